Source: an optimization exercise on an open RTL-to-GDS flow (aim: small area, a short achievable clock period and few clock cycles). Production flows keep margins and buffers that such runs may drop. In this exercise RTL edits were held to simulation tests only and were not proved equivalent to the original. Order is by start time. A run may have started before the one above it ended, and the first run may already hold edits. Not every run is shown, and edits may drop behaviour that the tests do not exercise. Power is estimated from default activity; no workload was simulated.

--- design/flow/design.v ---
package dost_pkg;
    localparam int DEF_TIMER_SLOTS = 16;
    localparam int DEF_TIME_WIDTH  = 32;
    localparam logic [1:0] FUNC_TICK  = 2'd0;
    localparam logic [1:0] FUNC_START = 2'd1;
    localparam logic [1:0] FUNC_STOP  = 2'd2;
    localparam logic KIND_PLAIN  = 1'b0;
    localparam logic KIND_TICKED = 1'b1;
    typedef struct packed {
        logic [1:0]  func;
        logic        timer_kind;
        logic [3:0]  timer_id;
        logic [31:0] duration;
        logic [31:0] delta;
    } t_req;
    typedef struct packed {
        logic        event_kind;
        logic [3:0]  event_id;
        logic [31:0] event_delta;
        logic        last;
    } t_evt;
    typedef struct packed {
        logic expired;
        logic emit;
    } t_unit_res;
endpackage
module dost_unit #(
    parameter int TIME_WIDTH = dost_pkg::DEF_TIME_WIDTH
) (
    input  logic [TIME_WIDTH-1:0] i_base,
    input  logic [TIME_WIDTH-1:0] i_delta,
    input  logic [TIME_WIDTH-1:0] i_duration,
    input  logic                  i_kind,
    output logic [TIME_WIDTH-1:0] o_sum,
    output logic [1:0]            o_res
);
    logic [TIME_WIDTH:0] sum_ext;
    assign sum_ext = {1'b0, i_base} + {1'b0, i_delta};
    assign o_sum   = sum_ext[TIME_WIDTH] ? {TIME_WIDTH{1'b1}} : sum_ext[TIME_WIDTH-1:0];
    dost_pkg::t_unit_res res;
    always_comb begin
        res.expired = (o_sum >= i_duration);
        res.emit    = (i_kind == dost_pkg::KIND_PLAIN) ? res.expired : !res.expired;
    end
    assign o_res = res;
endmodule
module dost_slot_ram #(
    parameter int DEPTH = 32,
    parameter int WIDTH = 32,
    parameter int AW    = (DEPTH > 1) ? $clog2(DEPTH) : 1
) (
    input  logic             i_clk,
    input  logic             i_we,
    input  logic [AW-1:0]    i_waddr,
    input  logic [WIDTH-1:0] i_wdata,
    input  logic [AW-1:0]    i_raddr,
    output logic [WIDTH-1:0] o_rdata
);
    logic [WIDTH-1:0] r_mem [DEPTH];
    logic [WIDTH-1:0] r_rdata;
    always_ff @(posedge i_clk) begin
        if (i_we) begin
            r_mem[i_waddr] <= i_wdata;
        end
        r_rdata <= r_mem[i_raddr];
    end
    assign o_rdata = r_rdata;
endmodule
module deferred_one_shot_timer_array #(
    parameter int TIMER_SLOTS = dost_pkg::DEF_TIMER_SLOTS,
    parameter int TIME_WIDTH  = dost_pkg::DEF_TIME_WIDTH
) (
    input  logic            i_clk,
    input  logic            i_rst_n,
    input  logic            start,
    input  logic [70:0]     i_req,
    output logic            busy,
    output logic            o_strobe,
    output logic [37:0]     o_evt
);
    localparam int NS  = 16;
    localparam int NA  = 2 * NS;
    localparam int TW  = 33;
    dost_pkg::t_req req;
    assign req = i_req;
    logic            r_busy;
    logic            r_go;
    logic [1:0]      r_func;
    logic            r_kind;
    logic [3:0]      r_id;
    logic [TW-1:0]   r_dsum;
    logic [TW-1:0]   r_tnew;
    logic [31:0]     r_delta;
    logic [TW-1:0]   r_time;
    logic [NA-1:0]   r_active;
    logic [NA-1:0]   r_startp;
    logic [NA-1:0]   r_stop;
    logic [NA-1:0]   r_em;
    logic            r_strobe;
    logic [37:0]     r_evt;
    logic [TW-1:0]   r_dl [NA];
    logic take;
    assign take = start && !r_busy;
    always_ff @(posedge i_clk) begin
        if (!i_rst_n) begin
            r_go <= 1'b0;
        end else begin
            r_go <= take;
        end
        r_func <= req.func;
        r_kind <= req.timer_kind;
        r_id   <= req.timer_id;
        r_dsum <= r_time + {1'b0, req.duration};
        r_tnew <= r_time + {1'b0, req.delta};
        if (take) begin
            r_delta <= req.delta;
        end
    end
    logic          is_tick, is_start, is_stop;
    logic [4:0]    slot;
    logic [NA-1:0] sel;
    logic [NA-1:0] act_n;
    logic [NA-1:0] ge;
    logic [NA-1:0] expd;
    logic [NA-1:0] em;
    logic [NA-1:0] em_src;
    logic [NA-1:0] em_rest;
    logic [NA-1:0] stop_n;
    logic [NA-1:0] dwe;
    logic [4:0]    first;
    logic          any_ev;
    logic          multi_ev;
    assign is_tick  = r_go && (r_func == dost_pkg::FUNC_TICK);
    assign is_start = r_go && (r_func == dost_pkg::FUNC_START);
    assign is_stop  = r_go && (r_func == dost_pkg::FUNC_STOP);
    assign slot     = {r_kind, r_id};
    always_comb begin
        sel = '0;
        sel[slot] = 1'b1;
    end
    assign dwe   = {NA{is_start}} & sel & ~r_active & ~r_startp;
    assign act_n = (r_active & ~r_stop) | r_startp;
    function automatic logic f_ge(input logic [TW-1:0] a, input logic [TW-1:0] b);
        logic [31:0] g, p;
        logic [15:0] g1, p1;
        logic [7:0]  g2, p2;
        logic [3:0]  g3, p3;
        logic [1:0]  g4, p4;
        logic        c;
        g = a[31:0] & ~b[31:0];
        p = a[31:0] | ~b[31:0];
        for (int k = 0; k < 16; k++) begin
            g1[k] = g[2*k+1] | (p[2*k+1] & g[2*k]);
            p1[k] = p[2*k+1] & p[2*k];
        end
        for (int k = 0; k < 8; k++) begin
            g2[k] = g1[2*k+1] | (p1[2*k+1] & g1[2*k]);
            p2[k] = p1[2*k+1] & p1[2*k];
        end
        for (int k = 0; k < 4; k++) begin
            g3[k] = g2[2*k+1] | (p2[2*k+1] & g2[2*k]);
            p3[k] = p2[2*k+1] & p2[2*k];
        end
        for (int k = 0; k < 2; k++) begin
            g4[k] = g3[2*k+1] | (p3[2*k+1] & g3[2*k]);
            p4[k] = p3[2*k+1] & p3[2*k];
        end
        c = g4[1] | (p4[1] & (g4[0] | p4[0]));
        f_ge = !(a[TW-1] ^ b[TW-1] ^ !c);
    endfunction
    always_comb begin
        for (int i = 0; i < NA; i++) begin
            ge[i] = f_ge(r_tnew, r_dl[i]);
        end
    end
    assign expd = act_n & ge;
    assign em   = {act_n[NA-1:NS] & ~ge[NA-1:NS], expd[NS-1:0]};
    always_comb begin
        for (int j = 0; j < NS; j++) begin
            stop_n[j]      = act_n[j]      & (expd[j] | expd[NS+j]);
            stop_n[NS + j] = act_n[NS + j] & (expd[j] | expd[NS+j]);
        end
    end
    assign em_src  = is_tick ? em : r_em;
    assign em_rest = em_src & (em_src - NA'(1));
    assign any_ev  = |em_src;
    assign multi_ev = |em_rest;
    always_comb begin
        first = '0;
        for (int i = NA - 1; i >= 0; i--) begin
            if (em_src[i]) first = 5'(i);
        end
    end
    always_ff @(posedge i_clk) begin
        if (!i_rst_n) begin
            r_busy   <= 1'b0;
            r_time   <= '0;
            r_active <= '0;
            r_startp <= '0;
            r_stop   <= '0;
            r_em     <= '0;
            r_strobe <= 1'b0;
        end else begin
            r_busy   <= (take && (req.func == dost_pkg::FUNC_TICK)) || multi_ev;
            r_em     <= em_rest;
            r_strobe <= any_ev;
            if (is_tick) begin
                r_time   <= r_tnew;
                r_active <= act_n;
                r_startp <= '0;
                r_stop   <= stop_n;
            end else begin
                r_startp <= r_startp | dwe;
                if (is_stop) begin
                    r_stop[r_id]      <= r_active[r_id];
                    r_stop[NS + r_id] <= r_active[NS + r_id];
                end
            end
        end
    end
    always_ff @(posedge i_clk) begin
        for (int i = 0; i < NA; i++) begin
            if (dwe[i]) r_dl[i] <= r_dsum;
        end
        r_evt <= {first[4], first[3:0], first[4] ? r_delta : 32'd0, !multi_ev};
    end
    assign busy     = r_busy;
    assign o_strobe = r_strobe;
    assign o_evt    = r_evt;
endmodule
--- design/flow/config.mk ---
export PLATFORM = sky130hd
export DESIGN_NAME = deferred_one_shot_timer_array
export DESIGN_NICKNAME = deferred_one_shot_timer_array
export VERILOG_FILES = /design/flow/design.v
export SDC_FILE = /design/flow/constraint.sdc
export NUM_CORES = 4
export LEC_CHECK = 0
export CAP_MARGIN = 20
export CORE_MARGIN = 2
export CORE_UTILIZATION = 40
export PLACE_DENSITY = 0.6
export SLEW_MARGIN = 20
--- design/flow/run.sh ---
#!/bin/bash
# synth_recipe.tcl (not shown) runs the flow's synth.tcl, then flattens the netlist and writes it again
# the make line also repeats each setting of config.mk as NAME=value (left out here)
make -C /OpenROAD-flow-scripts/flow DESIGN_CONFIG=/design/flow/config.mk WORK_HOME=/design/flow/orfs CLKGATE_MAP_FILE= SYNTH_SCRIPT=/design/flow/synth_recipe.tcl finish
--- design/flow/constraint.sdc ---
create_clock -name core_clock -period 12.0 [get_ports {i_clk}]
set_input_delay 2.4000 -clock core_clock [delete_from_list [all_inputs] [get_ports {i_clk}]]
set_output_delay 2.4000 -clock core_clock [all_outputs]
set_load 0.01 [all_outputs]
==> summary.md, run 1 <==
| Metric | Value |
|---|---|
| Status | `finished clean` |
| First-pass GRT wire length | `roughly 300000 um` |
| DRT iter0 DRCs | `about 5800` |
| Rows | `145` |
| DR vias/cell | `6.06` |
| Post-route minimum period | `about 6.4 ns` |
| Fillers | `approximately 14000` |
| Slew HR | `14.8%` |
| RSZ-0062 raised after global routing | `false` |
| Initial antenna violation count | `2` |
| CTS H-Tree Depth | `4` |
| Met3 WL | `18000 um` |
| FF+latch count, synth | `1362` |
| DR top layer | `met4` |
| Most frequent cells in the layout | `edfxtp_1 (1088), nand2_1 (351), nor2_1 (289)` |
| Port Buf Inserts | `roughly 110` |
| Setup TNS | `0 ns` |
| Met1 WL | `86400 um` |
| Post-Syn Instances | `between 5000 and 6000` |
| Syn Area/Cell | `11.7 um^2` |
| Slew Viols, Final | `0` |
| Clock tree buffer depth | `3` |
| Critical path endpoint category | `flip-flop` |
| Overflow after GRT | `0` |
| Antenna-violating nets left | `0` |
| Worst path top cell family by delay | `simple AND/OR/NAND/NOR gates` |
| Worst Path Required | `12.65 ns` |
| Worst min-delay path category | `flip-flop to flip-flop` |
| GR Util All Layers | `24.1%` |
| Routed WL per cell | `25.9 um` |
| Commonest non-fill, non-tap cell in the layout | `edfxtp_1` |
| Drt first pass iters | `6` |
| # DRC | `0` |
| Largest net degree at the start of global routing | `68` |
| Yosys top cell area share | `51.7%` |
| Final WS setup | `around 5.6 ns` |
| Maximum clock frequency | `around 160 MHz` |
| Worst setup SP type | `flip-flop` |
| CTS tree | `built` |
| Max incr delay on CP | `roughly 0.90 ns` |
| Setup Crit Path Kind | `flip-flop to flip-flop` |
| Finish-stage setup viols | `0` |
| Post-synthesis cell type count | `between 90 and 100` |
| Synth area leader | `edfxtp_1` |
| Worst skew pair latency | `0.81 ns` |
| Root Driver | `clkbuf_16` |
| Number of global-route vias before repair | `between 40000 and 50000` |
| Post-Route WL | `200000 um` |
| Arrival time worst endpoint | `7.10 ns` |
| Buffer count from post-CTS setup fixing | `0` |
| Worst-path cell chain | `buf_4 -> nand2b_1 -> maj3_1 -> a211oi_1 -> nor4b_1 -> buf_4 -> o31ai_1 -> and3_1 -> o41ai_1 -> buf_4 -> nor2_1 -> nand3_1 -> nor2_1 -> nand3_1 -> or3_1 -> a2111oi_2 -> a21oi_1` |
| Min Hold Slack | `0.437 ns` |
| Die X-Extent | `around 400 um` |
| Asr flop ratio synth | `0%` |
| Post-cts sizing count | `0` |
| Area of the mapped netlist | `approximately 0.063 mm^2` |
| Initial core utilization | `between 40 and 50%` |
| Clock Sinks | `between 1000 and 1500` |
| Detail Route met2 WL | `between 80000 and 90000 um` |
| Die footprint | `between 0.15 and 0.2 mm^2` |
| Final worst path period share | `53.7%` |
| Power per Cell Area | `approximately 150 mW/mm^2` |
| Hpwl dp | `between 100000 and 150000 um` |
| Register area share after synthesis | `between 60 and 70%` |
| GP Congestion | `between 0.9 and 1` |
| Fraction of layout cells with a size suffix above 1 | `8.32%` |
| Main flop type after synthesis | `edfxtp_1` |
| Most numerous cell on the critical path | `buf_4` |
| Final Net Count | `approximately 5700` |
| Setup Skew | `0.0336 ns` |
| Total number of vias | `~47000` |
| P_leak | `0.0244 uW` |
| Crit-path slowest cell | `o31ai_1` |
| Placed inst area | `approximately 0.067 mm^2` |
| Worst-Margin Slew | `about 1.3 ns` |
| Max-cap violations | `0` |
| Post-synth EDFFs | `1088` |
| Synth top area cells | `edfxtp_1 (52%), dfxtp_1 (8.7%), nand2b_1 (2.6%)` |
| CP max FO | `20` |
| Max IR drop VDD | `0.130 mV` |
| # IOs | `between 100 and 150` |
| Final Hold Fails | `0` |
| Area delta synth->final | `13.7%` |
| Worst slack, placed | `4.91 ns` |
| Worst path bufs/invs | `3` |
| Die Span Y | `about 400 um` |
| Hold_buf cts | `0` |
| Number of buffers created by CTS | `~150` |
| Final non-filler cell area | `about 0.072 mm^2` |
| Core Area | `around 0.16 mm^2` |
| CTS clk-pin slew, worst paths | `around 0.060 ns` |
| Yosys warning total | `2` |
-- metrics by stage --
step	total power (uW)	instances	util, %
after floorplan	6030	5395	-
after global placement	6530	7441	42.9
after detailed placement	6540	7441	42.9
after CTS	11000	7707	45.9
after global routing	11300	7708	45.9
final	11000	7710	45.9
-- cells in the mapped netlist (all sizes together) (74+ instances only) --
library cell     n
maj3           108
nand2          352
inv            306
nand2b         265
nor3           137
a21oi          254
a221oi         117
clkbuf         122
nand3           79
dfxtp          274
o22ai          201
xnor2           83
o21ai          146
buf            151
nor2           290
nor2b          260
o221ai          74
edfxtp        1088
-- sequential cells by signal, summed over array words and instances (netlist names), 32 cells and up --
signal / cells
r_tnew: 33
r_active: 32
r_dsum: 33
r_startp: 32
r_delta: 32
r_evt: 38
r_time: 33
r_dl: 1056
r_stop: 32
-- where the power goes --
group / total (uW) / switching (uW) / leakage, uW / internal, uW
logic: 1220 / 859 / 0.0100 / 358
clock network: 4540 / 1920 / 0.00234 / 2610
registers: 5240 / 50.3 / 0.0120 / 5190
-- worst reg2reg max path, cell delays in order (launching register included) --
cell	delay, ns
dfxtp_1	0.30
buf_4	0.22
nand2b_1	0.19
maj3_1	0.39
a211oi_1	0.83
nor4b_1	0.23
buf_4	0.20
o31ai_1	0.90
and3_1	0.45
o41ai_1	0.12
buf_4	0.19
nor2_1	0.22
nand3_1	0.19
nor2_1	0.46
nand3_1	0.45
or3_1	0.50
a2111oi_2	0.36
a21oi_1	0.10
-- layout make-up --
| class | instances | area [um^2] | area share [%] |
|---|---|---|---|
| sequential | 1362 | 38200 | 53.1 |
| multi-input combinational | 3454 | 23000 | 32.0 |
| clock buffer | 190 | 4100 | 5.71 |
| tap | 2058 | 2570 | 3.58 |
| timing repair buffer | 261 | 2240 | 3.12 |
| inverter | 306 | 1150 | 1.60 |
| clock inverter | 76 | 672 | 0.935 |
| antenna | 3 | 7.51 | 0.0104 |
-- per-layer routing --
| metal | global-route usage, % | vias to the layer above |
|---|---|---|
| met5 | 0 | - |
| met4 | 8.63 | 0 |
| met3 | 4.27 | 319 |
| met2 | 37.2 | 2214 |
| met1 | 34.1 | 23100 |
| li1 | - | 21100 |
-- worst paths after layout --
| path | start | endpoint | slack, ns | cells after the start |
|---|---|---|---|---|
| worst max-delay path | r_tnew[0]$_DFF_P_ | r_busy$_SDFF_PN0_ | 5.55 | 17 |
| worst min-delay path | r_delta[7]$_DFFE_PP_ | r_evt[8]$_SDFF_PN0_ | 0.44 | 1 |
| worst max register to register | r_tnew[0]$_DFF_P_ | r_busy$_SDFF_PN0_ | 5.55 | 17 |
| worst min register to register | r_delta[7]$_DFFE_PP_ | r_evt[8]$_SDFF_PN0_ | 0.44 | 1 |
-- logic make-up after synthesis --
family | Yosys count | synth area share, %
and+or+nand+nor | 1621 | 13.3
AOI/OAI and AO/OA | 1521 | 17.5
DFF | 1362 | 60.3
buffers and inverters | 579 | 3.73
adders and majority gates | 180 | 3.17
xor gates and xnor gates | 111 | 1.54
muxes | 21 | 0.415
Testbench counts, summed over its fixed seeds: cycles 98,575.
==> run 2, diff against run 1 <==
--- a/design/flow/design.v
+++ b/design/flow/design.v
@@ -78,17 +78,41 @@
     output logic            o_strobe,
     output logic [37:0]     o_evt
 );
-    localparam int NS  = 16;
-    localparam int NA  = 2 * NS;
-    localparam int TW  = 33;
+    localparam int NS = 16;
+    localparam int NA = 2 * NS;
+    localparam int TW = 33;
     dost_pkg::t_req req;
     assign req = i_req;
+    function automatic logic [TW-1:0] f_add(input logic [TW-1:0] a, input logic [TW-1:0] b);
+        logic [TW-1:0] g, p, h;
+        h = a ^ b;
+        g = a & b;
+        p = h;
+        for (int d = 1; d < TW; d = d * 2) begin
+            for (int i = TW - 1; i >= d; i--) begin
+                g[i] = g[i] | (p[i] & g[i-d]);
+                p[i] = p[i] & p[i-d];
+            end
+        end
+        f_add = h ^ {g[TW-2:0], 1'b0};
+    endfunction
+    function automatic logic f_ge(input logic [TW-1:0] a, input logic [TW-1:0] nb);
+        logic [31:0] g, p;
+        g = a[31:0] & nb[31:0];
+        p = a[31:0] | nb[31:0];
+        for (int w = 1; w < 32; w = w * 2) begin
+            for (int k = 0; k < 32; k += 2 * w) begin
+                g[k+2*w-1] = g[k+2*w-1] | (p[k+2*w-1] & g[k+w-1]);
+                p[k+2*w-1] = p[k+2*w-1] & p[k+w-1];
+            end
+        end
+        f_ge = !((a[TW-1] ^ nb[TW-1]) ^ (g[31] | p[31]));
+    endfunction
     logic            r_busy;
     logic            r_go;
     logic [1:0]      r_func;
-    logic            r_kind;
-    logic [3:0]      r_id;
-    logic [TW-1:0]   r_dsum;
+    logic [4:0]      r_slot;
+    logic [31:0]     r_dur;
     logic [TW-1:0]   r_tnew;
     logic [31:0]     r_delta;
     logic [TW-1:0]   r_time;
@@ -98,7 +122,7 @@
     logic [NA-1:0]   r_em;
     logic            r_strobe;
     logic [37:0]     r_evt;
-    logic [TW-1:0]   r_dl [NA];
+    logic [TW-1:0]   r_ndl [NA];
     logic take;
     assign take = start && !r_busy;
     always_ff @(posedge i_clk) begin
@@ -108,69 +132,41 @@
             r_go <= take;
         end
         r_func <= req.func;
-        r_kind <= req.timer_kind;
-        r_id   <= req.timer_id;
-        r_dsum <= r_time + {1'b0, req.duration};
-        r_tnew <= r_time + {1'b0, req.delta};
+        r_slot <= {req.timer_kind, req.timer_id};
+        r_dur  <= req.duration;
+        r_tnew <= f_add(r_time, {1'b0, req.delta});
         if (take) begin
             r_delta <= req.delta;
         end
     end
     logic          is_tick, is_start, is_stop;
-    logic [4:0]    slot;
     logic [NA-1:0] sel;
     logic [NA-1:0] act_n;
     logic [NA-1:0] ge;
     logic [NA-1:0] expd;
     logic [NA-1:0] em;
-    logic [NA-1:0] em_src;
-    logic [NA-1:0] em_rest;
+    logic [NA-1:0] src;
+    logic [NA-1:0] pre;
+    logic [NA-1:0] rest;
     logic [NA-1:0] stop_n;
     logic [NA-1:0] dwe;
+    logic [TW-1:0] ndl_w;
     logic [4:0]    first;
     logic          any_ev;
     logic          multi_ev;
     assign is_tick  = r_go && (r_func == dost_pkg::FUNC_TICK);
     assign is_start = r_go && (r_func == dost_pkg::FUNC_START);
     assign is_stop  = r_go && (r_func == dost_pkg::FUNC_STOP);
-    assign slot     = {r_kind, r_id};
     always_comb begin
         sel = '0;
-        sel[slot] = 1'b1;
+        sel[r_slot] = 1'b1;
     end
     assign dwe   = {NA{is_start}} & sel & ~r_active & ~r_startp;
+    assign ndl_w = ~f_add(r_time, {1'b0, r_dur});
     assign act_n = (r_active & ~r_stop) | r_startp;
-    function automatic logic f_ge(input logic [TW-1:0] a, input logic [TW-1:0] b);
-        logic [31:0] g, p;
-        logic [15:0] g1, p1;
-        logic [7:0]  g2, p2;
-        logic [3:0]  g3, p3;
-        logic [1:0]  g4, p4;
-        logic        c;
-        g = a[31:0] & ~b[31:0];
-        p = a[31:0] | ~b[31:0];
-        for (int k = 0; k < 16; k++) begin
-            g1[k] = g[2*k+1] | (p[2*k+1] & g[2*k]);
-            p1[k] = p[2*k+1] & p[2*k];
-        end
-        for (int k = 0; k < 8; k++) begin
-            g2[k] = g1[2*k+1] | (p1[2*k+1] & g1[2*k]);
-            p2[k] = p1[2*k+1] & p1[2*k];
-        end
-        for (int k = 0; k < 4; k++) begin
-            g3[k] = g2[2*k+1] | (p2[2*k+1] & g2[2*k]);
-            p3[k] = p2[2*k+1] & p2[2*k];
-        end
-        for (int k = 0; k < 2; k++) begin
-            g4[k] = g3[2*k+1] | (p3[2*k+1] & g3[2*k]);
-            p4[k] = p3[2*k+1] & p3[2*k];
-        end
-        c = g4[1] | (p4[1] & (g4[0] | p4[0]));
-        f_ge = !(a[TW-1] ^ b[TW-1] ^ !c);
-    endfunction
     always_comb begin
         for (int i = 0; i < NA; i++) begin
-            ge[i] = f_ge(r_tnew, r_dl[i]);
+            ge[i] = f_ge(r_tnew, r_ndl[i]);
         end
     end
     assign expd = act_n & ge;
@@ -181,15 +177,37 @@
             stop_n[NS + j] = act_n[NS + j] & (expd[j] | expd[NS+j]);
         end
     end
-    assign em_src  = is_tick ? em : r_em;
-    assign em_rest = em_src & (em_src - NA'(1));
-    assign any_ev  = |em_src;
-    assign multi_ev = |em_rest;
-    always_comb begin
-        first = '0;
-        for (int i = NA - 1; i >= 0; i--) begin
-            if (em_src[i]) first = 5'(i);
-        end
+    assign src = is_tick ? em : r_em;
+    always_comb begin
+        logic [NA-1:0] q;
+        q = src;
+        for (int d = 1; d < NA; d = d * 2) begin
+            for (int i = NA - 1; i >= d; i--) begin
+                q[i] = q[i] | q[i-d];
+            end
+        end
+        pre = {q[NA-2:0], 1'b0};
+    end
+    assign rest = src & pre;
+    always_comb begin
+        logic [NA-1:0] a;
+        logic [NA-1:0] m;
+        logic [4:0]    ix [NA];
+        for (int i = 0; i < NA; i++) begin
+            a[i]  = src[i];
+            m[i]  = 1'b0;
+            ix[i] = '0;
+        end
+        for (int w = 1; w < NA; w = w * 2) begin
+            for (int k = 0; k < NA; k += 2 * w) begin
+                m[k]  = m[k] | m[k+w] | (a[k] & a[k+w]);
+                ix[k] = a[k] ? ix[k] : (ix[k+w] | 5'(w));
+                a[k]  = a[k] | a[k+w];
+            end
+        end
+        any_ev   = a[0];
+        multi_ev = m[0];
+        first    = ix[0];
     end
     always_ff @(posedge i_clk) begin
         if (!i_rst_n) begin
@@ -202,7 +220,7 @@
             r_strobe <= 1'b0;
         end else begin
             r_busy   <= (take && (req.func == dost_pkg::FUNC_TICK)) || multi_ev;
-            r_em     <= em_rest;
+            r_em     <= rest;
             r_strobe <= any_ev;
             if (is_tick) begin
                 r_time   <= r_tnew;
@@ -212,15 +230,15 @@
             end else begin
                 r_startp <= r_startp | dwe;
                 if (is_stop) begin
-                    r_stop[r_id]      <= r_active[r_id];
-                    r_stop[NS + r_id] <= r_active[NS + r_id];
+                    r_stop[r_slot[3:0]]      <= r_active[r_slot[3:0]];
+                    r_stop[NS + r_slot[3:0]] <= r_active[NS + r_slot[3:0]];
                 end
             end
         end
     end
     always_ff @(posedge i_clk) begin
         for (int i = 0; i < NA; i++) begin
-            if (dwe[i]) r_dl[i] <= r_dsum;
+            if (dwe[i]) r_ndl[i] <= ndl_w;
         end
         r_evt <= {first[4], first[3:0], first[4] ? r_delta : 32'd0, !multi_ev};
     end
==> design/flow/flow/run.sh (new file) <==
#!/bin/bash
# The standard layout, with timing repair aiming well below the clock period:
# repair_timing treats any path with less than SETUP_SLACK_MARGIN ns of slack
# as failing, so it sizes and buffers the design toward a shorter period.
set -euo pipefail
bash standard.sh SETUP_SLACK_MARGIN=8 finish > flow_make.log 2>&1
==> design/flow/standard.sh (new file) <==
#!/bin/bash
# synth_recipe.tcl (not shown) runs the flow's synth.tcl, then flattens the netlist and writes it again
# the make line also repeats each setting of config.mk as NAME=value (left out here)
make -C /OpenROAD-flow-scripts/flow DESIGN_CONFIG=/design/flow/config.mk WORK_HOME=/design/flow/orfs CLKGATE_MAP_FILE= SYNTH_SCRIPT=/design/flow/synth_recipe.tcl "${@:-finish}"
removed: design/flow/run.sh
==> summary.md, run 2 <==
| Metric | Value |
|---|---|
| Yosys top cell area share | `52.1% (+0.43 points)` |
| Fraction of layout cells with a size suffix above 1 | `15.1% (+6.8 points)` |
| Register area share after synthesis | `60.8% (+0.48 points)` |
| Switching Share | `26.6% (+0.78 points)` |
| Status | `finished clean` |
| Largest net degree at the start of global routing | `123 (+81%)` |
| Commonest non-fill, non-tap cell in the layout | `edfxtp_1` |
| Register Area | `0.0382 mm^2 (+0.18%)` |
| Total Power | `11300 uW (+2.9%)` |
| Post-route minimum period | `4.43 ns (-2.02 ns)` |
| Total number of vias | `49700 (+6.3%)` |
| Power per Cell Area | `149 mW/mm^2 (-2.7%)` |
| Syn Area/Cell | `11.4 um^2 (-2.7%)` |
| Count leader, synth | `edfxtp_1` |
| Synth area leader | `edfxtp_1` |
| Dpl cells | `7475 (+0.46%)` |
| Sw power | `3000 uW (+6.0%)` |
| Worst min-delay path category | `flip-flop to flip-flop` |
| Seq pwr share | `46.5% (-1.2 points)` |
| Slew Viols, Final | `0 (unchanged)` |
| Cell internal pwr | `8310 uW (+1.8%)` |
| Synth top area cells | `edfxtp_1 (52%), dfxtp_1 (8.7%), nor2_1 (4.7%)` |
| Slew HR | `22.0% (+7.3 points)` |
| Initial antenna violation count | `2 (unchanged)` |
| Yosys warning total | `3 (+1)` |
| Most frequent cells in the layout | `edfxtp_1 (1088), nor2_1 (775), nand2_1 (401)` |
| Clock tree buffer depth | `3 (unchanged)` |
| P_leak | `0.0257 uW (+5.3%)` |
| Critical path endpoint category | `flip-flop` |
| Rows | `145 (unchanged)` |
| CP max FO | `3 (-85%)` |
| CTS H-Tree Depth | `4 (unchanged)` |
| Worst-Margin Slew | `1.17 ns (-0.0986 ns)` |
| Initial core utilization | `40.2% (-0.20 points)` |
| Fillers | `13600 (-3.2%)` |
| Clock share of power | `39.2% (-2.0 points)` |
| Number of global-route vias before repair | `45800 (+3.6%)` |
| First-pass GRT wire length | `298000 um (+2.3%)` |
| Post-synth EDFFs | `1088 (unchanged)` |
| Final worst path period share | `36.9% (-17 points)` |
| Post-synth top cells | `edfxtp_1 (1088), nor2_1 (789), nand2_1 (405), a22oi_1 (307), dfxtp_1 (273)` |
| Setup TNS | `0 ns (unchanged)` |
| Clock Sinks | `1361 (-0.073%)` |
| Hpwl dp | `124000 um (-3.7%)` |
| Worst skew pair latency | `0.78 ns (-0.03 ns)` |
| Comb power frac | `14.3% (+3.2 points)` |
| Core Area | `0.156 mm^2 (-0.35%)` |
| DR vias/cell | `6.27 (+3.4%)` |
| Setup Crit Path Kind | `input port to flip-flop` |
| Arrival time worst endpoint | `5.08 ns (-2.02 ns)` |
| Largest Register | `r_ndl` |
| Final Net Count | `5896 (+3.9%)` |
| Area of the multi-input gates | `0.0250 mm^2 (+9.0%)` |
| GP Congestion | `0.924 (-0.39%)` |
| Port Buf Inserts | `113 (unchanged)` |
| Final Hold Fails | `0 (unchanged)` |
| Post-synthesis cell type count | `99 (unchanged)` |
| Drt first pass iters | `8 (+2)` |
| Area delta synth->final | `21.2%` |
| CTS tree | `built` |
| Asr flop ratio synth | `0% (unchanged)` |
| Worst Path Required | `12.66 ns (about the same)` |
| Post-Route WL | `212000 um (+6.5%)` |
| Die X-Extent | `400 um (-0.41%)` |
| CTS clk-pin slew, worst paths | `0.06 ns (about the same)` |
| GR Util All Layers | `25.1% (+0.93 points)` |
| Antenna-violating nets left | `0 (unchanged)` |
| Overflow after GRT | `0 (unchanged)` |
| Finish-stage setup viols | `0 (unchanged)` |
| # DRC | `0 (unchanged)` |
| Setup Skew | `0.0261 ns (-0.00755 ns)` |
| Die footprint | `0.160 mm^2 (-0.83%)` |
| Area of the mapped netlist | `0.0627 mm^2 (-0.83%)` |
| Max-cap violations | `0 (unchanged)` |
| WHS Path Cells | `1 (unchanged)` |
| R2R depth | `16 (-1)` |
| FF+latch count, synth | `1361 (-0.073%)` |
| # IOs | `114 (unchanged)` |
| Cell Count, Final, Fillers Out | `7926 (+2.8%)` |
| Post-Syn Instances | `5496 (+1.9%)` |
| Main flop type after synthesis | `edfxtp_1` |
| Routed WL per cell | `26.8 um (+3.6%)` |
| Die Span Y | `400 um (-0.41%)` |
| Worst setup SP type | `input port` |
| Root Driver | `clkbuf_16` |
| Max IR drop VDD | `0.148 mV (+14%)` |
| RSZ-0062 raised after global routing | `true` |
| DRT iter0 DRCs | `6664 (+15%)` |
| Maximum clock frequency | `226 MHz (+46%)` |
| Largest regs | `r_ndl (1056), r_evt (38)` |
| Number of flip-flops under the largest register name | `1056 (unchanged)` |
| Number of buffers created by CTS | `146 (unchanged)` |
[run 2: cell types whose count changed in the layout (fill, tap and decap cells not counted), moves of 46 or more]
cell / change
maj3_1: -93
clkdlybuf4s50_1: -51
nor2_1: +486
a221oi_1: -81
nor2b_1: -242
o211ai_1: +67
nor3_1: +50
inv_1: -217
a22oi_1: +235
o221ai_1: -46
o32ai_1: +48
nand2b_1: -245
o22ai_1: +58
nand2_1: +50
[run 2: layer usage]
| layer | global-route usage (%) | wire length, um | vias to the layer above |
|---|---|---|---|
| met5 | 0 | 0 | - |
| met4 | 9.41 | 7720 | 0 |
| met3 | 4.03 | 20000 | 369 |
| met2 | 39.3 | 97700 | 2532 |
| met1 | 34.9 | 87100 | 24700 |
| li1 | - | - | 22100 |
[run 2: power by group through the flow]
stage | registers [uW] | clock network (uW) | logic [uW]
floorplan | 5330 | 0 | 808
global placement | 5390 | 0 | 1230
detailed placement | 5390 | 0 | 1240
CTS | 5270 | 4480 | 1470
global route | 5260 | 4660 | 1710
finish | 5260 | 4430 | 1620
[run 2: logic make-up after synthesis]
logic type	after synthesis	synth area share (%)
DFF	1361	60.8
AOI/OAI and AO/OA	1718	19.5
buffers and inverters	402	3.12
muxes	23	0.491
xor gates and xnor gates	115	1.61
adders and majority gates	83	1.64
and+or+nand+nor	1794	12.8
[run 2: critical path, cell delays in order]
cell and delay [ns]:
buf_8 0.10, ha_4 0.25, a21o_1 0.12, a21oi_2 0.08, o21bai_4 0.16, a21boi_4 0.08
o31a_1 0.31, a211oi_4 0.32, o2111ai_4 0.20, a311oi_4 0.38, o2111ai_2 0.19, a21boi_2 0.23
mux2i_1 0.20, nand2_1 0.06
[run 2: path summary, 6_finish.rpt]
kind / startpoint / end / slack [ns]
max reg2reg: r_tnew[6]$_DFF_P_ / r_em[23]$_SDFF_PN0_ / 7.69
min: r_delta[5]$_DFFE_PP_ / r_evt[6]$_SDFF_PP0_ / 0.45
min reg2reg: r_delta[5]$_DFFE_PP_ / r_evt[6]$_SDFF_PP0_ / 0.45
max: i_req[1] / r_tnew[29]$_DFF_P_ / 7.57
[run 2: area by class of cell]
class	instances	area share, %
Sequential cell	1361	50.3
Multi-Input combinational cell	3733	32.9
Timing Repair Buffer	431	6.87
Clock buffer	198	5.38
Tap cell	2058	3.39
Clock inverter	66	0.733
Inverter	77	0.387
Antenna cell	2	0.00658
[run 2: per-stage QoR]
stage          hold slack (ns)  util [%]  setup WS, ns  instance area [um^2]
6_report                 0.447      48.7          7.57                 76000
3_5_place_dp             0.450      42.8          5.98                 66700
2_1_floorplan            0.443         -          7.11                 63300
4_1_cts                  0.454      47.5          7.49                 74100
5_1_grt                  0.469      48.7          7.42                 76000
3_3_place_gp             0.448      42.8          5.92                 66700
[run 2: what timing repair did]
action | CTS | global route
pin swaps | 64 | 64
resized for setup | 387 | 177
endpoints found under the setup margin | 603 | 484
setup buffers | 75 | 74
cloned | 16 | 19
hold buffers | 0 | 0
Testbench counts for the RTL of run 2, summed over its fixed seeds: cycles 98,575.
==> run 3, diff against run 2 <==
--- a/design/flow/design.v
+++ b/design/flow/design.v
@@ -25,24 +25,13 @@
     } t_unit_res;
 endpackage
 module dost_unit #(
-    parameter int TIME_WIDTH = dost_pkg::DEF_TIME_WIDTH
+    parameter int TW = 33
 ) (
-    input  logic [TIME_WIDTH-1:0] i_base,
-    input  logic [TIME_WIDTH-1:0] i_delta,
-    input  logic [TIME_WIDTH-1:0] i_duration,
-    input  logic                  i_kind,
-    output logic [TIME_WIDTH-1:0] o_sum,
-    output logic [1:0]            o_res
+    input  logic [TW-1:0] i_a,
+    input  logic [TW-1:0] i_b,
+    output logic [TW-1:0] o_sum
 );
-    logic [TIME_WIDTH:0] sum_ext;
-    assign sum_ext = {1'b0, i_base} + {1'b0, i_delta};
-    assign o_sum   = sum_ext[TIME_WIDTH] ? {TIME_WIDTH{1'b1}} : sum_ext[TIME_WIDTH-1:0];
-    dost_pkg::t_unit_res res;
-    always_comb begin
-        res.expired = (o_sum >= i_duration);
-        res.emit    = (i_kind == dost_pkg::KIND_PLAIN) ? res.expired : !res.expired;
-    end
-    assign o_res = res;
+    assign o_sum = i_a + i_b;
 endmodule
 module dost_slot_ram #(
     parameter int DEPTH = 32,
@@ -83,19 +72,6 @@
     localparam int TW = 33;
     dost_pkg::t_req req;
     assign req = i_req;
-    function automatic logic [TW-1:0] f_add(input logic [TW-1:0] a, input logic [TW-1:0] b);
-        logic [TW-1:0] g, p, h;
-        h = a ^ b;
-        g = a & b;
-        p = h;
-        for (int d = 1; d < TW; d = d * 2) begin
-            for (int i = TW - 1; i >= d; i--) begin
-                g[i] = g[i] | (p[i] & g[i-d]);
-                p[i] = p[i] & p[i-d];
-            end
-        end
-        f_add = h ^ {g[TW-2:0], 1'b0};
-    endfunction
     function automatic logic f_ge(input logic [TW-1:0] a, input logic [TW-1:0] nb);
         logic [31:0] g, p;
         g = a[31:0] & nb[31:0];
@@ -125,6 +101,14 @@
     logic [TW-1:0]   r_ndl [NA];
     logic take;
     assign take = start && !r_busy;
+    logic [TW-1:0] tnew_sum;
+    logic [TW-1:0] dsum;
+    dost_unit #(.TW(TW)) u_tnew (
+        .i_a   (r_time),
+        .i_b   ({1'b0, req.delta}),
+        .o_sum (tnew_sum)
+    );
+    assign dsum = r_time + {1'b0, r_dur};
     always_ff @(posedge i_clk) begin
         if (!i_rst_n) begin
             r_go <= 1'b0;
@@ -134,7 +118,7 @@
         r_func <= req.func;
         r_slot <= {req.timer_kind, req.timer_id};
         r_dur  <= req.duration;
-        r_tnew <= f_add(r_time, {1'b0, req.delta});
+        r_tnew <= tnew_sum;
         if (take) begin
             r_delta <= req.delta;
         end
@@ -145,8 +129,6 @@
     logic [NA-1:0] ge;
     logic [NA-1:0] expd;
     logic [NA-1:0] em;
-    logic [NA-1:0] src;
-    logic [NA-1:0] pre;
     logic [NA-1:0] rest;
     logic [NA-1:0] stop_n;
     logic [NA-1:0] dwe;
@@ -158,11 +140,12 @@
     assign is_start = r_go && (r_func == dost_pkg::FUNC_START);
     assign is_stop  = r_go && (r_func == dost_pkg::FUNC_STOP);
     always_comb begin
-        sel = '0;
-        sel[r_slot] = 1'b1;
+        for (int i = 0; i < NA; i++) begin
+            sel[i] = (r_slot == 5'(i));
+        end
     end
     assign dwe   = {NA{is_start}} & sel & ~r_active & ~r_startp;
-    assign ndl_w = ~f_add(r_time, {1'b0, r_dur});
+    assign ndl_w = ~dsum;
     assign act_n = (r_active & ~r_stop) | r_startp;
     always_comb begin
         for (int i = 0; i < NA; i++) begin
@@ -177,24 +160,19 @@
             stop_n[NS + j] = act_n[NS + j] & (expd[j] | expd[NS+j]);
         end
     end
-    assign src = is_tick ? em : r_em;
-    always_comb begin
+    function automatic logic [NA+6:0] f_pick(input logic [NA-1:0] v);
         logic [NA-1:0] q;
-        q = src;
+        logic [NA-1:0] a;
+        logic [NA-1:0] m;
+        logic [4:0]    ix [NA];
+        q = v;
         for (int d = 1; d < NA; d = d * 2) begin
             for (int i = NA - 1; i >= d; i--) begin
                 q[i] = q[i] | q[i-d];
             end
         end
-        pre = {q[NA-2:0], 1'b0};
-    end
-    assign rest = src & pre;
-    always_comb begin
-        logic [NA-1:0] a;
-        logic [NA-1:0] m;
-        logic [4:0]    ix [NA];
-        for (int i = 0; i < NA; i++) begin
-            a[i]  = src[i];
+        for (int i = 0; i < NA; i++) begin
+            a[i]  = v[i];
             m[i]  = 1'b0;
             ix[i] = '0;
         end
@@ -205,10 +183,12 @@
                 a[k]  = a[k] | a[k+w];
             end
         end
-        any_ev   = a[0];
-        multi_ev = m[0];
-        first    = ix[0];
-    end
+        f_pick = {v & {q[NA-2:0], 1'b0}, a[0], m[0], ix[0]};
+    endfunction
+    logic [NA+6:0] pick_t, pick_e;
+    assign pick_t = f_pick(em);
+    assign pick_e = f_pick(r_em);
+    assign {rest, any_ev, multi_ev, first} = is_tick ? pick_t : pick_e;
     always_ff @(posedge i_clk) begin
         if (!i_rst_n) begin
             r_busy   <= 1'b0;
--- a/design/flow/config.mk
+++ b/design/flow/config.mk
@@ -7,6 +7,9 @@
 export LEC_CHECK = 0
 export CAP_MARGIN = 20
 export CORE_MARGIN = 2
-export CORE_UTILIZATION = 40
-export PLACE_DENSITY = 0.6
+export CORE_UTILIZATION = 65
+export CTS_BUF_LIST = sky130_fd_sc_hd__clkbuf_8
+export PLACE_DENSITY = 0.75
 export SLEW_MARGIN = 20
+export SYNTH_HIERARCHICAL = 1
+export SYNTH_MINIMUM_KEEP_SIZE = 0
==> summary.md, run 3 <==
| Metric | Value |
|---|---|
| Final non-filler cell area | `0.0752 mm^2 (-1.0%)` |
| Setup Crit Path Kind | `flip-flop to flip-flop` |
| Number of buffers created by CTS | `214 (+47%)` |
| Count leader, synth | `edfxtp_1` |
| Comb power frac | `16.2% (+1.9 points)` |
| CTS tree | `built` |
| # DRC | `0 (unchanged)` |
| Core Util, Final | `77.9% (+29 points)` |
| Cell Count, Final, Fillers Out | `7219 (-8.9%)` |
| Seq pwr share | `48.8% (+2.3 points)` |
| Rows | `114 (-21%)` |
| GP Congestion | `0.979 (+5.9%)` |
| Initial core utilization | `65.5% (+25 points)` |
| FF-to-FF End | `r_evt[36]$_DFF_P_` |
| Slew Viols, Final | `0 (unchanged)` |
| Post-Route WL | `215000 um (+1.3%)` |
| CTS H-Tree Depth | `4 (unchanged)` |
| FF+latch count, synth | `1361 (unchanged)` |
| R2r setup slk | `7.91 ns (+0.22 ns)` |
| Final Net Count | `5913 (+0.29%)` |
| Post-synthesis cell type count | `94 (-5.1%)` |
| P_leak | `0.0261 uW (+1.6%)` |
| Worst min-delay path category | `flip-flop to flip-flop` |
| Critical path origin | `r_tnew[31]$_DFF_P_` |
| CP max FO | `14 (+11)` |
| HP Start | `r_delta[9]$_DFFE_PP_` |
| Finish-stage setup viols | `0 (unchanged)` |
| Port Buf Inserts | `113 (unchanged)` |
| Hold worst-path end | `r_evt[10]$_SDFF_PN0_` |
| Worst skew pair latency | `0.91 ns (+0.13 ns)` |
| Asr flop ratio synth | `0% (unchanged)` |
| Largest regs | `r_ndl (1056), r_evt (38)` |
| Clock share of power | `35.0% (-4.2 points)` |
| Total number of vias | `52600 (+5.9%)` |
| Core Area | `0.0966 mm^2 (-38%)` |
| Antenna-violating nets left | `0 (unchanged)` |
| Critical path endpoint category | `flip-flop` |
| Die footprint | `0.0998 mm^2 (-38%)` |
| Die X-Extent | `316 um (-21%)` |
| Slew HR | `22.2% (+0.17 points)` |
| Routed WL per cell | `29.8 um (+11%)` |
| CTS clk-pin slew, worst paths | `0.07 ns (about the same)` |
| Final Hold Fails | `0 (unchanged)` |
| Post-synth EDFFs | `1088 (unchanged)` |
| DRT iter0 DRCs | `8923 (+34%)` |
| Clock Sinks | `1361 (unchanged)` |
| Sw power | `3050 uW (+1.5%)` |
| Hold_buf cts | `0 (unchanged)` |
| Maximum clock frequency | `244 MHz (+8.1%)` |
| Worst-Margin Slew | `1.16 ns (-0.00228 ns)` |
| Placed inst area | `0.0662 mm^2 (-0.87%)` |
| Largest Register | `r_ndl` |
| Post-Syn Instances | `5478 (-0.33%)` |
| Synth area leader | `edfxtp_1` |
| Dpl cells | `6647 (-11%)` |
| Synth top area cells | `edfxtp_1 (52%), dfxtp_1 (8.6%), nor2_1 (4.1%)` |
| Worst setup SP type | `flip-flop` |
| Root Driver | `clkbuf_8` |
| Syn Area/Cell | `11.5 um^2 (+1.2%)` |
| Power per Cell Area | `143 mW/mm^2 (-3.8%)` |
| Setup TNS | `0 ns (unchanged)` |
| Final worst path period share | `34.1% (-2.8 points)` |
| Min Hold Slack | `0.439 ns (-0.00812 ns)` |
| Drt first pass iters | `10 (+2)` |
| Post-synth top cells | `edfxtp_1 (1088), nor2_1 (695), nand2_1 (366), a22oi_1 (314), o22ai_1 (279)` |
| Arrival time worst endpoint | `4.84 ns (-0.24 ns)` |
| Number of flip-flops under the largest register name | `1056 (unchanged)` |
| # IOs | `114 (unchanged)` |
| Fraction of layout cells with a size suffix above 1 | `16.5% (+1.4 points)` |
| Clock tree buffer depth | `3 (unchanged)` |
| Yosys top cell area share | `51.7% (-0.43 points)` |
| First-pass GRT wire length | `298000 um (about the same)` |
| Switching Share | `28.3% (+1.7 points)` |
| Main flop type after synthesis | `edfxtp_1` |
| Area of the mapped netlist | `0.0632 mm^2 (+0.83%)` |
| Most frequent cells in the layout | `edfxtp_1 (1088), nor2_1 (682), nand2_1 (363)` |
| Worst Path Required | `12.75 ns (+0.09 ns)` |
| Cell internal pwr | `7730 uW (-7.0%)` |
| R2R depth | `11 (-5)` |
| RSZ-0062 raised after global routing | `true` |
| Commonest non-fill, non-tap cell in the layout | `edfxtp_1` |
| Overflow after GRT | `0 (unchanged)` |
| Max-cap violations | `0 (unchanged)` |
| Post-route minimum period | `4.09 ns (-0.333 ns)` |
| Hpwl dp | `120000 um (-2.7%)` |
| Die Span Y | `316 um (-21%)` |
| DR vias/cell | `7.29 (+16%)` |
| WHS Path Cells | `1 (unchanged)` |
| Status | `finished clean` |
| Yosys warning total | `10 (+7)` |
| Setup Skew | `0.0322 ns (+0.00611 ns)` |
| GR Util All Layers | `40.3% (+15 points)` |
| Max IR drop VDD | `0.136 mV (-8.4%)` |
| Area delta synth->final | `19.0%` |
| Reg2Reg Launch Point | `r_tnew[31]$_DFF_P_` |
| Register area share after synthesis | `60.3% (-0.50 points)` |
| Number of global-route vias before repair | `48200 (+5.3%)` |
| Initial antenna violation count | `3 (+1)` |
| Largest net degree at the start of global routing | `71 (-42%)` |
run 3: cell count changes after synthesis, sizes merged, moves of 20 or more:
cell and delta:
xnor2 -20, a21boi +38, a21oi -71, nand2 -39, nor2 -93, nor2b +52
nor3b +29, o21ai +24, nor3 -37, o22a +20, and3 -40, or4 +22
a31oi +27
run 3: timing repair:
item,in CTS,in global routing
setup buffers,58,67
gates cloned,27,20
pin swaps,32,61
endpoints found under the setup margin,612,421
gates resized for setup,334,214
run 3: kinds of logic (layout without fill, tap and decap cells):
| kind of cell | count (synthesis) | in the layout | synth area share, % |
|---|---|---|---|
| xor gates and xnor gates | 107 | 108 | 1.48 |
| other | 1 | 2 | 0.00593 |
| buffers and inverters | 398 | 861 | 3.06 |
| muxes | 26 | 26 | 0.621 |
| adders and majority gates | 89 | 89 | 1.72 |
| AOI/OAI and AO/OA | 1778 | 1778 | 20.1 |
| and+or+nand+nor | 1718 | 1718 | 12.7 |
| DFF | 1361 | 1361 | 60.3 |
run 3: worst max-delay path, stage by stage, from the launching register on:
cell      delay [ns]
dfxtp_4         0.39
buf_16          0.18
o22a_1          0.17
o21ai_0         0.11
or4_1           0.71
a31oi_1         0.50
or4_1           0.37
mux2i_2         0.49
a2111o_1        0.24
nor2_4          0.07
o311ai_1        0.53
o21ai_0         0.18
run 3: cell type report:
| cell class | instances | area (um^2) |
|---|---|---|
| clock inverter | 162 | 892 |
| sequential | 1361 | 38200 |
| clock buffer | 229 | 3150 |
| fill | 5898 | 21300 |
| tap | 1276 | 1600 |
| multi-input combinational | 3720 | 25900 |
| timing repair buffer | 399 | 5220 |
| antenna | 1 | 2.50 |
| inverter | 71 | 270 |
run 3: routing by layer:
layer	share of wire, %	vias up	track usage [%]
li1	-	22200	-
met1	35	25200	53.8
met2	44	4260	60.6
met3	14	938	11.9
met4	6.7	4	19.6
met5	0.015	-	0
run 3: how the worst max path moves through the flow:
| stage | endpoint | slack (ns) |
|---|---|---|
| after floorplan | r_tnew[32]$_DFF_P_ | 7.61 |
| after global placement | r_em[29]$_SDFF_PN0_ | 6.36 |
| after detailed placement | r_em[29]$_SDFF_PN0_ | 6.31 |
| after CTS | r_em[29]$_SDFF_PN0_ | 7.93 |
| after global routing | r_busy$_SDFF_PN0_ | 7.78 |
| final | r_evt[36]$_DFF_P_ | 7.91 |
run 3: power groups by stage:
stage / combinational (uW) / sequential, uW / clock (uW)
after global routing: 1800 / 5260 / 3970
after detailed placement: 1230 / 5380 / 0
after CTS: 1510 / 5260 / 3760
after floorplan: 838 / 5330 / 0
after global placement: 1200 / 5370 / 0
final: 1740 / 5260 / 3770
run 3: metrics by stage:
step / power [uW] / setup WS, ns
3_3_place_gp: 6580 / 6.36
5_1_grt: 11000 / 7.78
2_1_floorplan: 6160 / 7.61
4_1_cts: 10500 / 7.93
3_5_place_dp: 6610 / 6.31
6_report: 10800 / 7.91
Testbench counts for the RTL of run 3, summed over its fixed seeds: cycles 98,575.
==> run 4, diff against run 3 <==
--- a/design/flow/design.v
+++ b/design/flow/design.v
@@ -108,7 +108,11 @@
         .i_b   ({1'b0, req.delta}),
         .o_sum (tnew_sum)
     );
-    assign dsum = r_time + {1'b0, r_dur};
+    dost_unit #(.TW(TW)) u_dsum (
+        .i_a   (r_time),
+        .i_b   ({1'b0, r_dur}),
+        .o_sum (dsum)
+    );
     always_ff @(posedge i_clk) begin
         if (!i_rst_n) begin
             r_go <= 1'b0;
@@ -160,17 +164,20 @@
             stop_n[NS + j] = act_n[NS + j] & (expd[j] | expd[NS+j]);
         end
     end
-    function automatic logic [NA+6:0] f_pick(input logic [NA-1:0] v);
+    function automatic logic [NA-1:0] f_drop(input logic [NA-1:0] v);
         logic [NA-1:0] q;
-        logic [NA-1:0] a;
-        logic [NA-1:0] m;
-        logic [4:0]    ix [NA];
         q = v;
         for (int d = 1; d < NA; d = d * 2) begin
             for (int i = NA - 1; i >= d; i--) begin
                 q[i] = q[i] | q[i-d];
             end
         end
+        f_drop = v & {q[NA-2:0], 1'b0};
+    endfunction
+    function automatic logic [6:0] f_pick(input logic [NA-1:0] v);
+        logic [NA-1:0] a;
+        logic [NA-1:0] m;
+        logic [4:0]    ix [NA];
         for (int i = 0; i < NA; i++) begin
             a[i]  = v[i];
             m[i]  = 1'b0;
@@ -183,12 +190,13 @@
                 a[k]  = a[k] | a[k+w];
             end
         end
-        f_pick = {v & {q[NA-2:0], 1'b0}, a[0], m[0], ix[0]};
+        f_pick = {a[0], m[0], ix[0]};
     endfunction
-    logic [NA+6:0] pick_t, pick_e;
+    logic [6:0] pick_t, pick_e;
+    assign rest   = f_drop(r_em);
     assign pick_t = f_pick(em);
-    assign pick_e = f_pick(r_em);
-    assign {rest, any_ev, multi_ev, first} = is_tick ? pick_t : pick_e;
+    assign pick_e = f_pick(rest);
+    assign {any_ev, multi_ev, first} = is_tick ? pick_t : pick_e;
     always_ff @(posedge i_clk) begin
         if (!i_rst_n) begin
             r_busy   <= 1'b0;
@@ -200,7 +208,7 @@
             r_strobe <= 1'b0;
         end else begin
             r_busy   <= (take && (req.func == dost_pkg::FUNC_TICK)) || multi_ev;
-            r_em     <= rest;
+            r_em     <= is_tick ? em : rest;
             r_strobe <= any_ev;
             if (is_tick) begin
                 r_time   <= r_tnew;
==> summary.md, run 4 <==
| Metric | Value |
|---|---|
| Arrival time worst endpoint | `4.77 ns (-0.07 ns)` |
| Syn Area/Cell | `11.0 um^2 (-4.3%)` |
| Main flop type after synthesis | `edfxtp_1` |
| RSZ-0062 raised after global routing | `true` |
| Routed WL per cell | `28.0 um (-6.1%)` |
| Max incr delay on CP | `0.49 ns (-0.22 ns)` |
| Final worst path period share | `33.6% (-0.49 points)` |
| Fraction of layout cells with a size suffix above 1 | `12.7% (-3.7 points)` |
| # DRC | `0 (unchanged)` |
| Critical path origin | `i_req[25]` |
| Post-synth top cells | `edfxtp_1 (1088), nor2_1 (919), a22oi_1 (408), nand2_1 (372), dfxtp_1 (274)` |
| Clock tree buffer depth | `3 (unchanged)` |
| Area of the mapped netlist | `0.0657 mm^2 (+3.8%)` |
| Hpwl dp | `128000 um (+6.6%)` |
| Initial antenna violation count | `5 (+2)` |
| CTS H-Tree Depth | `4 (unchanged)` |
| Yosys top cell area share | `49.8% (-1.9 points)` |
| GR Util All Layers | `39.3% (-0.98 points)` |
| Port Buf Inserts | `113 (unchanged)` |
| Setup TNS | `0 ns (unchanged)` |
| Post-route minimum period | `4.04 ns (-0.0584 ns)` |
| FF-to-FF End | `r_busy$_SDFF_PN0_` |
| Max-cap violations | `0 (unchanged)` |
| Worst skew pair latency | `0.91 ns (about the same)` |
| Drt first pass iters | `7 (-3)` |
| Area delta synth->final | `13.8%` |
| DRT iter0 DRCs | `8255 (-7.5%)` |
| Slew HR | `15.3% (-6.9 points)` |
| Slew Viols, Final | `0 (unchanged)` |
| Yosys warning total | `10 (unchanged)` |
| Maximum clock frequency | `248 MHz (+1.4%)` |
| Commonest non-fill, non-tap cell in the layout | `edfxtp_1` |
| Critical path endpoint category | `flip-flop` |
| R2R depth | `13 (+2)` |
| Worst min-delay path category | `flip-flop to flip-flop` |
| Final Hold Fails | `0 (unchanged)` |
| Final non-filler cell area | `0.0747 mm^2 (-0.70%)` |
| Crit-path slowest cell | `clkdlybuf4s50_1` |
| Worst-path cell chain | `clkdlybuf4s50_1 -> ha_4 -> nand4_1 -> buf_4 -> nor4_4 -> o211ai_1 -> a31oi_4 -> nor2_4 -> xnor2_4` |
| Root Driver | `clkbuf_8` |
| Worst setup SP type | `input port` |
| P_leak | `0.0260 uW (-0.29%)` |
| Overflow after GRT | `0 (unchanged)` |
| Synth top area cells | `edfxtp_1 (50%), dfxtp_1 (8.4%), nor2_1 (5.3%)` |
| Total number of vias | `54300 (+3.1%)` |
| First-pass GRT wire length | `304000 um (+1.9%)` |
| HP Start | `r_delta[9]$_DFFE_PP_` |
| Final Net Count | `6246 (+5.6%)` |
| CTS clk-pin slew, worst paths | `0.06 ns (about the same)` |
| FF+latch count, synth | `1362 (+0.073%)` |
| Largest regs | `r_ndl (1056), r_evt (38)` |
| Max IR drop VDD | `0.135 mV (-0.51%)` |
| Hold worst-path end | `r_evt[10]$_SDFF_PN0_` |
| Power per Cell Area | `144 mW/mm^2 (+0.83%)` |
| Worst path bufs/invs | `2 (+1)` |
| Count leader, synth | `edfxtp_1` |
| Number of flip-flops under the largest register name | `1056 (unchanged)` |
| Worst Path Required | `12.73 ns (-0.02 ns)` |
| Number of global-route vias before repair | `50500 (+4.8%)` |
| Clock Sinks | `1362 (+0.073%)` |
| Die X-Extent | `322 um (+1.9%)` |
| DR vias/cell | `7.15 (-1.9%)` |
| Setup Crit Path Kind | `input port to flip-flop` |
| Finish-stage setup viols | `0 (unchanged)` |
| R2r setup slk | `8.04 ns (+0.13 ns)` |
| Reg2Reg Launch Point | `r_tnew[31]$_DFF_P_` |
| Core Area | `0.100 mm^2 (+3.7%)` |
| Most frequent cells in the layout | `edfxtp_1 (1088), nor2_1 (916), a22oi_1 (405)` |
| Worst path top cell family by delay | `buffers and inverters` |
| Status | `finished clean` |
| CP max FO | `7 (-7)` |
| Post-synthesis cell type count | `95 (+1.1%)` |
| Worst-Margin Slew | `1.27 ns (+0.104 ns)` |
| Cell Count, Final, Fillers Out | `7587 (+5.1%)` |
| Antenna-violating nets left | `0 (unchanged)` |
| Register area share after synthesis | `58.1% (-2.2 points)` |
| Number of buffers created by CTS | `214 (unchanged)` |
| Die footprint | `0.104 mm^2 (+3.8%)` |
| WHS Path Cells | `1 (unchanged)` |
| Die Span Y | `322 um (+1.9%)` |
| Largest net degree at the start of global routing | `85 (+20%)` |
| Setup Skew | `0.0530 ns (+0.0208 ns)` |
| Hold_buf cts | `0 (unchanged)` |
| # IOs | `114 (unchanged)` |
| Post-synth EDFFs | `1088 (unchanged)` |
| Synth area leader | `edfxtp_1` |
| CTS tree | `built` |
| Initial core utilization | `65.6% (+0.074 points)` |
| Placed inst area | `0.0678 mm^2 (+2.5%)` |
| Rows | `116 (+1.8%)` |
| Post-Route WL | `212000 um (-1.3%)` |
| GP Congestion | `1.02 (+4.4%)` |
| Asr flop ratio synth | `0% (unchanged)` |
| Largest Register | `r_ndl` |
| Post-Syn Instances | `5943 (+8.5%)` |
| Dpl cells | `7108 (+6.9%)` |
run 4: area by class of cell:
| type | count | area [um^2] |
|---|---|---|
| timing repair buffer | 299 | 3360 |
| clock buffer | 238 | 3280 |
| inverter | 106 | 398 |
| clock inverter | 163 | 1020 |
| antenna | 4 | 10.0 |
| sequential | 1362 | 38300 |
| multi-input combinational | 4117 | 26800 |
| tap | 1298 | 1620 |
| fill | 6701 | 25400 |
run 4: repair_timing:
item,4_1_cts,5_1_grt
cloned,4,5
endpoints found under the setup margin,116,51
setup buffers,35,28
resized for setup,245,151
pin swaps,12,41
run 4: worst max-delay path by stage:
| stage | slack, ns | end | cells past startpoint |
|---|---|---|---|
| finish | 7.96 | r_tnew[28]$_DFF_P_ | 9 |
| global route | 7.95 | r_evt[21]$_SDFF_PN0_ | 13 |
| CTS | 8.00 | r_evt[21]$_SDFF_PN0_ | 14 |
| detailed placement | 6.11 | r_tnew[28]$_DFF_P_ | 8 |
| global placement | 6.16 | r_tnew[28]$_DFF_P_ | 8 |
| floorplan | 6.60 | r_ndl[22][0]$_DFFE_PP_ | 7 |
run 4: logic make-up after synthesis:
group,synth area share [%]
other,0.00571
adder cells (fa/ha/maj),1.67
AND/OR/NAND/NOR,13.9
flip-flops,58.1
multiplexers,0.861
AO/OA/AOI/OAI,20.4
buffers and inverters,3.55
XOR/XNOR,1.49
run 4: worst reg2reg max path, stage by stage, from the launching register on:
cell and delay, ns:
dfxtp_4 0.36, buf_4 0.16, nor2_1 0.19, nor2_1 0.07, a21oi_1 0.46, o211ai_1 0.34, a211oi_4 0.55, mux2i_2 0.46
nand4_1 0.27, a21o_1 0.23, a221oi_1 0.33, nand4_1 0.17, o21ai_2 0.16, a21boi_1 0.08
run 4: per-layer routing:
layer,routed length [um],track usage [%],vias to the layer above
li1,-,-,23600
met1,77400,51.0,26100
met2,96200,61.7,3796
met3,25900,9.31,812
met4,12800,20.7,6
met5,45,0,-
run 4: report_power, final:
group	internal (uW)	switching, uW	total (uW)
clock network	2060	1890	3960
logic	498	1050	1550
registers	5200	82.5	5290
total	7770	3030	10800
run 4: through the flow:
step	hold WS (ns)	power, uW	worst slack [ns]	utilization [%]
2_1_floorplan	0.420	6210	6.60	-
4_1_cts	0.420	10700	8.00	73.4
5_1_grt	0.441	11100	7.95	74.6
3_3_place_gp	0.422	6650	6.16	67.7
3_5_place_dp	0.425	6680	6.11	67.7
6_report	0.426	10800	7.96	74.6
Testbench counts for the RTL of run 4, summed over its fixed seeds: cycles 98,575.
==> run 5, diff against run 4 <==
--- a/design/flow/design.v
+++ b/design/flow/design.v
@@ -88,13 +88,11 @@
     logic            r_go;
     logic [1:0]      r_func;
     logic [4:0]      r_slot;
-    logic [31:0]     r_dur;
     logic [TW-1:0]   r_tnew;
-    logic [31:0]     r_delta;
+    logic [31:0]     r_arg;
     logic [TW-1:0]   r_time;
-    logic [NA-1:0]   r_active;
-    logic [NA-1:0]   r_startp;
-    logic [NA-1:0]   r_stop;
+    logic [NA-1:0]   r_live;
+    logic [NA-1:0]   r_mark;
     logic [NA-1:0]   r_em;
     logic            r_strobe;
     logic [37:0]     r_evt;
@@ -110,7 +108,7 @@
     );
     dost_unit #(.TW(TW)) u_dsum (
         .i_a   (r_time),
-        .i_b   ({1'b0, r_dur}),
+        .i_b   ({1'b0, r_arg}),
         .o_sum (dsum)
     );
     always_ff @(posedge i_clk) begin
@@ -121,10 +119,9 @@
         end
         r_func <= req.func;
         r_slot <= {req.timer_kind, req.timer_id};
-        r_dur  <= req.duration;
         r_tnew <= tnew_sum;
         if (take) begin
-            r_delta <= req.delta;
+            r_arg <= (req.func == dost_pkg::FUNC_TICK) ? req.delta : req.duration;
         end
     end
     logic          is_tick, is_start, is_stop;
@@ -148,9 +145,9 @@
             sel[i] = (r_slot == 5'(i));
         end
     end
-    assign dwe   = {NA{is_start}} & sel & ~r_active & ~r_startp;
+    assign dwe   = {NA{is_start}} & sel & ~r_live & ~r_mark;
     assign ndl_w = ~dsum;
-    assign act_n = (r_active & ~r_stop) | r_startp;
+    assign act_n = r_live ^ r_mark;
     always_comb begin
         for (int i = 0; i < NA; i++) begin
             ge[i] = f_ge(r_tnew, r_ndl[i]);
@@ -201,9 +198,8 @@
         if (!i_rst_n) begin
             r_busy   <= 1'b0;
             r_time   <= '0;
-            r_active <= '0;
-            r_startp <= '0;
-            r_stop   <= '0;
+            r_live   <= '0;
+            r_mark   <= '0;
             r_em     <= '0;
             r_strobe <= 1'b0;
         end else begin
@@ -212,14 +208,13 @@
             r_strobe <= any_ev;
             if (is_tick) begin
                 r_time   <= r_tnew;
-                r_active <= act_n;
-                r_startp <= '0;
-                r_stop   <= stop_n;
+                r_live   <= act_n;
+                r_mark   <= stop_n;
             end else begin
-                r_startp <= r_startp | dwe;
+                r_mark <= r_mark | dwe;
                 if (is_stop) begin
-                    r_stop[r_slot[3:0]]      <= r_active[r_slot[3:0]];
-                    r_stop[NS + r_slot[3:0]] <= r_active[NS + r_slot[3:0]];
+                    r_mark[r_slot[3:0]]      <= r_mark[r_slot[3:0]] | r_live[r_slot[3:0]];
+                    r_mark[NS + r_slot[3:0]] <= r_mark[NS + r_slot[3:0]] | r_live[NS + r_slot[3:0]];
                 end
             end
         end
@@ -228,7 +223,7 @@
         for (int i = 0; i < NA; i++) begin
             if (dwe[i]) r_ndl[i] <= ndl_w;
         end
-        r_evt <= {first[4], first[3:0], first[4] ? r_delta : 32'd0, !multi_ev};
+        r_evt <= {first[4], first[3:0], first[4] ? r_arg : 32'd0, !multi_ev};
     end
     assign busy     = r_busy;
     assign o_strobe = r_strobe;
==> summary.md, run 5 <==
| Metric | Value |
|---|---|
| Status | `finished clean` |
| Setup Crit Path Kind | `flip-flop to flip-flop` |
| DRT iter0 DRCs | `10100 (+22%)` |
| Worst skew pair latency | `0.97 ns (+0.06 ns)` |
| CTS clk-pin slew, worst paths | `0.07 ns (about the same)` |
| Post-synthesis cell type count | `94 (-1.1%)` |
| Post-Syn Instances | `5694 (-4.2%)` |
| Drt first pass iters | `10 (+3)` |
| Hpwl dp | `136000 um (+5.8%)` |
| CTS H-Tree Depth | `4 (unchanged)` |
| Worst-Margin Slew | `1.14 ns (-0.130 ns)` |
| Clock Sinks | `1298 (-4.7%)` |
| Post-Route WL | `239000 um (+12%)` |
| Adder-cell area share of the yosys netlist | `1.87% (+0.20 points)` |
| Synth area leader | `edfxtp_1` |
| RSZ-0062 raised after global routing | `true` |
| Largest net degree at the start of global routing | `77 (-9.4%)` |
| Core Area | `0.0966 mm^2 (-3.6%)` |
| Port Buf Inserts | `113 (unchanged)` |
| Setup Skew | `0.0635 ns (+0.0105 ns)` |
| DR vias/cell | `7.49 (+4.7%)` |
| First-pass GRT wire length | `330000 um (+8.6%)` |
| Register area share after synthesis | `58.3% (+0.14 points)` |
| FF+latch count, synth | `1298 (-4.7%)` |
| Initial core utilization | `65.5% (about the same)` |
| Main combinational cell family by area after synthesis | `compound AO/OA/AOI/OAI gates` |
| # DRC | `0 (unchanged)` |
| Yosys top cell area share | `51.6% (+1.8 points)` |
| GP Congestion | `0.992 (-2.9%)` |
| Commonest non-fill, non-tap cell in the layout | `edfxtp_1` |
| Worst Path Required | `12.87 ns (+0.14 ns)` |
| Initial antenna violation count | `9 (+4)` |
| # IOs | `114 (unchanged)` |
| Hold_buf cts | `0 (unchanged)` |
| Post-synth top cells | `edfxtp_1 (1088), nor2_1 (791), a22oi_1 (358), nand2_1 (320), o22ai_1 (312)` |
| Syn Area/Cell | `11.1 um^2 (+0.63%)` |
| Count leader, synth | `edfxtp_1` |
| Number of global-route vias before repair | `51000 (+0.89%)` |
| Routed WL per cell | `32.0 um (+14%)` |
| CTS tree | `built` |
| Final WS setup | `7.77 ns (-0.192 ns)` |
| Worst min-delay path category | `flip-flop to flip-flop` |
| Slew HR | `23.9% (+8.6 points)` |
| Number of flip-flops under the largest register name | `1056 (unchanged)` |
| P_leak | `0.0256 uW (-1.7%)` |
| Final non-filler cell area | `0.0746 mm^2 (-0.16%)` |
| Critical path endpoint category | `flip-flop` |
| Clock tree buffer depth | `3 (unchanged)` |
| Max IR drop VDD | `0.156 mV (+16%)` |
| Final Hold Fails | `0 (unchanged)` |
| Die Span Y | `316 um (-1.8%)` |
| Largest Register | `r_ndl` |
| Main flop type after synthesis | `edfxtp_1` |
| Arrival time worst endpoint | `5.10 ns (+0.33 ns)` |
| Yosys warning total | `10 (unchanged)` |
| Total number of vias | `55800 (+2.7%)` |
| GR Util All Layers | `45.7% (+6.4 points)` |
| Final worst path period share | `35.2% (+1.6 points)` |
| Synth top area cells | `edfxtp_1 (52%), dfxtp_1 (6.6%), nor2_1 (4.7%)` |
| Maximum clock frequency | `237 MHz (-4.5%)` |
| Rows | `114 (-1.7%)` |
| Die footprint | `0.0999 mm^2 (-3.5%)` |
| Post-synth EDFFs | `1088 (unchanged)` |
| Worst slack, placed | `6.24 ns (+0.123 ns)` |
| R2r setup slk | `7.77 ns (-0.27 ns)` |
| Fraction of layout cells with a size suffix above 1 | `16.2% (+3.4 points)` |
| Number of buffers created by CTS | `208 (-2.8%)` |
| XOR/XNOR Fraction of Synth Area | `2.42% (+0.93 points)` |
| Cell Count, Final, Fillers Out | `7444 (-1.9%)` |
| Worst setup SP type | `flip-flop` |
| Die X-Extent | `316 um (-1.8%)` |
| Slew Viols, Final | `0 (unchanged)` |
| Simple-gate area share of the yosys netlist | `13.2% (-0.66 points)` |
| Final Net Count | `6132 (-1.8%)` |
| Placed inst area | `0.0659 mm^2 (-2.8%)` |
| Compound-gate portion of the synthesized area | `20.3% (-0.12 points)` |
| Overflow after GRT | `0 (unchanged)` |
| Area delta synth->final | `17.9%` |
| Post-route minimum period | `4.23 ns (+0.192 ns)` |
| Area of the mapped netlist | `0.0633 mm^2 (-3.6%)` |
| Antenna-violating nets left | `0 (unchanged)` |
| Post-synthesis mux area share | `1.04% (+0.17 points)` |
| Setup TNS | `0 ns (unchanged)` |
| Max-cap violations | `0 (unchanged)` |
| Most frequent cells in the layout | `edfxtp_1 (1088), nor2_1 (777), a22oi_1 (351)` |
| Dpl cells | `6860 (-3.5%)` |
| Power per Cell Area | `143 mW/mm^2 (-0.96%)` |
| Finish-stage setup viols | `0 (unchanged)` |
| Asr flop ratio synth | `0% (unchanged)` |
| Root Driver | `clkbuf_8` |
| CP max FO | `21 (+14)` |
| Largest regs | `r_ndl (1056), r_evt (38)` |
[run 5: changes by cell type in the layout (fill, tap and decap cells not counted), moves of 54 or more]
cell,delta
xnor2_1,+78
nor2_1,-139
nand2_1,-54
dfxtp_1,-65
buf_4,+93
a22oi_1,-54
[run 5: stage by stage]
stage                     utilization, %  hold slack (ns)  total power (uW)
after floorplan                        -            0.460              5930
after global placement              68.3            0.465              6470
after detailed placement            68.3            0.466              6500
after CTS                           75.8            0.495             10400
after global routing                77.2            0.521             10900
final                               77.3            0.498             10700
[run 5: cells by family after synthesis]
family | Yosys count
DFF | 1298
adders and majority gates | 99
xor gates and xnor gates | 175
other | 1
and+or+nand+nor | 1824
muxes | 58
AOI/OAI and AO/OA | 1806
buffers and inverters | 433
[run 5: layer usage]
metal / GRT usage (%) / up-vias / wire length, um
li1: - / 23000 / -
met1: 57.7 / 26300 / 78800
met2: 66.7 / 5180 / 101000
met3: 15.1 / 1345 / 38100
met4: 32.6 / 4 / 21100
met5: 0 / - / 26
[run 5: what timing repair did]
| action | CTS | global route |
|---|---|---|
| resized for setup | 327 | 168 |
| hold endpoints to repair | 0 | 0 |
| pin swaps | 42 | 56 |
| gates cloned | 16 | 6 |
| setup buffers | 133 | 35 |
| endpoints found under the setup margin | 117 | 53 |
[run 5: where the power goes]
part	switching (uW)	internal (uW)	leakage [uW]
logic	1230	593	0.0117
clock network	1870	1910	0.00232
registers	57.4	5010	0.0115
total	3160	7510	0.0256
[run 5: final cells by class]
cell class / instances / area [um^2]
timing repair buffer: 436 / 5020
tap: 1276 / 1600
inverter: 78 / 297
clock buffer: 226 / 3110
sequential: 1298 / 37000
clock inverter: 161 / 938
multi-input combinational: 3964 / 26600
antenna: 5 / 12.5
fill: 6106 / 22000
[run 5: path summary, 6_finish.rpt]
check | from | depth (start not counted) | endpoint
setup / recovery | r_tnew[28]$_DFF_P_ | 16 | r_evt[8]$_SDFF_PN0_
hold / removal | r_arg[16]$_DFFE_PP_ | 1 | r_evt[17]$_SDFF_PN0_
setup reg to reg | r_tnew[28]$_DFF_P_ | 16 | r_evt[8]$_SDFF_PN0_
hold reg to reg | r_arg[16]$_DFFE_PP_ | 1 | r_evt[17]$_SDFF_PN0_
[run 5: worst max-delay path, cell delays in order, from the launching register on]
cell,delay [ns]
dfxtp_4,0.41
buf_4,0.19
buf_8,0.17
buf_16,0.18
maj3_2,0.33
o21a_1,0.23
nor4_4,0.48
buf_4,0.22
mux2_4,0.35
nand4bb_4,0.22
nor4_4,0.36
nand4_1,0.19
a21boi_4,0.23
buf_12,0.18
buf_6,0.13
buf_16,0.14
nor2b_1,0.11
Testbench counts for the RTL of run 5, summed over its fixed seeds: cycles 98,575.

afterwards: timing with drivers on the ports:
No port has a modelled driver above. Below, the same layouts with a new extraction and two added sets of constraints. Step 1, drivers: a clkbuf_16 drives i_clk and a buf_2 each remaining input, both assumed. Step 2 also shifts input and output timing later by t, the mid clock arrival at the registers, as if the neighbouring blocks saw the same clock. a / b / c = no drivers / after step 1 / after step 2; a / b = the first two.
run	t, ns	slack for setup (ns)	worst setup path after step 2	worst data-port slew with drivers (ns)	pins driven straight from the clock port
run 1	0.876	5.553 / 5.553 / 4.779	input to register	0.06	1
run 2	0.845	7.572 / 7.612 / 6.767	input to register	0.06	1
run 3	0.962	7.905 / 7.905 / 7.133	input to register	0.05	1
run 4	0.956	7.964 / 7.989 / 7.062	input to register	0.05	1
run 5	1.014	7.772 / 7.772 / 7.031	input to register	0.05	1
After both steps every run listed still meets setup and hold. The setup slack of run 4, which loses most, moves by +0.025 ns with the drivers and by -0.902 ns with both steps.
